From an optimization exercise on the open Yosys and OpenROAD flow, aimed at small area, a short achievable clock period and few clock cycles; shortcuts taken in it are not production practice.
In this exercise RTL edits were held to simulation tests only and were not proved equivalent to the original.
The runs stand in the order in which they began. Some may have run side by side, so a run need not build on the results above it, and the first need not be the original design.
Some runs may be left out. An edit can pass the tests and still lose a function that they never use.
No activity file was given, so power comes from the tool's default toggle rates.

<file path="flow/config.mk">
export PLATFORM = sky130hd
export DESIGN_NAME = rv_core
export DESIGN_NICKNAME = rv_core
export VERILOG_FILES = /design/flow/design.v
export SDC_FILE = /design/flow/constraint.sdc
export NUM_CORES = 4
export LEC_CHECK = 0
export CAP_MARGIN = 20
export CELL_PAD_IN_SITES_DETAIL_PLACEMENT = 1
export CELL_PAD_IN_SITES_GLOBAL_PLACEMENT = 2
export CORE_MARGIN = 2
export CORE_UTILIZATION = 30
export PLACE_DENSITY = 0.5
export SLEW_MARGIN = 20
</file>
<file path="flow/constraint.sdc">
create_clock -name core_clock -period 6.0 [get_ports {clk}]
set_input_delay 1.2000 -clock core_clock [delete_from_list [all_inputs] [get_ports {clk}]]
set_output_delay 1.2000 -clock core_clock [all_outputs]
set_load 0.01 [all_outputs]
</file>
<file path="flow/design.v">
`timescale 1ns/1ps
package rv_pkg;
    typedef logic [32-1:0]   word_t;       
    typedef logic [5-1:0] reg_addr_t;
    typedef logic [32-3:0]   imem_addr_t;  
    typedef enum logic [6:0] {
        OPC_OP     = 7'b0110011,
        OPC_OP_IMM = 7'b0010011
    } opcode_e;
    typedef enum logic [3:0] {
        ALU_ADD = 4'b0000,
        ALU_SUB = 4'b0001,
        ALU_AND = 4'b0010,
        ALU_OR  = 4'b0011,
        ALU_SLT = 4'b0100,
        ALU_XOR = 4'b0101,
        ALU_SLL = 4'b0110,
        ALU_SRA = 4'b0111,
        ALU_SRL = 4'b1000,
        ALU_SLTU = 4'b1001
    } alu_op_e;
endpackage
`timescale 1ns/1ps
module fetch_stage (
    input  logic       clk,
    input  logic       rst_n,
    input  rv_pkg::word_t      i_imem_rdata,
    input  logic       i_imem_stall,
    output rv_pkg::imem_addr_t o_imem_addr,
    output rv_pkg::word_t      o_pc,
    output rv_pkg::word_t      o_inst
);
    rv_pkg::word_t pc_r;
    rv_pkg::word_t inst_r;
    rv_pkg::word_t inst_swapped;
    assign inst_swapped = {i_imem_rdata[7:0], i_imem_rdata[15:8],
                           i_imem_rdata[23:16], i_imem_rdata[31:24]};
    assign o_imem_addr = pc_r[31:2];
    assign o_pc        = pc_r;
    assign o_inst      = inst_r;
    always_ff @(posedge clk or negedge rst_n) begin
        if (!rst_n) begin
            pc_r <= 32'h0000_0000;
        end else if (!i_imem_stall) begin
            pc_r <= pc_r + 32'd4;  
        end
    end
    always_ff @(posedge clk or negedge rst_n) begin
        if (!rst_n) begin
            inst_r <= 32'h0000_0013;
        end else if (i_imem_stall) begin
            inst_r <= 32'h0000_0013;
        end else begin
            inst_r <= inst_swapped;
        end
    end
endmodule
`timescale 1ns/1ps
module inst_decoder (
    input  rv_pkg::word_t     i_inst,
    output rv_pkg::reg_addr_t o_rs1_addr,
    output rv_pkg::reg_addr_t o_rs2_addr,
    output rv_pkg::reg_addr_t o_rd_addr,
    output rv_pkg::word_t     o_imm,
    output rv_pkg::alu_op_e   o_alu_op,
    output logic      o_use_imm,
    output logic      o_reg_write
);
    logic [6:0] opcode;
    logic [2:0] funct3;
    logic       alt;        
    logic       is_op;
    logic       is_op_imm;
    assign opcode    = i_inst[6:0];
    assign funct3    = i_inst[14:12];
    assign alt       = i_inst[30];
    assign is_op     = (opcode == rv_pkg::OPC_OP);
    assign is_op_imm = (opcode == rv_pkg::OPC_OP_IMM);
    assign o_rd_addr  = i_inst[11:7];
    assign o_rs1_addr = i_inst[19:15];
    assign o_rs2_addr = i_inst[24:20];  
    assign o_imm = {{20{i_inst[31]}}, i_inst[31:20]};
    assign o_use_imm = is_op_imm;
    assign o_reg_write = (is_op || is_op_imm) && (o_rd_addr != '0);
    always_comb begin
        case (funct3)
            3'b000: begin
                o_alu_op = (alt && is_op) ? rv_pkg::ALU_SUB : rv_pkg::ALU_ADD;
            end
            3'b001: o_alu_op = rv_pkg::ALU_SLL;
            3'b010: o_alu_op = rv_pkg::ALU_SLT;
            3'b011: o_alu_op = rv_pkg::ALU_SLTU;
            3'b100: o_alu_op = rv_pkg::ALU_XOR;
            3'b101: begin
                o_alu_op = alt ? rv_pkg::ALU_SRA : rv_pkg::ALU_SRL;
            end
            3'b110: o_alu_op = rv_pkg::ALU_OR;
            3'b111: o_alu_op = rv_pkg::ALU_AND;
            default: o_alu_op = rv_pkg::ALU_ADD;
        endcase
    end
endmodule
`timescale 1ns/1ps
module reg_file (
    input  logic      clk,
    input  logic      rst_n,
    input  rv_pkg::reg_addr_t i_rs1_addr,
    input  rv_pkg::reg_addr_t i_rs2_addr,
    input  rv_pkg::reg_addr_t i_wr_addr,
    input  logic      i_wr_en,
    input  rv_pkg::word_t     i_wr_data,
    output rv_pkg::word_t     o_rs1_data,
    output rv_pkg::word_t     o_rs2_data
);
    rv_pkg::word_t regs [1:31];  
    function automatic logic [32-1:0] read_port(input logic [5-1:0] addr);
        logic [32-1:0] data;
        if (addr == '0) begin
            data = '0;
        end else if (i_wr_en && (i_wr_addr == addr)) begin
            data = i_wr_data;
        end else begin
            data = regs[addr];
        end
        read_port = data;
    endfunction
    assign o_rs1_data = read_port(i_rs1_addr);
    assign o_rs2_data = read_port(i_rs2_addr);
    always_ff @(posedge clk or negedge rst_n) begin
        if (!rst_n) begin
            for (int i = 1; i < 32; i++) begin
                regs[i] <= '0;
            end
        end else if (i_wr_en && (i_wr_addr != '0)) begin
            regs[i_wr_addr] <= i_wr_data;
        end
    end
endmodule
`timescale 1ns/1ps
module execute_stage (
    input  logic      clk,
    input  logic      rst_n,
    input  rv_pkg::reg_addr_t i_rs1_addr,
    input  rv_pkg::reg_addr_t i_rs2_addr,
    input  rv_pkg::reg_addr_t i_rd_addr,
    input  rv_pkg::word_t     i_rs1_data,
    input  rv_pkg::word_t     i_rs2_data,
    input  rv_pkg::word_t     i_imm,
    input  rv_pkg::alu_op_e   i_alu_op,
    input  logic      i_use_imm,
    input  logic      i_reg_write,
    output logic      o_wb_valid,
    output rv_pkg::reg_addr_t o_wb_rd,
    output rv_pkg::word_t     o_wb_data
);
    rv_pkg::reg_addr_t de_rs1_addr;
    rv_pkg::reg_addr_t de_rs2_addr;
    rv_pkg::reg_addr_t de_rd_addr;
    rv_pkg::alu_op_e   de_alu_op;
    logic      de_use_imm;
    logic      de_reg_write;
    rv_pkg::word_t     de_rs1_data;
    rv_pkg::word_t     de_rs2_data;
    rv_pkg::word_t     de_imm;
    rv_pkg::word_t op_a;
    rv_pkg::word_t op_b_reg;
    rv_pkg::word_t op_b;
    rv_pkg::word_t alu_out;
    always_ff @(posedge clk or negedge rst_n) begin
        if (!rst_n) begin
            de_rs1_addr  <= '0;
            de_rs2_addr  <= '0;
            de_rd_addr   <= '0;
            de_alu_op    <= rv_pkg::ALU_ADD;
            de_use_imm   <= 1'b0;
            de_reg_write <= 1'b0;
        end else begin
            de_rs1_addr  <= i_rs1_addr;
            de_rs2_addr  <= i_rs2_addr;
            de_rd_addr   <= i_rd_addr;
            de_alu_op    <= i_alu_op;
            de_use_imm   <= i_use_imm;
            de_reg_write <= i_reg_write;
        end
    end
    always_ff @(posedge clk) begin
        de_rs1_data <= i_rs1_data;
        de_rs2_data <= i_rs2_data;
        de_imm      <= i_imm;
    end
    assign op_a     = (o_wb_valid && (o_wb_rd == de_rs1_addr)) ? o_wb_data : de_rs1_data;
    assign op_b_reg = (o_wb_valid && (o_wb_rd == de_rs2_addr)) ? o_wb_data : de_rs2_data;
    assign op_b     = de_use_imm ? de_imm : op_b_reg;
    always_comb begin
        case (de_alu_op)
            rv_pkg::ALU_ADD: alu_out = op_a + op_b;
            rv_pkg::ALU_SUB: alu_out = op_a - op_b;
            rv_pkg::ALU_AND: alu_out = op_a & op_b;
            rv_pkg::ALU_OR:  alu_out = op_a | op_b;
            rv_pkg::ALU_SLT: alu_out = {31'b0, $signed(op_a) < $signed(op_b)};
            rv_pkg::ALU_SLTU: alu_out = {31'b0, op_a < op_b};
            rv_pkg::ALU_XOR: alu_out = op_a ^ op_b;
            rv_pkg::ALU_SLL: alu_out = op_a << op_b[4:0];
            rv_pkg::ALU_SRA: alu_out = $signed(op_a) >>> op_b[4:0];
            rv_pkg::ALU_SRL: alu_out = op_a >> op_b[4:0];
            default: alu_out = op_a + op_b;
        endcase
    end
    always_ff @(posedge clk or negedge rst_n) begin
        if (!rst_n) begin
            o_wb_valid <= 1'b0;
            o_wb_rd    <= '0;
        end else begin
            o_wb_valid <= de_reg_write;
            o_wb_rd    <= de_rd_addr;
        end
    end
    always_ff @(posedge clk) begin
        o_wb_data <= alu_out;
    end
endmodule
`timescale 1ns/1ps
module rv_core (
    input  logic       clk,
    input  logic       rst_n,
    input  rv_pkg::word_t      i_imem_rdata,
    input  logic       i_imem_stall,
    output rv_pkg::imem_addr_t o_imem_addr,
    output rv_pkg::word_t      o_pc,
    output logic       o_wb_valid,
    output rv_pkg::reg_addr_t  o_wb_rd,
    output rv_pkg::word_t      o_wb_data
);
    rv_pkg::word_t     f_inst;
    rv_pkg::reg_addr_t dec_rs1_addr;
    rv_pkg::reg_addr_t dec_rs2_addr;
    rv_pkg::reg_addr_t dec_rd_addr;
    rv_pkg::word_t     dec_imm;
    rv_pkg::alu_op_e   dec_alu_op;
    logic      dec_use_imm;
    logic      dec_reg_write;
    rv_pkg::word_t     rf_rs1_data;
    rv_pkg::word_t     rf_rs2_data;
    fetch_stage u_fetch (
        .clk          (clk),
        .rst_n        (rst_n),
        .i_imem_rdata (i_imem_rdata),
        .i_imem_stall (i_imem_stall),
        .o_imem_addr  (o_imem_addr),
        .o_pc         (o_pc),
        .o_inst       (f_inst)
    );
    inst_decoder u_dec (
        .i_inst      (f_inst),
        .o_rs1_addr  (dec_rs1_addr),
        .o_rs2_addr  (dec_rs2_addr),
        .o_rd_addr   (dec_rd_addr),
        .o_imm       (dec_imm),
        .o_alu_op    (dec_alu_op),
        .o_use_imm   (dec_use_imm),
        .o_reg_write (dec_reg_write)
    );
    reg_file u_rf (
        .clk        (clk),
        .rst_n      (rst_n),
        .i_rs1_addr (dec_rs1_addr),
        .i_rs2_addr (dec_rs2_addr),
        .i_wr_addr  (o_wb_rd),
        .i_wr_en    (o_wb_valid),
        .i_wr_data  (o_wb_data),
        .o_rs1_data (rf_rs1_data),
        .o_rs2_data (rf_rs2_data)
    );
    execute_stage u_ex (
        .clk         (clk),
        .rst_n       (rst_n),
        .i_rs1_addr  (dec_rs1_addr),
        .i_rs2_addr  (dec_rs2_addr),
        .i_rd_addr   (dec_rd_addr),
        .i_rs1_data  (rf_rs1_data),
        .i_rs2_data  (rf_rs2_data),
        .i_imm       (dec_imm),
        .i_alu_op    (dec_alu_op),
        .i_use_imm   (dec_use_imm),
        .i_reg_write (dec_reg_write),
        .o_wb_valid  (o_wb_valid),
        .o_wb_rd     (o_wb_rd),
        .o_wb_data   (o_wb_data)
    );
endmodule
</file>
<file path="flow/run.sh">
#!/bin/bash
# synth_recipe.tcl (not shown) runs the flow's synth.tcl, then flattens the netlist and writes it again
# the make line also repeats each setting of config.mk as NAME=value (left out here)
make -C /OpenROAD-flow-scripts/flow DESIGN_CONFIG=/design/flow/config.mk WORK_HOME=/design/flow/orfs CLKGATE_MAP_FILE= SYNTH_SCRIPT=/design/flow/synth_recipe.tcl finish
</file>
==> flow_summary.ini, run 1 <==
[sta]
holdWs_ns = 0.347
setup_ws_ns = 0.296
layout_worst_path_cycle_share = 0.951
report.final.hold_viol_count = 0
rsz0062_at_grt = false
fin_skew_ns = 0.0511
setup_viol = 0
post-route-min-period_ns = 5.70
timing.fmax_mhz = 175
final_max_slew_violation_count = 0
relSlewSlack = 0.135
fin_tns_setup_ns = 0
worst_slew_pin_tran_ns = 1.29

[global_routing]
grt_first_pass_wirelength_um = 547000
total_congestion_overflow = 0
grtUsageTotal = 0.364
grt_start_max_net_pins = 144
antenna_found_initial = 38
number_of_global_route_vias_before_repair = 59100

[floorplanning]
ios = 135
placeableCoreArea_um2 = 214000
die-height_um = 468
fp.dieW_um = 468
num_rows = 170
floorplan.initialDensity = 0.301
floorplan.die_area_um2 = 219000

[setup_path]
cp.required_ns = 6.69
cp_max_fo = 11
cp-end-kind = flop
crit_path_max_incr_delay_ns = 0.61
rrSetupSlack_ns = 0.30
reg2reg_to = u_ex.o_wb_data[27]
crit_arrival_ns = 6.39
crit_type = reg2reg
r2r-start = u_ex.o_wb_rd[1]
worstSetupStartpointType = flop
timing.critical_path.slowest_stage_cell = o41ai_2
r2r.worst_path.cells = 18
cell_by_cell_trace_of_the_critical_path = xor2_1, nor4_2, nand3_4, mux2_2, ha_1, buf_4, nor4bb_1, nor3b_1, inv_1, o32ai_1, a311oi_2, o21ai_2, a2111oi_4, o41ai_2, nor4_1, or4_1, mux2i_1, o2111ai_1

[clock_tree]
tritoncts = built
numClockSinks = 1189
path_clk_slew_ns = 0.06
post_cts_hold_buffer_count = 0
ctsLongestPathBuffers = 3
worst_skew_pair_latency_ns = 0.84
htreeDepth = 4
cts-buffers-inserted = 151
clock_root_buffer = clkbuf_16

[power_and_ir_drop]
power_density_nw_per_um2 = 339
total_power_mw = 25.8
leakagePower_nw = 33.5
ir_worst_vdd_uv = 323

[logic_synthesis]
avgSynthCellArea_um2 = 10.7
syn-cell-area_um2 = 64500
synth_enable_flop_cells = 0
synth_top_cells_by_area = dfrtp_1 42%, mux2_2 18%, a22oi_1 7.0%, dfxtp_1 3.3%, a221oi_1 2.8%
dominantRegCellSynth = dfrtp_1
ys_seq_area_frac = 0.453
synth_warnings = 5
synth.largest_area_cell = dfrtp_1
number_of_flip_flops_and_latches_in_the_synthesized_netlist = 1189
fraction_of_post_synthesis_cell_area_in_the_top_cell_type_by_area = 0.418
synth_async_sr_flop_share = 0.909
netlist_instances = 6034
synth_cell_type_count = 93

[layout]
final_common_cell = dfrtp_1
final-seq-area_um2 = 29200
layout-drive-gt1-share = 0.291
final_cell_mix = 1075 x dfrtp_1, 1031 x mux2_2, 602 x a22oi_1
finish.net_count = 6188
layout-area-overhead-vs-synth_pct = 17.9
postLayoutCoreUtil = 0.355
num-fill-cells = 23200
multi_input_area_um2 = 33300

[status]
run_status = no timing/DRC/antenna violations

[routing]
drt_pass1_iterations = 6
wl_per_cell_um = 45.1
postRouteWirelength_um = 407000
num_vias = 59300
per_cell_via_count_in_the_routed_design = 6.57
dr.first_iter.drc_count = 7695
drcViolationCount = 0
antenna_violating_nets_post_route = 0

[min_path]
worst_hold_path_depth = 0
hold_class = reg2reg
min_to = u_ex.de_imm[9]
holdCritStartpoint = u_fetch.inst_r[29]

[placement]
dpl.hpwl_um = 266000
port-buffer-count = 132
finalWeightedCongestion = 0.916
dp_slack_ns = 0.117

[run]
cap_violations = 0
==> per-layer routing <==
layer  up-vias  global-route usage  routed length, um  share of wire
met5         -                   0                 74        0.00018
met4        10               0.185              23900          0.059
met3       934              0.0710              31400          0.077
met2      3303               0.555             179000           0.44
met1     32000               0.490             173000           0.42
li1      23100                   -                  -              -
==> what timing repair did <==
item | 4_1_cts | 5_1_grt
gates resized for setup | 0 | 4
setup endpoints to repair | 0 | 8
setup buffers | 0 | 7
==> cell families after synthesis <==
group                      after synthesis  synth area share
AOI/OAI and AO/OA                     1681             0.192
DFF                                   1189             0.453
and+or+nand+nor                       1150            0.0858
muxes                                 1135             0.197
buffers and inverters                  713            0.0444
adders and majority gates               99            0.0194
xor gates and xnor gates                66           0.00896
other                                    1         0.0000581
==> through the flow <==
stage	area (um2)	instances
after global placement	70800	8728
after CTS	75900	9004
final	76100	9026
after global routing	76000	9016
after floorplan	64500	6035
after detailed placement	70800	8730
==> synthesized netlist by cell type, drive strengths merged, types with 122 or more instances <==
cell,n
nor2,349
a21oi,222
nand4,142
a221oi,212
a22oi,602
o21ai,194
nand2,236
mux2,1032
buf,133
a22o,122
clkbuf,482
nand3,154
dfrtp,1078
==> final cells by class <==
class	instances	share of cell area
inverter	98	0.00484
multi-input combinational	4133	0.438
clock inverter	47	0.00819
clock buffer	227	0.0588
tap	2838	0.0467
antenna	13	0.000428
sequential	1189	0.384
timing repair buffer	481	0.0588
==> worst max path at each step <==
stage                         start            endpoint  slack, ns
floorplan           u_ex.o_wb_rd[3]  u_ex.o_wb_data[30]       0.75
global placement    u_ex.o_wb_rd[1]  u_ex.o_wb_data[30]       0.15
detailed placement  u_ex.o_wb_rd[4]  u_ex.o_wb_data[31]       0.12
CTS                 u_ex.o_wb_rd[3]  u_ex.o_wb_data[30]       0.10
global route        u_ex.o_wb_rd[1]  u_ex.o_wb_data[30]       0.08
finish              u_ex.o_wb_rd[1]  u_ex.o_wb_data[27]       0.30
==> critical path, delay by kind of cell (launching register included) <==
kind,cells,cell delay [ns]
buffers and inverters,2,0.24
and+or+nand+nor,6,2.18
adders and majority gates,1,0.33
AOI/OAI and AO/OA,6,1.64
xor gates and xnor gates,1,0.18
DFF,1,0.46
muxes,2,0.56
==> registers in the layout (all words and copies together) (netlist names), 12 cells and up <==
signal            count
u_ex.de_imm          12
u_ex.de_rs1_data     32
u_ex.de_rs2_data     32
u_ex.o_wb_data       32
u_fetch.inst_r       32
u_fetch.pc_r         30
u_rf.regs           992
==> report_power, final <==
| part | internal (mW) | switching [mW] |
|---|---|---|
| registers | 8.91 | 1.10 |
| logic | 2.03 | 4.21 |
| clock network | 5.57 | 3.98 |
| total | 16.5 | 9.29 |
Testbench counts, summed over its fixed seeds: cycles 18,269.
==> run 2, diff against run 1 <==
==> flow/design.v (replaced) <==
`timescale 1ns/1ps
module rv_core (
    input  logic        clk,
    input  logic        rst_n,
    input  logic [31:0] i_imem_rdata,
    input  logic        i_imem_stall,
    output logic [29:0] o_imem_addr,
    output logic [31:0] o_pc,
    output logic        o_wb_valid,
    output logic [4:0]  o_wb_rd,
    output logic [31:0] o_wb_data
);
    logic [29:0] pc_q;
    logic [31:0] iw;
    assign o_imem_addr = pc_q;
    assign o_pc        = {pc_q, 2'b00};
    assign iw = {i_imem_rdata[7:0], i_imem_rdata[15:8],
                 i_imem_rdata[23:16], i_imem_rdata[31:24]};
    always_ff @(posedge clk or negedge rst_n) begin
        if (!rst_n) pc_q <= '0;
        else if (!i_imem_stall) pc_q <= pc_q + 30'd1;
    end
    logic        f_wen;         
    logic        f_isop;        
    logic [31:20] f_hi;         
    logic [14:7] f_lo;          
    logic [3:0]  f_r1h, f_r2h;  
    logic [7:0]  f_r1l, f_r2l;  
    logic        f_fa, f_fb;    
    logic        f_w1, f_w2;    
    logic        e_wen;         
    logic [4:0]  e_rd;
    logic        i_exec, i_isop, i_fa, i_fb, i_w1, i_w2;
    logic [4:0]  i_rs1, i_rs2;
    assign i_rs1  = iw[19:15];
    assign i_rs2  = iw[24:20];
    assign i_isop = iw[5];
    assign i_exec = (iw[6:0] == 7'b0110011 || iw[6:0] == 7'b0010011);
    assign i_fa = f_wen && (f_lo[11:7] == i_rs1);
    assign i_fb = f_wen && (f_lo[11:7] == i_rs2) && i_isop;
    assign i_w1 = !i_fa && e_wen && (e_rd == i_rs1);
    assign i_w2 = !i_fb && e_wen && (e_rd == i_rs2) && i_isop;
    always_ff @(posedge clk or negedge rst_n) begin
        if (!rst_n) f_wen <= 1'b0;
        else f_wen <= !i_imem_stall && (iw[11:7] != 5'd0) && i_exec;
    end
    always_ff @(posedge clk) begin
        f_isop <= i_isop;
        f_hi   <= iw[31:20];
        f_lo   <= iw[14:7];
        f_fa   <= i_fa;
        f_fb   <= i_fb;
        f_w1   <= i_w1;
        f_w2   <= i_w2;
        for (int k = 0; k < 4; k++) begin
            f_r1h[k] <= (i_rs1[4:3] == k) && !i_fa && !i_w1;
            f_r2h[k] <= (i_rs2[4:3] == k) && !i_fb && !i_w2 && i_isop;
        end
        for (int k = 0; k < 8; k++) begin
            f_r1l[k] <= (i_rs1[2:0] == k);
            f_r2l[k] <= (i_rs2[2:0] == k);
        end
    end
    logic [4:0]  d_rd;
    logic [2:0]  d_f3;
    logic        d_alt;
    logic [31:0] d_imm;
    assign d_rd  = f_lo[11:7];
    assign d_f3  = f_lo[14:12];
    assign d_alt = f_hi[30];
    assign d_imm = {{20{f_hi[31]}}, f_hi[31:20]};
    logic [31:1] rf_we;
    logic [31:1] rf_v;
    logic [31:1] s1, s2;
    logic [32*31-1:0] rf_q;     
    genvar g;
    generate
        for (g = 1; g < 32; g++) begin : rf
            logic [31:0] q;
            assign rf_we[g] = o_wb_valid && (o_wb_rd == g);
            always_ff @(posedge clk) begin
                if (rf_we[g]) q <= o_wb_data;
            end
            always_ff @(posedge clk or negedge rst_n) begin
                if (!rst_n) rf_v[g] <= 1'b0;
                else if (rf_we[g]) rf_v[g] <= 1'b1;
            end
            assign s1[g] = rf_v[g] && f_r1h[g / 8] && f_r1l[g % 8];
            assign s2[g] = rf_v[g] && f_r2h[g / 8] && f_r2l[g % 8];
            assign rf_q[32*(g-1) +: 32] = q;
        end
    endgenerate
    logic        d_sub;
    logic [31:0] d_a, d_b;
    assign d_sub = (d_f3 == 3'b000 && d_alt && f_isop) || d_f3 == 3'b010 || d_f3 == 3'b011;
    rd_port u_rd1 (.q(rf_q), .s(s1), .ex({32{f_w1}} & o_wb_data), .d(d_a));
    rd_port u_rd2 (.q(rf_q), .s(s2), .ex(({32{f_w2}} & o_wb_data) | ({32{!f_isop}} & d_imm)),
                   .d(d_b));
    logic [31:0] e_a, e_bx;     
    logic        e_sub;         
    logic        e_sra;         
    logic        e_sll;         
    logic        e_s_sum, e_s_sll, e_s_srl, e_s_slt, e_s_sltu;
    logic        e_s_xor, e_s_or, e_s_and;
    always_ff @(posedge clk or negedge rst_n) begin
        if (!rst_n) e_wen <= 1'b0;
        else e_wen <= f_wen;
    end
    always_ff @(posedge clk) begin
        e_rd     <= d_rd;
        e_a      <= d_a;
        e_bx     <= d_b ^ {32{d_sub && !f_fb}};
        e_sub    <= d_sub;
        e_sra    <= d_alt && d_f3 == 3'b101;
        e_sll    <= d_f3 == 3'b001;
        e_s_sum  <= d_f3 == 3'b000;
        e_s_sll  <= d_f3 == 3'b001;
        e_s_slt  <= d_f3 == 3'b010;
        e_s_sltu <= d_f3 == 3'b011;
        e_s_xor  <= d_f3 == 3'b100;
        e_s_srl  <= d_f3 == 3'b101;
        e_s_or   <= d_f3 == 3'b110;
        e_s_and  <= d_f3 == 3'b111;
    end
    logic [31:0] x_a, x_b;      
    logic [31:0] a, bx, pp, gg, c, sr, sh, lg, y0, y1;
    logic        base0;
    assign a  = e_a | x_a;
    assign bx = e_bx | x_b;
    logic [31:0] gn0, tn0, g1, t1, gn2, tn2, g3, t3, gn4, tn4, g5, t5;
    ks_gt  u_gt (.a(a), .b(bx), .cin(e_sub), .gn(gn0), .tn(tn0));
    ks_p   u_p  (.a(a), .b(bx), .p(pp));
    assign gg = ~gn0;    
    ks_odd  #(.D(1))  u_l1 (.gn(gn0), .tn(tn0), .g(g1),  .t(t1));
    ks_even #(.D(2))  u_l2 (.g(g1),   .t(t1),   .gn(gn2), .tn(tn2));
    ks_odd  #(.D(4))  u_l3 (.gn(gn2), .tn(tn2), .g(g3),  .t(t3));
    ks_even #(.D(8))  u_l4 (.g(g3),   .t(t3),   .gn(gn4), .tn(tn4));
    ks_odd  #(.D(16)) u_l5 (.gn(gn4), .tn(tn4), .g(g5),  .t(t5));
    assign c = {g5[30:0], e_sub};
    logic [31:0] s0, s1_, s2_, s3_, s4_;
    logic        fill;
    assign fill = e_sra & a[31];
    sh_rev            u_rev (.x(a),   .s(e_sll), .y(s0));
    sh_lvl #(.D(16))  u_sh4 (.x(s0),  .s(bx[4]), .fill(!fill), .y(s1_));
    sh_lvl #(.D(8))   u_sh3 (.x(s1_), .s(bx[3]), .fill(fill),  .y(s2_));
    sh_lvl #(.D(4))   u_sh2 (.x(s2_), .s(bx[2]), .fill(!fill), .y(s3_));
    sh_lvl #(.D(2))   u_sh1 (.x(s3_), .s(bx[1]), .fill(fill),  .y(s4_));
    sh_lvl #(.D(1))   u_sh0 (.x(s4_), .s(bx[0]), .fill(!fill), .y(sr));
    always_comb begin
        for (int i = 0; i < 32; i++) sh[i] = (e_s_srl & sr[i]) | (e_s_sll & sr[31-i]);
    end
    assign lg = ({32{e_s_xor}} & pp) | ({32{e_s_or}} & ~tn0) | ({32{e_s_and}} & gg);
    assign y0 = ({32{e_s_sum}} & pp)  | lg;
    assign y1 = ({32{e_s_sum}} & ~pp) | lg;
    logic [31:0] m_wb, m_xa, m_xb, r_wb, r_xa, r_xb;
    logic        d_sb, k_sh1, k_sh0, e_shift;
    assign e_shift = e_s_srl | e_s_sll;
    assign d_sb  = d_sub && f_fb;
    assign k_sh1 = f_fb && !d_sub;
    assign k_sh0 = d_sb && e_shift;
    res_sel u_rwb (.c(c), .y0(y0), .y1(y1), .r(m_wb));
    res_sel u_rxa (.c(c), .y0(y0 & {32{f_fa}}), .y1(y1 & {32{f_fa}}), .r(m_xa));
    res_sel u_rxb (.c(c), .y0((y0 & {32{f_fb}}) ^ {32{d_sb && !e_shift}}),
                   .y1((y1 & {32{f_fb}}) ^ {32{d_sb && !e_shift}}), .r(m_xb));
    always_comb begin
        for (int i = 0; i < 32; i++) begin
            r_wb[i] = m_wb[i] | sh[i];
            r_xa[i] = m_xa[i] | (sh[i] & f_fa);
            r_xb[i] = m_xb[i] | (sh[i] ? k_sh1 : k_sh0);
        end
    end
    logic [3:0] ev_wb, ev_xa, ev_xb;
    logic       r0_wb, r0_xa, r0_xb, m0_wb, m0_xa, m0_xb;
    assign base0 = e_sub ? y1[0] : y0[0];
    always_comb begin
        for (int k = 0; k < 4; k++) begin
            ev_wb[k] = base0 | (e_s_slt & (pp[31] ? !k[0] : a[31])) | (e_s_sltu & !k[1]);
            ev_xa[k] = f_fa & ev_wb[k];
            ev_xb[k] = (f_fb & ev_wb[k]) ^ (d_sb && !e_shift);
        end
    end
    sel4 u_s0wb (.c0(c[31]), .c1(g5[31]), .v(ev_wb), .r(m0_wb));
    sel4 u_s0xa (.c0(c[31]), .c1(g5[31]), .v(ev_xa), .r(m0_xa));
    sel4 u_s0xb (.c0(c[31]), .c1(g5[31]), .v(ev_xb), .r(m0_xb));
    assign r0_wb = m0_wb | sh[0];
    assign r0_xa = m0_xa | (sh[0] & f_fa);
    assign r0_xb = m0_xb | (sh[0] ? k_sh1 : k_sh0);
    always_ff @(posedge clk or negedge rst_n) begin
        if (!rst_n) o_wb_valid <= 1'b0;
        else o_wb_valid <= e_wen;
    end
    always_ff @(posedge clk) begin
        o_wb_rd   <= e_rd;
        o_wb_data <= {r_wb[31:1], r0_wb};
        x_a       <= {r_xa[31:1], r0_xa};
        x_b       <= {r_xb[31:1], r0_xb};
    end
endmodule
module res_sel (
    input  logic [31:0] c,
    input  logic [31:0] y0,
    input  logic [31:0] y1,
    output logic [31:0] r
);
    always_comb begin
        for (int i = 0; i < 32; i++) r[i] = c[i] ? y1[i] : y0[i];
    end
endmodule
module ks_gt (
    input  logic [31:0] a,
    input  logic [31:0] b,
    input  logic        cin,
    output logic [31:0] gn,
    output logic [31:0] tn
);
    assign gn = {~(a[31:1] & b[31:1]), ~((a[0] & b[0]) | ((a[0] | b[0]) & cin))};
    assign tn = ~(a | b);
endmodule
module ks_p (
    input  logic [31:0] a,
    input  logic [31:0] b,
    output logic [31:0] p
);
    assign p = a ^ b;
endmodule
module ks_odd #(parameter int D = 1) (
    input  logic [31:0] gn,
    input  logic [31:0] tn,
    output logic [31:0] g,
    output logic [31:0] t
);
    assign g = ~(gn & (tn | {gn[31-D:0], {D{1'b1}}}));
    assign t = ~(tn | {tn[31-D:0], {D{1'b0}}});
endmodule
module ks_even #(parameter int D = 1) (
    input  logic [31:0] g,
    input  logic [31:0] t,
    output logic [31:0] gn,
    output logic [31:0] tn
);
    assign gn = ~(g | (t & {g[31-D:0], {D{1'b0}}}));
    assign tn = ~(t & {t[31-D:0], {D{1'b1}}});
endmodule
module sh_rev (
    input  logic [31:0] x,
    input  logic        s,
    output logic [31:0] y
);
    always_comb begin
        for (int i = 0; i < 32; i++) y[i] = ~(s ? x[31-i] : x[i]);
    end
endmodule
module sh_lvl #(parameter int D = 1) (
    input  logic [31:0] x,
    input  logic        s,
    input  logic        fill,
    output logic [31:0] y
);
    assign y = ~(s ? {{D{fill}}, x[31:D]} : x);
endmodule
module rd_port (
    input  logic [32*31-1:0] q,
    input  logic [31:1]      s,
    input  logic [31:0]      ex,
    output logic [31:0]      d
);
    logic [32*11-1:0] m;
    genvar j, b;
    generate
        for (j = 0; j < 10; j++) begin : grp
            for (b = 0; b < 32; b++) begin : bit_
                aoi222 u_aoi (
                    .a0(s[3*j+1]), .b0(q[32*(3*j)   + b]),
                    .a1(s[3*j+2]), .b1(q[32*(3*j+1) + b]),
                    .a2(s[3*j+3]), .b2(q[32*(3*j+2) + b]),
                    .y(m[32*j + b]));
            end
        end
    endgenerate
    assign m[32*10 +: 32] = ~(({32{s[31]}} & q[32*30 +: 32]) | ex);
    assign d = ~(m[0 +: 32] & m[32 +: 32] & m[64 +: 32] & m[96 +: 32]) |
               ~(m[128 +: 32] & m[160 +: 32] & m[192 +: 32] & m[224 +: 32]) |
               ~(m[256 +: 32] & m[288 +: 32] & m[320 +: 32]);
endmodule
module aoi222 (
    input  logic a0, b0, a1, b1, a2, b2,
    output logic y
);
    assign y = ~((a0 & b0) | (a1 & b1) | (a2 & b2));
endmodule
module sel4 (
    input  logic       c0,
    input  logic       c1,
    input  logic [3:0] v,
    output logic       r
);
    assign r = v[{c1, c0}];
endmodule
--- a/flow/config.mk
+++ b/flow/config.mk
@@ -9,6 +9,11 @@
 export CELL_PAD_IN_SITES_DETAIL_PLACEMENT = 1
 export CELL_PAD_IN_SITES_GLOBAL_PLACEMENT = 2
 export CORE_MARGIN = 2
-export CORE_UTILIZATION = 30
-export PLACE_DENSITY = 0.5
+export CORE_UTILIZATION = 45
+export CTS_CLUSTER_DIAMETER = 80
+export CTS_CLUSTER_SIZE = 25
+export PLACE_DENSITY = 0.6
+export SETUP_SLACK_MARGIN = 3.6
 export SLEW_MARGIN = 20
+export SYNTH_HIERARCHICAL = 1
+export SYNTH_MINIMUM_KEEP_SIZE = 0
==> flow_summary.ini, run 2 <==
[routing]
antenna_violating_nets_post_route = 0
drt_pass1_iterations = 13
num_vias = 46600
per_cell_via_count_in_the_routed_design = 7.43
drcViolationCount = 0
dr.first_iter.drc_count = 10600
wl_per_cell_um = 44.6
postRouteWirelength_um = 280000

[sta]
layout_worst_path_cycle_share = 0.487
fin_tns_setup_ns = 0
relSlewSlack = 0.332
worst_slew_pin_tran_ns = 1.00
timing.fmax_mhz = 342
setup_viol = 0
post-route-min-period_ns = 2.92
report.final.hold_viol_count = 0
fin_skew_ns = 0.0791
rsz0062_at_grt = true
final_max_slew_violation_count = 0

[floorplanning]
die-height_um = 359
placeableCoreArea_um2 = 125000
floorplan.die_area_um2 = 129000
floorplan.initialDensity = 0.452
ios = 135
fp.dieW_um = 359
num_rows = 130

[setup_path]
crit_type = reg2reg
worstSetupStartpointType = flop
cp_max_fo = 8
r2r.worst_path.cells = 6
crit_arrival_ns = 3.51
cp.required_ns = 6.59
cp-end-kind = flop

[logic_synthesis]
netlist_instances = 3976
synth_warnings = 9
syn-cell-area_um2 = 56700
avgSynthCellArea_um2 = 14.3

[global_routing]
total_congestion_overflow = 0
number_of_global_route_vias_before_repair = 45100
grt_first_pass_wirelength_um = 365000
grtUsageTotal = 0.405
grt_start_max_net_pins = 67
antenna_found_initial = 31

[power_and_ir_drop]
swShare = 0.255
ir_worst_vdd_uv = 313
power_density_nw_per_um2 = 245
combPwrFrac = 0.101
power_frac_seq = 0.569
clock_power_share = 0.330
leakagePower_nw = 27.6
power.net_switching_mw = 4.41
intPower_mw = 12.9

[clock_tree]
worst_skew_pair_latency_ns = 0.76
numClockSinks = 1285
htreeDepth = 3
path_clk_slew_ns = 0.10
clock_root_buffer = clkbuf_16
cts-buffers-inserted = 72
tritoncts = built
ctsLongestPathBuffers = 3

[layout]
final_common_cell = edfxtp_1
largest_reg_flops = 992
finish.net_count = 4596
final_cell_mix = 992 x edfxtp_1, 672 x a222oi_1, 273 x buf_4
layout-drive-gt1-share = 0.293
postLayoutCoreUtil = 0.564
postLayoutCellArea_um2 = 70700
layout-area-overhead-vs-synth_pct = 24.6
registers.top_by_ff_count = rf.q

[placement]
port-buffer-count = 132
placed_standard_cell_area_um2 = 60500
finalWeightedCongestion = 0.987
dpl.hpwl_um = 149000

[run]
cap_violations = 0

[min_path]
hold_class = reg2reg
worst_hold_path_depth = 0

[status]
run_status = no timing/DRC/antenna violations
==> run 2: per-layer routing <==
| metal | global-route usage | share of wire | vias up |
|---|---|---|---|
| li1 | - | - | 18200 |
| met1 | 0.530 | 0.36 | 23800 |
| met2 | 0.605 | 0.43 | 3790 |
| met3 | 0.117 | 0.13 | 812 |
| met4 | 0.225 | 0.073 | 34 |
| met5 | 0 | 0.00079 | - |
==> run 2: area by class of cell <==
cell class | instances | area (um2)
fillers | 11800 | 54700
well taps | 1650 | 2060
clock buffers | 96 | 1890
clock inverters | 36 | 483
repair inverters | 1 | 7.51
inverters | 112 | 430
multi-input cells | 2442 | 21300
repair buffers | 646 | 8270
diodes | 8 | 20.0
flip-flops and latches | 1285 | 36200
==> run 2: worst paths after layout <==
path,start,end,slack [ns]
hold / removal,e_rd[1],o_wb_rd[1],0.40
min in group asynchronous,rst_n,pc_q[29],0.66
hold reg to reg,e_rd[1],o_wb_rd[1],0.40
max in group asynchronous,rst_n,pc_q[15],4.69
setup reg to reg,f_r2l[5],e_bx[8],3.08
setup / recovery,f_r2l[5],e_bx[8],3.08
==> run 2: what timing repair did <==
item | in CTS | in global routing
resized for setup | 1228 | 199
endpoints found under the setup margin | 319 | 450
gates cloned | 54 | 24
setup buffers | 233 | 66
hold buffers | 0 | 0
pin swaps | 346 | 118
==> run 2: worst max-delay path, cell delays in order (launching register included) <==
cell and delay (ns):
dfxtp_4 0.39, and3_4 0.24, buf_12 0.17, a222oi_1 0.55
nand4_1 0.60, a2111o_1 0.62, xor2_1 0.18
==> run 2: power by group through the flow <==
stage / combinational [mW] / clock [mW] / sequential [mW]
floorplan: 0.535 / 0 / 10.1
global placement: 1.03 / 0 / 10.0
detailed placement: 1.07 / 0 / 10.1
CTS: 1.64 / 5.74 / 9.84
global route: 1.80 / 6.01 / 9.85
finish: 1.74 / 5.71 / 9.85
==> run 2: per-stage QoR <==
step	setup slack (ns)	total power, mW	hold slack [ns]	std cells
6_report	3.08	17.3	0.398	6276
5_1_grt	3.15	17.7	0.410	6268
4_1_cts	3.22	17.2	0.399	6178
3_5_place_dp	2.28	11.1	0.389	5759
3_3_place_gp	2.37	11.1	0.384	5759
2_1_floorplan	3.35	10.6	0.366	3977
Testbench counts for the RTL of run 2, summed over its fixed seeds: cycles 18,269.
==> run 3, diff against run 2 <==
--- a/flow/config.mk
+++ b/flow/config.mk
@@ -7,12 +7,12 @@
 export LEC_CHECK = 0
 export CAP_MARGIN = 20
 export CELL_PAD_IN_SITES_DETAIL_PLACEMENT = 1
-export CELL_PAD_IN_SITES_GLOBAL_PLACEMENT = 2
+export CELL_PAD_IN_SITES_GLOBAL_PLACEMENT = 1
 export CORE_MARGIN = 2
-export CORE_UTILIZATION = 45
+export CORE_UTILIZATION = 38
 export CTS_CLUSTER_DIAMETER = 80
 export CTS_CLUSTER_SIZE = 25
-export PLACE_DENSITY = 0.6
+export PLACE_DENSITY = 0.55
 export SETUP_SLACK_MARGIN = 3.6
 export SLEW_MARGIN = 20
 export SYNTH_HIERARCHICAL = 1
==> flow_summary.ini, run 3 <==
[routing]
wl_per_cell_um = 44.1
postRouteWirelength_um = 291000
dr.first_iter.drc_count = 9661
antenna_violating_nets_post_route = 0
num_vias = 46900
drcViolationCount = 0
per_cell_via_count_in_the_routed_design = 7.10
drt_pass1_iterations = 7

[clock_tree]
ctsLongestPathBuffers = 3
tritoncts = built
clock_root_buffer = clkbuf_16
cts-buffers-inserted = 83
htreeDepth = 3
worst_skew_pair_latency_ns = 0.77
numClockSinks = 1285
post_cts_hold_buffer_count = 0
path_clk_slew_ns = 0.10

[min_path]
hold_class = reg2reg

[global_routing]
grt_use_met1 = 0.454
met2_track_utilization_from_global_routing = 0.537
grtUsageTotal = 0.354
grt_start_max_net_pins = 65
grt_first_pass_wirelength_um = 372000
antenna_found_initial = 19
grt_util_met3 = 0.0973
total_congestion_overflow = 0
busiest_layer = met2
number_of_global_route_vias_before_repair = 44600

[setup_path]
crit_arrival_ns = 3.38
worstSetupStartpointType = flop
cp.required_ns = 6.58
rrSetupSlack_ns = 3.19
cp_max_fo = 7
crit_type = reg2reg
cp-end-kind = flop

[floorplanning]
placeableCoreArea_um2 = 148000
ios = 135
num_rows = 141
floorplan.die_area_um2 = 152000
die-height_um = 390
fp.dieW_um = 390
floorplan.initialDensity = 0.383

[sta]
post-route-min-period_ns = 2.81
layout_worst_path_cycle_share = 0.468
setup_viol = 0
setup_ws_ns = 3.19
relSlewSlack = 0.274
rsz0062_at_grt = true
holdWs_ns = 0.396
worst_slew_pin_tran_ns = 1.09
fin_skew_ns = 0.0886
timing.fmax_mhz = 356
report.final.hold_viol_count = 0
fin_tns_setup_ns = 0
final_max_slew_violation_count = 0

[layout]
final_common_cell = edfxtp_1
multi_input_area_um2 = 21400
layout-area-overhead-vs-synth_pct = 26.5
layout-drive-gt1-share = 0.305
final_cell_mix = 992 x edfxtp_1, 672 x a222oi_1, 275 x buf_4
largest_reg_flops = 992
registers.top_by_ff_count = rf.q
finish.net_count = 4631
num-fill-cells = 14400
final-seq-area_um2 = 36200

[logic_synthesis]
synth_warnings = 9
syn-cell-area_um2 = 56700
netlist_instances = 3976
avgSynthCellArea_um2 = 14.3

[placement]
dp_slack_ns = 2.46
port-buffer-count = 132
dpl.hpwl_um = 148000
finalWeightedCongestion = 0.937

[run]
cap_violations = 0

[power_and_ir_drop]
power_density_nw_per_um2 = 251
leakagePower_nw = 28.0
ir_worst_vdd_uv = 242
total_power_mw = 18.0

[status]
run_status = no timing/DRC/antenna violations
==> run 3: power breakdown <==
part / total [mW] / switching [mW] / internal, mW
combinational: 1.63 / 0.897 / 0.733
clock: 6.54 / 3.60 / 2.93
sequential: 9.84 / 0.124 / 9.72
total: 18.0 / 4.62 / 13.4
==> run 3: critical path, cell delays in order, from the launching register on <==
cell	delay [ns]
dfxtp_4	0.45
buf_6	0.16
buf_16	0.15
mux2i_4	0.26
mux2i_1	0.12
mux2i_1	0.28
mux2i_2	0.18
mux2i_1	0.26
mux2i_1	0.15
a22o_2	0.38
a211o_1	0.27
==> run 3: metal layers <==
| metal | vias up | share of wire | wire length (um) |
|---|---|---|---|
| met4 | 12 | 0.073 | 21300 |
| met5 | - | 0.00035 | 102 |
| met3 | 802 | 0.13 | 36700 |
| met1 | 24100 | 0.36 | 106000 |
| met2 | 3667 | 0.44 | 127000 |
| li1 | 18300 | - | - |
==> run 3: layout make-up <==
type / count / area share
well taps: 1930 / 0.0336
multi-input cells: 2451 / 0.298
repair inverters: 1 / 0.000105
flip-flops and latches: 1285 / 0.504
clock buffers: 97 / 0.0304
repair buffers: 661 / 0.117
inverters: 112 / 0.00591
diodes: 10 / 0.000349
clock inverters: 53 / 0.00987
==> run 3: worst paths after layout <==
| kind | startpoint | to | cells past startpoint |
|---|---|---|---|
| min in group asynchronous | rst_n | pc_q[16] | 2 |
| hold reg to reg | e_rd[1] | o_wb_rd[1] | 0 |
| setup / recovery | e_sll | x_b[29] | 10 |
| setup reg to reg | e_sll | x_b[29] | 10 |
| hold / removal | e_rd[1] | o_wb_rd[1] | 0 |
| max in group asynchronous | rst_n | rf_v[4] | 2 |
==> run 3: through the flow <==
step | util | instance area [um2] | instances
after floorplan | - | 56800 | 3977
after global placement | 0.412 | 60900 | 6038
after detailed placement | 0.412 | 60900 | 6038
after CTS | 0.469 | 69400 | 6445
after global routing | 0.485 | 71800 | 6590
final | 0.485 | 71800 | 6600
==> run 3: timing repair <==
| item | in CTS | in global routing |
|---|---|---|
| gates resized for setup | 1181 | 188 |
| cloned | 63 | 24 |
| setup endpoints to repair | 557 | 438 |
| setup buffers | 194 | 121 |
| pin swaps | 349 | 162 |
==> run 4, diff against run 3 <==
--- a/flow/design.v
+++ b/flow/design.v
@@ -91,12 +91,12 @@
         end
     endgenerate
     logic        d_sub;
-    logic [31:0] d_a, d_b;
+    logic [31:0] d_an, d_bn;    
     assign d_sub = (d_f3 == 3'b000 && d_alt && f_isop) || d_f3 == 3'b010 || d_f3 == 3'b011;
-    rd_port u_rd1 (.q(rf_q), .s(s1), .ex({32{f_w1}} & o_wb_data), .d(d_a));
+    rd_port u_rd1 (.q(rf_q), .s(s1), .ex({32{f_w1}} & o_wb_data), .dn(d_an));
     rd_port u_rd2 (.q(rf_q), .s(s2), .ex(({32{f_w2}} & o_wb_data) | ({32{!f_isop}} & d_imm)),
-                   .d(d_b));
-    logic [31:0] e_a, e_bx;     
+                   .dn(d_bn));
+    logic [31:0] e_an, e_bxn;
     logic        e_sub;         
     logic        e_sra;         
     logic        e_sll;         
@@ -108,8 +108,8 @@
     end
     always_ff @(posedge clk) begin
         e_rd     <= d_rd;
-        e_a      <= d_a;
-        e_bx     <= d_b ^ {32{d_sub && !f_fb}};
+        e_an     <= d_an;
+        e_bxn    <= d_bn ^ {32{d_sub && !f_fb}};
         e_sub    <= d_sub;
         e_sra    <= d_alt && d_f3 == 3'b101;
         e_sll    <= d_f3 == 3'b001;
@@ -122,11 +122,11 @@
         e_s_or   <= d_f3 == 3'b110;
         e_s_and  <= d_f3 == 3'b111;
     end
-    logic [31:0] x_a, x_b;      
+    logic [31:0] x_an, x_bn;
     logic [31:0] a, bx, pp, gg, c, sr, sh, lg, y0, y1;
     logic        base0;
-    assign a  = e_a | x_a;
-    assign bx = e_bx | x_b;
+    assign a  = ~(e_an & x_an);
+    assign bx = ~(e_bxn & x_bn);
     logic [31:0] gn0, tn0, g1, t1, gn2, tn2, g3, t3, gn4, tn4, g5, t5;
     ks_gt  u_gt (.a(a), .b(bx), .cin(e_sub), .gn(gn0), .tn(tn0));
     ks_p   u_p  (.a(a), .b(bx), .p(pp));
@@ -165,8 +165,8 @@
     always_comb begin
         for (int i = 0; i < 32; i++) begin
             r_wb[i] = m_wb[i] | sh[i];
-            r_xa[i] = m_xa[i] | (sh[i] & f_fa);
-            r_xb[i] = m_xb[i] | (sh[i] ? k_sh1 : k_sh0);
+            r_xa[i] = ~(m_xa[i] | (sh[i] & f_fa));
+            r_xb[i] = ~(m_xb[i] | (sh[i] ? k_sh1 : k_sh0));
         end
     end
     logic [3:0] ev_wb, ev_xa, ev_xb;
@@ -183,8 +183,8 @@
     sel4 u_s0xa (.c0(c[31]), .c1(g5[31]), .v(ev_xa), .r(m0_xa));
     sel4 u_s0xb (.c0(c[31]), .c1(g5[31]), .v(ev_xb), .r(m0_xb));
     assign r0_wb = m0_wb | sh[0];
-    assign r0_xa = m0_xa | (sh[0] & f_fa);
-    assign r0_xb = m0_xb | (sh[0] ? k_sh1 : k_sh0);
+    assign r0_xa = ~(m0_xa | (sh[0] & f_fa));
+    assign r0_xb = ~(m0_xb | (sh[0] ? k_sh1 : k_sh0));
     always_ff @(posedge clk or negedge rst_n) begin
         if (!rst_n) o_wb_valid <= 1'b0;
         else o_wb_valid <= e_wen;
@@ -192,8 +192,8 @@
     always_ff @(posedge clk) begin
         o_wb_rd   <= e_rd;
         o_wb_data <= {r_wb[31:1], r0_wb};
-        x_a       <= {r_xa[31:1], r0_xa};
-        x_b       <= {r_xb[31:1], r0_xb};
+        x_an      <= {r_xa[31:1], r0_xa};
+        x_bn      <= {r_xb[31:1], r0_xb};
     end
 endmodule
 module res_sel (
@@ -262,7 +262,7 @@
     input  logic [32*31-1:0] q,
     input  logic [31:1]      s,
     input  logic [31:0]      ex,
-    output logic [31:0]      d
+    output logic [31:0]      dn
 );
     logic [32*11-1:0] m;
     genvar j, b;
@@ -277,10 +277,40 @@
             end
         end
     endgenerate
-    assign m[32*10 +: 32] = ~(({32{s[31]}} & q[32*30 +: 32]) | ex);
-    assign d = ~(m[0 +: 32] & m[32 +: 32] & m[64 +: 32] & m[96 +: 32]) |
-               ~(m[128 +: 32] & m[160 +: 32] & m[192 +: 32] & m[224 +: 32]) |
-               ~(m[256 +: 32] & m[288 +: 32] & m[320 +: 32]);
+    logic [31:0] n0, n1, n2;
+    generate
+        for (b = 0; b < 32; b++) begin : bit2_
+            aoi21  u_m10 (.a0(s[31]), .b0(q[32*30 + b]), .c(ex[b]), .y(m[32*10 + b]));
+            nand4m u_n0  (.a(m[b]),       .b(m[32 + b]),  .c(m[64 + b]),  .d(m[96 + b]),  .y(n0[b]));
+            nand4m u_n1  (.a(m[128 + b]), .b(m[160 + b]), .c(m[192 + b]), .d(m[224 + b]), .y(n1[b]));
+            nand3m u_n2  (.a(m[256 + b]), .b(m[288 + b]), .c(m[320 + b]), .y(n2[b]));
+            nor3m  u_o   (.a(n0[b]), .b(n1[b]), .c(n2[b]), .y(dn[b]));
+        end
+    endgenerate
+endmodule
+module aoi21 (
+    input  logic a0, b0, c,
+    output logic y
+);
+    assign y = ~((a0 & b0) | c);
+endmodule
+module nand4m (
+    input  logic a, b, c, d,
+    output logic y
+);
+    assign y = ~(a & b & c & d);
+endmodule
+module nand3m (
+    input  logic a, b, c,
+    output logic y
+);
+    assign y = ~(a & b & c);
+endmodule
+module nor3m (
+    input  logic a, b, c,
+    output logic y
+);
+    assign y = ~(a | b | c);
 endmodule
 module aoi222 (
     input  logic a0, b0, a1, b1, a2, b2,
--- a/flow/config.mk
+++ b/flow/config.mk
@@ -9,11 +9,11 @@
 export CELL_PAD_IN_SITES_DETAIL_PLACEMENT = 1
 export CELL_PAD_IN_SITES_GLOBAL_PLACEMENT = 1
 export CORE_MARGIN = 2
-export CORE_UTILIZATION = 38
+export CORE_UTILIZATION = 40
 export CTS_CLUSTER_DIAMETER = 80
 export CTS_CLUSTER_SIZE = 25
 export PLACE_DENSITY = 0.55
-export SETUP_SLACK_MARGIN = 3.6
+export SETUP_SLACK_MARGIN = 3.3
 export SLEW_MARGIN = 20
 export SYNTH_HIERARCHICAL = 1
 export SYNTH_MINIMUM_KEEP_SIZE = 0
==> flow_summary.ini, run 4 <==
[sta]
timing.fmax_mhz = 355
fin_tns_setup_ns = 0
report.final.hold_viol_count = 0
post-route-min-period_ns = 2.82
fin_skew_ns = 0.0676
worst_slew_pin_tran_ns = 1.17
setup_viol = 0
relSlewSlack = 0.220
final_max_slew_violation_count = 0
layout_worst_path_cycle_share = 0.470
rsz0062_at_grt = true

[clock_tree]
numClockSinks = 1285
cts-buffers-inserted = 78
path_clk_slew_ns = 0.10
clock_root_buffer = clkbuf_16
ctsLongestPathBuffers = 3
tritoncts = built
htreeDepth = 3
worst_skew_pair_latency_ns = 0.74

[min_path]
holdCritStartpoint = e_rd[4]
hold_class = reg2reg
worst_hold_path_depth = 0

[status]
run_status = no timing/DRC/antenna violations

[logic_synthesis]
synth_warnings = 9
avgSynthCellArea_um2 = 14.1
netlist_instances = 4034
syn-cell-area_um2 = 56700

[global_routing]
grtUsageTotal = 0.343
number_of_global_route_vias_before_repair = 42600
antenna_found_initial = 25
total_congestion_overflow = 0
grt_start_max_net_pins = 65
grt_first_pass_wirelength_um = 348000

[setup_path]
reg2reg_to = o_wb_data[31]
critPathTopFamily = multiplexers
cp-end-kind = flop
crit_type = reg2reg
worstSetupStartpoint = e_sll
crit_arrival_ns = 3.43
cp_num_buf_inv = 3
rrSetupSlack_ns = 3.18
cell_by_cell_trace_of_the_critical_path = buf_8, buf_16, buf_4, mux2i_1, mux2i_1, mux2i_1, mux2i_1, mux2i_1, mux2i_2, a22o_1, or2_2
cp_max_fo = 5
r2r-start = e_sll
critical-path-top-cell-by-count = mux2i_1
worstSetupStartpointType = flop
worst-path-stages = 11
crit_path_max_incr_delay_ns = 0.44
cp.required_ns = 6.61
r2r.worst_path.cells = 11
timing.critical_path.slowest_stage_cell = mux2i_1
cp-endpoint = o_wb_data[31]

[layout]
final-instance-count-excl-fill = 6368
layout-area-overhead-vs-synth_pct = 18.3
final_cell_mix = 992 x edfxtp_1, 672 x a222oi_1, 238 x nand2_1
layout-drive-gt1-share = 0.250
final_common_cell = edfxtp_1
registers.top_by_ff_count = rf.q
finish.net_count = 4450
largest_reg_flops = 992

[placement]
finalWeightedCongestion = 0.886
port-buffer-count = 132
placed_cells_incl_taps = 6065
dpl.hpwl_um = 150000

[power_and_ir_drop]
ir_worst_vdd_uv = 291
total_power_mw = 17.5
leakagePower_nw = 25.3
power_density_nw_per_um2 = 261

[run]
cap_violations = 0

[floorplanning]
floorplan.initialDensity = 0.402
ios = 135
fp.dieW_um = 381
placeableCoreArea_um2 = 141000
num_rows = 138
floorplan.die_area_um2 = 145000
die-height_um = 381

[routing]
drt_pass1_iterations = 13
per_cell_via_count_in_the_routed_design = 6.90
num_vias = 43900
drcViolationCount = 0
dr.first_iter.drc_count = 8312
wl_per_cell_um = 40.5
postRouteWirelength_um = 258000
antenna_violating_nets_post_route = 0
## run 4: cell types whose count changed in the layout (fill, tap and decap cells not counted), moves of 35 or more
cell	change
a2111o_1	-62
nor3_2	+50
nand3b_1	-64
buf_4	-58
a21oi_1	+45
dlygate4sd2_1	+46
or2_4	-54
nand2_1	+35
buf_6	-132
buf_12	-61
nand3_1	+64
a21oi_2	+51
## run 4: how the worst min path moves through the flow
| stage | slack (ns) | end |
|---|---|---|
| after CTS | 0.40 | e_rd[0] |
| after global placement | 0.39 | e_rd[0] |
| after floorplan | 0.37 | e_wen |
| final | 0.40 | o_wb_rd[4] |
| after global routing | 0.40 | o_wb_rd[4] |
| after detailed placement | 0.39 | e_rd[0] |
## run 4: repair_timing
item | CTS | global route
pin swaps | 31 | 56
resized for setup | 498 | 193
setup endpoints to repair | 233 | 116
cloned | 24 | 3
endpoints found under the hold margin | 0 | 0
hold buffers | 0 | 0
setup buffers | 104 | 28
## run 4: routing by layer
| metal | track usage | part of all wire | up-vias |
|---|---|---|---|
| li1 | - | - | 17800 |
| met1 | 0.479 | 0.40 | 22900 |
| met2 | 0.519 | 0.44 | 2764 |
| met3 | 0.0708 | 0.11 | 424 |
| met4 | 0.144 | 0.048 | 10 |
| met5 | 0 | 0.00028 | - |
## run 4: layout make-up
class                   count  area [um2]
diodes                      4        10.0
clock buffers              90        2020
clock inverters            50         692
fillers                 14000       74000
inverters                 113         428
multi-input cells        2500       20800
flip-flops and latches   1285       36200
well taps                1890        2360
repair buffers            436        4580
## run 4: where the power goes
part | leakage [nW] | total (mW) | internal (mW) | switching (mW)
combinational | 10.3 | 1.41 | 0.549 | 0.862
clock | 1.32 | 6.23 | 2.80 | 3.42
sequential | 13.6 | 9.86 | 9.72 | 0.135
total | 25.3 | 17.5 | 13.1 | 4.42
## run 4: through the flow
step                utilization  setup WS [ns]  area (um2)  hold slack (ns)
floorplan                     -           3.35       56700            0.366
global placement          0.432           2.37       60900            0.389
detailed placement        0.432           2.34       60900            0.389
CTS                       0.469           3.17       66100            0.402
global route              0.476           3.15       67100            0.404
finish                    0.476           3.18       67100            0.396
Testbench counts for the RTL of run 4, summed over its fixed seeds: cycles 18,269.
==> run 5, diff against run 4 <==
--- a/flow/config.mk
+++ b/flow/config.mk
@@ -13,7 +13,7 @@
 export CTS_CLUSTER_DIAMETER = 80
 export CTS_CLUSTER_SIZE = 25
 export PLACE_DENSITY = 0.55
-export SETUP_SLACK_MARGIN = 3.3
+export SETUP_SLACK_MARGIN = 3.6
 export SLEW_MARGIN = 20
 export SYNTH_HIERARCHICAL = 1
 export SYNTH_MINIMUM_KEEP_SIZE = 0
==> flow_summary.ini, run 5 <==
[min_path]
hold_class = reg2reg

[global_routing]
grt_first_pass_wirelength_um = 362000
number_of_global_route_vias_before_repair = 43900
antenna_found_initial = 15
grt_start_max_net_pins = 88
grtUsageTotal = 0.358
total_congestion_overflow = 0

[layout]
num-fill-cells = 13900
largest_reg_flops = 992
registers.top_by_ff_count = rf.q
final_cell_mix = 992 x edfxtp_1, 672 x a222oi_1, 270 x buf_4
finish.net_count = 4626
postLayoutCellArea_um2 = 70200
final_common_cell = edfxtp_1
layout-drive-gt1-share = 0.311
layout-area-overhead-vs-synth_pct = 23.9

[power_and_ir_drop]
ir_worst_vdd_uv = 343
power_density_nw_per_um2 = 249
leakagePower_nw = 26.4

[floorplanning]
placeableCoreArea_um2 = 141000
fp.dieW_um = 381
num_rows = 138
ios = 135
floorplan.initialDensity = 0.402
die-height_um = 381
floorplan.die_area_um2 = 145000

[routing]
wl_per_cell_um = 42.0
drcViolationCount = 0
drt_pass1_iterations = 12
antenna_violating_nets_post_route = 0
dr.first_iter.drc_count = 9166
per_cell_via_count_in_the_routed_design = 6.95
num_vias = 45500
postRouteWirelength_um = 275000

[sta]
timing.fmax_mhz = 360
report.final.hold_viol_count = 0
layout_worst_path_cycle_share = 0.463
fin_skew_ns = 0.0518
rsz0062_at_grt = true
fin_tns_setup_ns = 0
final_max_slew_violation_count = 0
setup_viol = 0
worst_slew_pin_tran_ns = 1.21
post-route-min-period_ns = 2.78
relSlewSlack = 0.193

[clock_tree]
htreeDepth = 3
worst_skew_pair_latency_ns = 0.76
numClockSinks = 1285
ctsLongestPathBuffers = 3
clock_root_buffer = clkbuf_16
cts-buffers-inserted = 75
tritoncts = built
path_clk_slew_ns = 0.10

[setup_path]
crit_arrival_ns = 3.37
timing.critical_path.slowest_stage_cell = nand4_1
cp-end-kind = flop
cp_num_buf_inv = 1
cell_by_cell_trace_of_the_critical_path = and3_4, buf_12, a222oi_1, nand4_1, nor3_2, xor2_2
critPathTopFamily = simple AND/OR/NAND/NOR gates
crit_path_max_incr_delay_ns = 0.63
cp.required_ns = 6.59
crit_type = reg2reg
cp_max_fo = 5
worstSetupStartpointType = flop

[placement]
finalWeightedCongestion = 0.896
placed_standard_cell_area_um2 = 60800
port-buffer-count = 132
dpl.hpwl_um = 152000

[status]
run_status = no timing/DRC/antenna violations

[logic_synthesis]
synth_warnings = 9
netlist_instances = 4034
avgSynthCellArea_um2 = 14.1
syn-cell-area_um2 = 56700

[run]
cap_violations = 0
-- run 5: cell types whose count changed in the layout (fill, tap and decap cells not counted), moves of 24 or more --
cell           delta
a21oi_1          -24
a21oi_2          +24
and3_4           +31
buf_12           +40
buf_4            +53
buf_6           +135
dfxtp_1          -24
dlygate4sd2_1    -46
-- run 5: layout make-up --
cell class	instances	area, um2	area share
clock buffers	98	2010	0.0287
multi-input cells	2510	21500	0.306
flip-flops and latches	1285	36200	0.516
inverters	113	430	0.00613
diodes	5	12.5	0.000178
well taps	1890	2360	0.0337
clock inverters	41	616	0.00876
repair buffers	605	7080	0.101
-- run 5: power breakdown --
part	switching [mW]	internal, mW
registers	0.160	9.72
logic	0.879	0.598
clock network	3.45	2.67
total	4.49	13.0
-- run 5: path summary, 6_finish.rpt --
| path | startpoint | slack (ns) | to | cells after the start |
|---|---|---|---|---|
| max | rf_v[10] | 3.22 | e_bxn[20] | 6 |
| min | f_lo[8] | 0.39 | e_rd[1] | 0 |
| max reg2reg | rf_v[10] | 3.22 | e_bxn[20] | 6 |
| min reg2reg | f_lo[8] | 0.39 | e_rd[1] | 0 |
| max in group asynchronous | rst_n | 4.65 | rf_v[2] | 2 |
| min in group asynchronous | rst_n | 0.67 | pc_q[29] | 2 |
-- run 5: what timing repair did --
action / in CTS / in global routing
endpoints found under the hold margin: 0 / 0
gates resized for setup: 1132 / 192
setup endpoints to repair: 311 / 371
setup buffers: 215 / 85
pin swaps: 289 / 164
cloned: 38 / 16
hold buffers: 0 / 0
-- run 5: per-layer routing --
layer | global-route usage | vias up | wire [um]
li1 | - | 18200 | -
met1 | 0.488 | 23600 | 107000
met5 | 0 | - | 161
met3 | 0.0841 | 533 | 32300
met4 | 0.173 | 16 | 15800
met2 | 0.536 | 3110 | 119000
-- run 5: metrics by stage --
step	power [mW]	std cells	hold slack (ns)	setup WS, ns	utilization
after floorplan	10.6	4035	0.366	3.35	-
after global placement	11.1	6049	0.389	2.33	0.431
after detailed placement	11.1	6049	0.391	2.35	0.431
after CTS	17.4	6441	0.400	3.34	0.485
after global routing	17.9	6542	0.411	3.26	0.498
final	17.5	6547	0.388	3.22	0.498
==> run 6, diff against run 5 <==
--- a/flow/config.mk
+++ b/flow/config.mk
@@ -13,7 +13,7 @@
 export CTS_CLUSTER_DIAMETER = 80
 export CTS_CLUSTER_SIZE = 25
 export PLACE_DENSITY = 0.55
-export SETUP_SLACK_MARGIN = 3.6
+export SETUP_SLACK_MARGIN = 3.15
 export SLEW_MARGIN = 20
 export SYNTH_HIERARCHICAL = 1
 export SYNTH_MINIMUM_KEEP_SIZE = 0
==> flow_summary.ini, run 6 <==
[layout]
postLayoutCellArea_um2 = 65800
final_cell_mix = 992 x edfxtp_1, 672 x a222oi_1, 258 x nand2_1
final_common_cell = edfxtp_1
registers.top_by_ff_count = rf.q
layout-drive-gt1-share = 0.205
largest_reg_flops = 992
postLayoutCoreUtil = 0.466
layout-area-overhead-vs-synth_pct = 16.0
finish.net_count = 4381

[clock_tree]
clock_root_buffer = clkbuf_16
worst_skew_pair_latency_ns = 0.75
post_cts_hold_buffer_count = 0
cts-buffers-inserted = 78
htreeDepth = 3
tritoncts = built
numClockSinks = 1285
path_clk_slew_ns = 0.10
ctsLongestPathBuffers = 3

[setup_path]
cp_num_buf_inv = 1
r2r.worst_path.cells = 6
critPathTopFamily = simple AND/OR/NAND/NOR gates
cp.required_ns = 6.56
worstSetupStartpointType = flop
crit_arrival_ns = 3.43
crit_type = reg2reg
cp-end-kind = flop
cell_by_cell_trace_of_the_critical_path = and3_4, buf_4, a222oi_1, nand4_1, nor3_2, xor2_2
worst-path-stages = 6
cp_max_fo = 19
timing.critical_path.slowest_stage_cell = nand4_1
crit_path_max_incr_delay_ns = 0.50

[sta]
report.final.hold_viol_count = 0
rsz0062_at_grt = false
layout_worst_path_cycle_share = 0.478
setup_viol = 0
fin_skew_ns = 0.0770
fin_tns_setup_ns = 0
final_max_slew_violation_count = 0
worst_slew_pin_tran_ns = 1.15
relSlewSlack = 0.230
timing.fmax_mhz = 349
post-route-min-period_ns = 2.87

[logic_synthesis]
avgSynthCellArea_um2 = 14.1
synth_warnings = 9
netlist_instances = 4034
syn-cell-area_um2 = 56700

[placement]
placed_standard_cell_area_um2 = 60900
finalWeightedCongestion = 0.886
port-buffer-count = 132
dpl.hpwl_um = 150000

[floorplanning]
die-height_um = 381
floorplan.initialDensity = 0.402
ios = 135
placeableCoreArea_um2 = 141000
fp.dieW_um = 381
num_rows = 138
floorplan.die_area_um2 = 145000

[global_routing]
antenna_found_initial = 30
grt_start_max_net_pins = 65
number_of_global_route_vias_before_repair = 42400
total_congestion_overflow = 0
grt_first_pass_wirelength_um = 345000
grtUsageTotal = 0.340

[routing]
wl_per_cell_um = 40.4
dr.first_iter.drc_count = 8310
num_vias = 43400
antenna_violating_nets_post_route = 0
drcViolationCount = 0
drt_pass1_iterations = 14
per_cell_via_count_in_the_routed_design = 6.89
postRouteWirelength_um = 255000

[power_and_ir_drop]
power_frac_seq = 0.567
leakagePower_nw = 24.9
power_density_nw_per_um2 = 265
combPwrFrac = 0.076
swShare = 0.252
ir_worst_vdd_uv = 289
intPower_mw = 13.0
power.net_switching_mw = 4.38
clock_power_share = 0.358

[status]
run_status = no timing/DRC/antenna violations

[min_path]
hold_class = reg2reg
worst_hold_path_depth = 0

[run]
cap_violations = 0
## run 6: power by group through the flow
stage / clock, mW / combinational, mW / sequential, mW
global placement: 0 / 1.05 / 10.1
finish: 6.22 / 1.32 / 9.86
floorplan: 0 / 0.529 / 10.1
detailed placement: 0 / 1.06 / 10.1
CTS: 6.30 / 1.27 / 9.86
global route: 6.56 / 1.38 / 9.87
## run 6: final cells by class
type                            instances  area [um2]
Antenna cell                            5        12.5
Clock buffer                           90        2020
Clock inverter                         50         692
Fill cell                           14000       75300
Inverter                              113         428
Multi-Input combinational cell       2500       20200
Sequential cell                      1285       36100
Tap cell                             1890        2360
Timing Repair Buffer                  367        3880
## run 6: worst paths after layout
check | slack, ns | to | from
min in group asynchronous | 0.66 | pc_q[0] | rst_n
max reg2reg | 3.13 | e_bxn[23] | f_r2l[7]
max in group asynchronous | 4.65 | pc_q[3] | rst_n
min | 0.40 | o_wb_rd[3] | e_rd[3]
min reg2reg | 0.40 | o_wb_rd[3] | e_rd[3]
max | 3.13 | e_bxn[23] | f_r2l[7]
## run 6: through the flow
step	hold slack [ns]	cells	setup WS, ns	power (mW)
after floorplan	0.366	4035	3.35	10.6
after global placement	0.389	6065	2.37	11.1
after detailed placement	0.389	6065	2.34	11.1
after CTS	0.402	6284	3.04	17.4
after global routing	0.411	6295	3.13	17.8
final	0.400	6300	3.13	17.4
## run 6: repair_timing
item	CTS	global route
endpoints found under the setup margin	214	85
pin swaps	13	16
gates cloned	20	3
gates resized for setup	309	93
setup buffers	59	8
## run 6: routing by layer
metal  global-route usage  part of all wire  wire [um]  vias up
met4                0.136             0.044      11100       12
met5                    0           0.00036         92        -
met3               0.0718              0.11      27500      377
met2                0.519              0.44     113000     2680
li1                     -                 -          -    17700
met1                0.472              0.40     103000    22700
==> run 7, diff against run 6 <==
--- a/flow/config.mk
+++ b/flow/config.mk
@@ -9,10 +9,10 @@
 export CELL_PAD_IN_SITES_DETAIL_PLACEMENT = 1
 export CELL_PAD_IN_SITES_GLOBAL_PLACEMENT = 1
 export CORE_MARGIN = 2
-export CORE_UTILIZATION = 40
+export CORE_UTILIZATION = 47
 export CTS_CLUSTER_DIAMETER = 80
 export CTS_CLUSTER_SIZE = 25
-export PLACE_DENSITY = 0.55
+export PLACE_DENSITY = 0.6
 export SETUP_SLACK_MARGIN = 3.15
 export SLEW_MARGIN = 20
 export SYNTH_HIERARCHICAL = 1
==> flow_summary.ini, run 7 <==
[status]
run_status = no timing/DRC/antenna violations

[clock_tree]
post_cts_hold_buffer_count = 0
clock_root_buffer = clkbuf_16
tritoncts = built
path_clk_slew_ns = 0.09
cts-buffers-inserted = 69
htreeDepth = 3
worst_skew_pair_latency_ns = 0.71
ctsLongestPathBuffers = 3
numClockSinks = 1285

[power_and_ir_drop]
power_density_nw_per_um2 = 260
leakagePower_nw = 24.7
ir_worst_vdd_uv = 238

[placement]
finalWeightedCongestion = 0.970
dpl.hpwl_um = 146000
placed_cells_incl_taps = 5783
placed_standard_cell_area_um2 = 60500
port-buffer-count = 132

[logic_synthesis]
avgSynthCellArea_um2 = 14.1
syn-cell-area_um2 = 56700
synth_warnings = 9
netlist_instances = 4034

[routing]
drt_pass1_iterations = 12
num_vias = 43700
per_cell_via_count_in_the_routed_design = 7.28
postRouteWirelength_um = 243000
antenna_violating_nets_post_route = 0
wl_per_cell_um = 40.4
drcViolationCount = 0
dr.first_iter.drc_count = 9167

[sta]
fin_tns_setup_ns = 0
rsz0062_at_grt = true
timing.fmax_mhz = 335
fin_skew_ns = 0.0603
relSlewSlack = 0.229
worst_slew_pin_tran_ns = 1.16
final_max_slew_violation_count = 0
post-route-min-period_ns = 2.99
layout_worst_path_cycle_share = 0.498
report.final.hold_viol_count = 0
setup_viol = 0

[global_routing]
grt_start_max_net_pins = 65
grtUsageTotal = 0.383
grt_use_met1 = 0.534
grt_first_pass_wirelength_um = 330000
busiest_layer = met2
antenna_found_initial = 19
total_congestion_overflow = 0
number_of_global_route_vias_before_repair = 42300
met2_track_utilization_from_global_routing = 0.560
grt_util_met3 = 0.0899

[min_path]
worst_hold_path_depth = 0
min_to = o_wb_rd[3]
holdCritStartpoint = e_rd[3]
hold_class = reg2reg

[floorplanning]
num_rows = 127
floorplan.initialDensity = 0.473
die-height_um = 351
fp.dieW_um = 351
floorplan.die_area_um2 = 123000
ios = 135
placeableCoreArea_um2 = 120000

[layout]
final_cell_mix = 992 x edfxtp_1, 672 x a222oi_1, 263 x nand2_1
num-fill-cells = 11600
postLayoutCellArea_um2 = 64900
layout-area-overhead-vs-synth_pct = 14.5
layout-drive-gt1-share = 0.190
registers.top_by_ff_count = rf.q
final-instance-count-excl-fill = 6002
finish.net_count = 4364
final_common_cell = edfxtp_1
largest_reg_flops = 992

[run]
cap_violations = 0

[setup_path]
rrSetupSlack_ns = 3.01
crit_path_max_incr_delay_ns = 0.56
crit_type = reg2reg
timing.critical_path.slowest_stage_cell = nand4_1
cp.required_ns = 6.60
crit_arrival_ns = 3.58
cp_max_fo = 19
cp-end-kind = flop
cp_num_buf_inv = 1
r2r-start = f_r2l[3]
critPathTopFamily = simple AND/OR/NAND/NOR gates
worstSetupStartpointType = flop
reg2reg_to = e_bxn[2]
cell_by_cell_trace_of_the_critical_path = and3_2, buf_4, a222oi_1, nand4_1, nor3_2, xor2_2
r2r.worst_path.cells = 6
## run 7: how the worst max path moves through the flow
| stage | from | to | slack (ns) | cells after the start |
|---|---|---|---|---|
| finish | f_r2l[3] | e_bxn[2] | 3.01 | 6 |
| global route | e_sll | o_wb_data[19] | 3.14 | 9 |
| CTS | o_wb_data[18] | o_wb_data[18] | 2.89 | 2 |
| detailed placement | e_bxn[4] | o_wb_data[0] | 2.33 | 9 |
| global placement | e_bxn[4] | o_wb_data[0] | 2.38 | 9 |
| floorplan | o_wb_valid | rf[12].q[0] | 3.35 | 3 |
## run 7: timing repair
action | 4_1_cts | 5_1_grt
setup buffers | 57 | 3
gates resized for setup | 307 | 76
endpoints found under the setup margin | 200 | 82
pin swaps | 15 | 17
gates cloned | 24 | 2
## run 7: final cells by class
type	count	area, um2	area share
repair buffers	358	3850	0.0593
flip-flops and latches	1285	36100	0.556
well taps	1612	2020	0.0311
inverters	113	432	0.00665
clock buffers	101	1900	0.0292
clock inverters	27	432	0.00665
diodes	5	12.5	0.000193
multi-input cells	2501	20200	0.310
## run 7: routing by layer
metal / share of wire / vias to the layer above / wire length, um
met5: 0.000091 / - / 22
met1: 0.39 / 22600 / 95100
met4: 0.058 / 4 / 14000
li1: - / 17600 / -
met2: 0.43 / 3051 / 103000
met3: 0.12 / 448 / 30300
## run 7: worst register-to-register path, cell delays in order (launching register included)
cell and delay (ns):
dfxtp_1 0.39, and3_2 0.48, buf_4 0.34, a222oi_1 0.47, nand4_1 0.56, nor3_2 0.38
xor2_2 0.27
## run 7: power breakdown
part	internal [mW]	total [mW]	switching (mW)	leakage (nW)
combinational	0.503	1.30	0.801	9.98
sequential	9.72	9.87	0.145	13.6
clock	2.53	5.68	3.15	1.12
total	12.8	16.9	4.10	24.7
## run 7: stage by stage
stage / hold slack, ns / setup WS, ns / total power, mW / utilization
2_1_floorplan: 0.366 / 3.35 / 10.6 / -
3_3_place_gp: 0.385 / 2.38 / 11.1 / 0.505
3_5_place_dp: 0.387 / 2.33 / 11.1 / 0.505
4_1_cts: 0.393 / 2.89 / 16.8 / 0.539
5_1_grt: 0.404 / 3.14 / 17.2 / 0.542
6_report: 0.395 / 3.01 / 16.9 / 0.542
==> run 8, diff against run 7 <==
--- a/flow/config.mk
+++ b/flow/config.mk
@@ -9,11 +9,11 @@
 export CELL_PAD_IN_SITES_DETAIL_PLACEMENT = 1
 export CELL_PAD_IN_SITES_GLOBAL_PLACEMENT = 1
 export CORE_MARGIN = 2
-export CORE_UTILIZATION = 47
+export CORE_UTILIZATION = 42
 export CTS_CLUSTER_DIAMETER = 80
 export CTS_CLUSTER_SIZE = 25
-export PLACE_DENSITY = 0.6
-export SETUP_SLACK_MARGIN = 3.15
+export PLACE_DENSITY = 0.58
+export SETUP_SLACK_MARGIN = 3.2
 export SLEW_MARGIN = 20
 export SYNTH_HIERARCHICAL = 1
 export SYNTH_MINIMUM_KEEP_SIZE = 0
==> flow_summary.ini, run 8 <==
[sta]
layout_worst_path_cycle_share = 0.486
post-route-min-period_ns = 2.92
relSlewSlack = 0.222
timing.fmax_mhz = 343
rsz0062_at_grt = true
report.final.hold_viol_count = 0
holdWs_ns = 0.395
fin_tns_setup_ns = 0
final_max_slew_violation_count = 0
setup_viol = 0
worst_slew_pin_tran_ns = 1.17
fin_skew_ns = 0.0696

[routing]
antenna_violating_nets_post_route = 0
drcViolationCount = 0
drt_pass1_iterations = 12
postRouteWirelength_um = 249000
per_cell_via_count_in_the_routed_design = 7.02
dr.first_iter.drc_count = 8388
num_vias = 43400
wl_per_cell_um = 40.2

[clock_tree]
worst_skew_pair_latency_ns = 0.74
cts-buffers-inserted = 79
tritoncts = built
numClockSinks = 1285
clock_root_buffer = clkbuf_16
ctsLongestPathBuffers = 3
path_clk_slew_ns = 0.10
post_cts_hold_buffer_count = 0
htreeDepth = 3

[min_path]
holdCritStartpoint = e_rd[0]
min_to = o_wb_rd[0]
worst_hold_path_depth = 0
hold_class = reg2reg

[setup_path]
crit_type = reg2reg
cp_max_fo = 32
reg2reg_to = e_bxn[1]
worstSetupStartpoint = f_r2l[7]
crit_arrival_ns = 3.49
r2r-start = f_r2l[7]
worstSetupStartpointType = flop
cp.required_ns = 6.57
cp-end-kind = flop
r2r.worst_path.cells = 6
rrSetupSlack_ns = 3.08

[floorplanning]
floorplan.die_area_um2 = 138000
ios = 135
num_rows = 134
fp.dieW_um = 371
die-height_um = 371
placeableCoreArea_um2 = 134000
floorplan.initialDensity = 0.424

[power_and_ir_drop]
leakagePower_nw = 24.9
power_density_nw_per_um2 = 266
ir_worst_vdd_uv = 280
total_power_mw = 17.5

[global_routing]
grtUsageTotal = 0.350
total_congestion_overflow = 0
grt_first_pass_wirelength_um = 337000
number_of_global_route_vias_before_repair = 42000
antenna_found_initial = 15
grt_start_max_net_pins = 61

[layout]
finish.net_count = 4385
layout-drive-gt1-share = 0.215
final_cell_mix = 992 x edfxtp_1, 672 x a222oi_1, 248 x nand2_1
registers.top_by_ff_count = rf.q
largest_reg_flops = 992
final_common_cell = edfxtp_1
layout-area-overhead-vs-synth_pct = 16.2

[placement]
port-buffer-count = 132
finalWeightedCongestion = 0.934
dpl.hpwl_um = 148000

[logic_synthesis]
netlist_instances = 4034
synth_warnings = 9
avgSynthCellArea_um2 = 14.1
syn-cell-area_um2 = 56700

[status]
run_status = no timing/DRC/antenna violations

[run]
cap_violations = 0
[run 8: repair_timing]
item | CTS | global route
pin swaps | 22 | 27
setup buffers | 67 | 13
hold endpoints to repair | 0 | 0
gates resized for setup | 339 | 139
setup endpoints to repair | 212 | 80
cloned | 21 | 6
[run 8: stage by stage]
stage	cells	utilization	setup slack [ns]	area, um2
3_5_place_dp	5929	0.453	2.40	60600
6_report	6190	0.493	3.08	65900
2_1_floorplan	4035	-	3.35	56700
5_1_grt	6184	0.493	3.09	65900
4_1_cts	6164	0.488	2.98	65300
3_3_place_gp	5928	0.453	2.46	60600
[run 8: worst max-delay path, stage by stage (launching register included)]
cell	delay [ns]
dfxtp_1	0.39
and3_2	0.24
buf_6	0.23
a222oi_1	0.53
nand4_1	0.55
nor3_2	0.41
xor2_1	0.39
[run 8: cell type report]
cell class | count | area [um2]
fill | 13200 | 67900
sequential | 1285 | 36200
multi-input combinational | 2505 | 20500
timing repair buffer | 365 | 3850
tap | 1768 | 2210
clock buffer | 99 | 2130
clock inverter | 48 | 664
inverter | 113 | 428
antenna | 7 | 17.5
[run 8: worst max-delay path by stage]
stage	endpoint	slack, ns	cells after the start
after floorplan	rf[12].q[0]	3.35	3
after global placement	o_wb_data[0]	2.46	11
after detailed placement	o_wb_data[0]	2.40	11
after CTS	o_wb_data[28]	2.98	2
after global routing	e_bxn[17]	3.09	6
final	e_bxn[1]	3.08	6
[run 8: metal layers]
metal / up-vias / share of wire / global-route usage
met2: 2669 / 0.44 / 0.537
met3: 418 / 0.11 / 0.0656
li1: 17700 / - / -
met5: - / 0.00018 / 0
met1: 22600 / 0.40 / 0.482
met4: 6 / 0.054 / 0.159
[run 8: power by group]
part           internal [mW]  switching [mW]
combinational          0.515           0.817
clock                   2.91            3.41
sequential              9.72           0.144
==> run 9, diff against run 8 <==
--- a/flow/config.mk
+++ b/flow/config.mk
@@ -9,11 +9,11 @@
 export CELL_PAD_IN_SITES_DETAIL_PLACEMENT = 1
 export CELL_PAD_IN_SITES_GLOBAL_PLACEMENT = 1
 export CORE_MARGIN = 2
-export CORE_UTILIZATION = 42
-export CTS_CLUSTER_DIAMETER = 80
-export CTS_CLUSTER_SIZE = 25
-export PLACE_DENSITY = 0.58
-export SETUP_SLACK_MARGIN = 3.2
+export CORE_UTILIZATION = 40
+export CTS_CLUSTER_DIAMETER = 70
+export CTS_CLUSTER_SIZE = 20
+export PLACE_DENSITY = 0.55
+export SETUP_SLACK_MARGIN = 3.15
 export SLEW_MARGIN = 20
 export SYNTH_HIERARCHICAL = 1
 export SYNTH_MINIMUM_KEEP_SIZE = 0
==> flow_summary.ini, run 9 <==
[floorplanning]
num_rows = 138
die-height_um = 381
floorplan.die_area_um2 = 145000
fp.dieW_um = 381
floorplan.initialDensity = 0.402
ios = 135
placeableCoreArea_um2 = 141000

[global_routing]
grtUsageTotal = 0.342
antenna_found_initial = 24
number_of_global_route_vias_before_repair = 42600
grt_first_pass_wirelength_um = 347000
total_congestion_overflow = 0
grt_start_max_net_pins = 65

[routing]
num_vias = 43800
per_cell_via_count_in_the_routed_design = 6.90
antenna_violating_nets_post_route = 0
wl_per_cell_um = 40.3
postRouteWirelength_um = 256000
drt_pass1_iterations = 10
drcViolationCount = 0
dr.first_iter.drc_count = 8215

[sta]
fin_skew_ns = 0.0302
layout_worst_path_cycle_share = 0.485
final_max_slew_violation_count = 0
worst_slew_pin_tran_ns = 1.17
timing.fmax_mhz = 344
setup_viol = 0
relSlewSlack = 0.219
report.final.hold_viol_count = 0
fin_tns_setup_ns = 0
post-route-min-period_ns = 2.91
rsz0062_at_grt = true

[run]
cap_violations = 0

[setup_path]
cp_max_fo = 27
crit_path_max_incr_delay_ns = 0.56
cp-end-kind = flop
cell_by_cell_trace_of_the_critical_path = and3_2, buf_6, a222oi_1, nand4_1, nor3_2, xor2_2
timing.critical_path.slowest_stage_cell = nand4_1
worstSetupStartpointType = flop
cp.required_ns = 6.62
crit_type = reg2reg
crit_arrival_ns = 3.53

[layout]
layout-area-overhead-vs-synth_pct = 17.1
largest_reg_flops = 992
registers.top_by_ff_count = rf.q
finish.net_count = 4400
layout-drive-gt1-share = 0.214
postLayoutCoreUtil = 0.471
final_cell_mix = 992 x edfxtp_1, 672 x a222oi_1, 260 x nand2_1
final_common_cell = edfxtp_1
num-fill-cells = 14000

[min_path]
hold_class = reg2reg

[power_and_ir_drop]
power_density_nw_per_um2 = 278
leakagePower_nw = 25.3
ir_worst_vdd_uv = 402

[logic_synthesis]
syn-cell-area_um2 = 56700
netlist_instances = 4034
avgSynthCellArea_um2 = 14.1
synth_warnings = 9

[clock_tree]
post_cts_hold_buffer_count = 0
htreeDepth = 3
worst_skew_pair_latency_ns = 0.75
cts-buffers-inserted = 102
path_clk_slew_ns = 0.08
clock_root_buffer = clkbuf_16
tritoncts = built
ctsLongestPathBuffers = 3
numClockSinks = 1285

[placement]
port-buffer-count = 132
finalWeightedCongestion = 0.886
dpl.hpwl_um = 150000

[status]
run_status = no timing/DRC/antenna violations
run 9: routing by layer:
| layer | global-route usage | up-vias | routed length, um |
|---|---|---|---|
| li1 | - | 17800 | - |
| met1 | 0.482 | 22900 | 104000 |
| met4 | 0.143 | 6 | 11600 |
| met5 | 0 | - | 39 |
| met2 | 0.522 | 2782 | 113000 |
| met3 | 0.0578 | 403 | 26600 |
run 9: final cells by class:
type	count	area (um2)	share of cell area
inverters	113	424	0.00639
diodes	7	17.5	0.000264
clock buffers	109	2620	0.0395
multi-input cells	2500	20200	0.304
well taps	1890	2360	0.0356
repair buffers	362	3800	0.0572
clock inverters	80	873	0.0131
flip-flops and latches	1285	36100	0.544
run 9: final timing paths:
check                          from         end  slack (ns)  cells after the start
setup / recovery           f_r2l[1]   e_bxn[23]        3.09                      6
min in group asynchronous     rst_n     pc_q[0]        0.67                      2
setup reg to reg           f_r2l[1]   e_bxn[23]        3.09                      6
max in group asynchronous     rst_n     pc_q[3]        4.66                      2
hold reg to reg             e_rd[4]  o_wb_rd[4]        0.40                      0
hold / removal              e_rd[4]  o_wb_rd[4]        0.40                      0
run 9: per-stage QoR:
stage	hold slack (ns)	instances	total power, mW	area (um2)	setup slack, ns
finish	0.400	6346	18.4	66400	3.09
floorplan	0.366	4035	10.6	56700	3.35
CTS	0.399	6335	18.5	66000	3.03
global route	0.408	6339	18.9	66400	3.10
detailed placement	0.389	6065	11.1	60900	2.34
global placement	0.389	6065	11.1	60900	2.37
run 9: power breakdown:
group          switching (mW)  total (mW)  internal [mW]
logic                   0.816        1.31          0.497
clock network            3.73        7.26           3.53
registers               0.144        9.87           9.72
total                    4.69        18.4           13.8
run 9: critical path: cells and delay by family (launching register included):
| kind | cells | cell delay [ns] |
|---|---|---|
| AND/OR/NAND/NOR | 3 | 1.29 |
| XOR/XNOR | 1 | 0.33 |
| AO/OA/AOI/OAI | 1 | 0.45 |
| flip-flops | 1 | 0.43 |
| buffers and inverters | 1 | 0.25 |
run 9: what timing repair did:
| item | CTS | global route |
|---|---|---|
| endpoints found under the setup margin | 213 | 92 |
| resized for setup | 298 | 90 |
| pin swaps | 10 | 23 |
| gates cloned | 20 | 1 |
| setup buffers | 61 | 3 |

separate check: timing with driven ports:
The results above use ideal ports. As a check the final layouts listed here were re-extracted and re-timed, cells and wires unchanged.
Step 1 (the two cells are an assumption about what drives the block):
set clk [get_ports {clk}]
set_driving_cell -lib_cell sky130_fd_sc_hd__clkbuf_16 $clk
set_driving_cell -lib_cell sky130_fd_sc_hd__buf_2 [delete_from_list [all_inputs] $clk]
Step 2 moves the port delays by t, midway between the first and last clock arrival at a register: inputs arrive t later, outputs are due t later. That takes back most of the time a late clock gives input paths.
a / b / c = ideal / step 1 / step 2; a / b = the first two.
run	shift t [ns]	setup WS [ns]	worst setup path after step 2
run 1	0.907	0.296 / 0.296 / 0.296	register to register
run 2	0.806	3.080 / 3.080 / 2.961	input to register
run 3	0.820	3.192 / 3.182 / 2.895	input to register
run 4	0.792	3.181 / 3.181 / 2.794	input to register
run 5	0.808	3.221 / 3.221 / 2.873	input to register
run 6	0.788	3.133 / 3.107 / 2.803	input to register
run 7	0.758	3.013 / 3.013 / 2.666	input to register
run 8	0.781	3.083 / 3.083 / 2.745	input to register
run 9	0.822	3.092 / 3.092 / 2.779	input to register
After both steps every run listed still meets setup and hold. For run 4, which loses most, drivers alone change the setup slack by 0.000 ns; drivers and shift together by -0.387 ns.
